What follows belongs to an exercise in optimizing a design on an open flow for small area; a production flow would make more cautious choices.
Function was checked by simulation only, so behaviour that the tests miss may differ from the original.
The runs stand in the order in which they began. Some may have run side by side, so a run need not build on the results above it, and the first need not be the original design.
The series may have gaps, and a smaller design here may also do less where the tests do not look.
Power is estimated from default activity; no workload was simulated.

**flow/design.v**
```verilog
`timescale 1ns/1ps
package des_pkg;
  typedef enum logic [1:0] {IDLE, ROUND, DONE} ctrl_state_e;
  typedef enum logic {MODE_ENC, MODE_DEC} des_mode_e;
  typedef logic [1:64]  block_t;
  typedef logic [1:32]   half_t;
  typedef logic [1:48] subkey_t;
  typedef logic [5-1:0] round_t;
  localparam logic [511:0] IP_TAB_P = {
    256'h3a322a221a120a023c342c241c140c043e362e261e160e064038302820181008,
    256'h39312921191109013b332b231b130b033d352d251d150d053f372f271f170f07};
  function automatic int IP_AT(input int i);
    IP_AT = IP_TAB_P[(64 - i) * 8 +: 8];
  endfunction
  localparam logic [511:0] FP_TAB_P = {
    256'h280830103818402027072f0f37173f1f26062e0e36163e1e25052d0d35153d1d,
    256'h24042c0c34143c1c23032b0b33133b1b22022a0a32123a1a2101290931113919};
  function automatic int FP_AT(input int i);
    FP_AT = FP_TAB_P[(64 - i) * 8 +: 8];
  endfunction
  localparam logic [383:0] E_TAB_P = {
    256'h20010203040504050607080908090a0b0c0d0c0d0e0f10111011121314151415,
    128'h1617181918191a1b1c1d1c1d1e1f2001};
  function automatic int E_AT(input int i);
    E_AT = E_TAB_P[(48 - i) * 8 +: 8];
  endfunction
  localparam logic [255:0] P_TAB_P = {
    256'h100714151d0c1c11010f171a05121f0a0208180e201b0309130d1e06160b0419};
  function automatic int P_AT(input int i);
    P_AT = P_TAB_P[(32 - i) * 8 +: 8];
  endfunction
  localparam logic [447:0] PC1_TAB_P = {
    256'h39312921191109013a322a221a120a023b332b231b130b033c342c243f372f27,
    192'h1f170f073e362e261e160e063d352d251d150d051c140c04};
  function automatic int PC1_AT(input int i);
    PC1_AT = PC1_TAB_P[(56 - i) * 8 +: 8];
  endfunction
  localparam logic [383:0] PC2_TAB_P = {
    256'h0e110b180105031c0f06150a17130c041a0810071b140d0229341f252f371e28,
    128'h332d21302c31273822352e2a32241d20};
  function automatic int PC2_AT(input int i);
    PC2_AT = PC2_TAB_P[(48 - i) * 8 +: 8];
  endfunction
  localparam logic [2047:0] SBOX_TAB_P = {
    256'he4d12fb83a6c59070f74e2d1a6cb953841e8d62bfc973a50fc8249175b3ea06d,
    256'hf18e6b34972dc05a3d47f28ec01a69b50e7ba4d158c6932fd8a13f42b67c05e9,
    256'ha09e63f51dc7b428d709346a285ecbf1d6498f30b12c5ae71ad069874fe3b52c,
    256'h7de3069a1285bc4fd8b56f03472c1ae9a690cb7df13e52843f06a1d8945bc72e,
    256'h2c417ab6853fd0e9eb2c47d150fa3986421bad78f9c5630eb8c71e2d6f09a453,
    256'hc1af92680d34e75baf427c9561de0b389ef528c3704a1db6432c95fabe17608d,
    256'h4b2ef08d3c975a61d0b7491ae35c2f8614bdc37eaf6805926bd814a7950fe23c,
    256'hd2846fb1a93e50c71fd8a374c56b0e927b419ce206adf35821e74a8dfc90356b};
  function automatic logic [3:0] SBOX_AT(input int box, input logic [5:0] idx);
    SBOX_AT = SBOX_TAB_P[(511 - ((box - 1) * 64 + idx)) * 4 +: 4];
  endfunction
  localparam logic [31:0] SHIFT_TAB_P = 32'b01_01_10_10_10_10_10_10_01_10_10_10_10_10_10_01;
  function automatic logic [1:0] SHIFT_AT(input int i);
    SHIFT_AT = SHIFT_TAB_P[(16 - i) * 2 +: 2];
  endfunction
endpackage
`timescale 1ns/1ps
module des_ctrl (
  input  logic            clk,
  input  logic            rst,
  input  logic            start,
  output logic            load,
  output logic            round_en,
  output logic            busy,
  output logic            done,
  output des_pkg::round_t round
);
  des_pkg::ctrl_state_e state_q;
  des_pkg::round_t      round_q;
  assign load     = start && (state_q == des_pkg::IDLE);
  assign round_en = (state_q == des_pkg::ROUND);
  assign busy     = (state_q != des_pkg::IDLE);
  assign round    = round_q;
  always_ff @(posedge clk) begin
    if (rst) begin
      state_q <= des_pkg::IDLE;
      round_q <= '0;
      done    <= 1'b0;
    end else begin
      done <= 1'b0;
      case (state_q)
        des_pkg::IDLE: begin
          if (start) begin
            state_q <= des_pkg::ROUND;
            round_q <= des_pkg::round_t'(1);
          end
        end
        des_pkg::ROUND: begin
          if (round_q == 16) begin
            state_q <= des_pkg::DONE;
            round_q <= '0;
          end else begin
            round_q <= round_q + des_pkg::round_t'(1);
          end
        end
        des_pkg::DONE: begin
          state_q <= des_pkg::IDLE;
          done    <= 1'b1;
        end
        default: begin
          state_q <= des_pkg::IDLE;
        end
      endcase
    end
  end
endmodule
`timescale 1ns/1ps
module des_key_sched (
  input  logic             clk,
  input  logic             rst,
  input  logic             start,
  input  logic             load,
  input  logic             round_en,
  input  logic             decrypt,
  input  des_pkg::block_t  key_in,
  input  des_pkg::round_t  round,
  output des_pkg::subkey_t subkey
);
  logic [1:28]   c_q;
  logic [1:28]   d_q;
  logic [1:28]   c_nxt;
  logic [1:28]   d_nxt;
  logic [1:2*28] cd_nxt;
  logic                 rot_left;
  logic [1:0]           rot_n;
  des_pkg::des_mode_e   mode_q;
  function automatic logic [1:2*28] pc1(input logic [1:64] k);
    logic [1:2*28] y;
    for (int i = 1; i <= 2 * 28; i++) begin
      y[i] = k[des_pkg::PC1_AT(i)];
    end
    pc1 = y;
  endfunction
  function automatic logic [1:28] rotate(input logic [1:28] x,
                                                input logic left,
                                                input logic [1:0] n);
    logic [1:28] y;
    y = x;
    for (int k = 0; k < 2; k++) begin
      if (k < n) begin
        y = left ? {y[2:28], y[1]} : {y[28], y[1:28-1]};
      end
    end
    rotate = y;
  endfunction
  always_comb begin
    rot_left = (mode_q == des_pkg::MODE_ENC);
    rot_n    = 2'd0;
    if (round >= 1 && round <= 16) begin
      if (rot_left) begin
        rot_n = des_pkg::SHIFT_AT(round);
      end else if (round != 1) begin
        rot_n = des_pkg::SHIFT_AT(16 + 2 - round);
      end
    end
  end
  assign c_nxt  = rotate(c_q, rot_left, rot_n);
  assign d_nxt  = rotate(d_q, rot_left, rot_n);
  assign cd_nxt = {c_nxt, d_nxt};
  always_comb begin
    for (int i = 1; i <= 48; i++) begin
      subkey[i] = cd_nxt[des_pkg::PC2_AT(i)];
    end
  end
  always_ff @(posedge clk) begin
    if (rst) begin
      mode_q <= des_pkg::MODE_ENC;
    end else if (load) begin
      mode_q <= decrypt ? des_pkg::MODE_DEC : des_pkg::MODE_ENC;
    end
  end
  always_ff @(posedge clk) begin
    if (load) begin
      {c_q, d_q} <= pc1(key_in);
    end else if (round_en) begin
      c_q <= c_nxt;
      d_q <= d_nxt;
    end
  end
endmodule
`timescale 1ns/1ps
module des_round_f (
  input  des_pkg::half_t   right,
  input  des_pkg::subkey_t subkey,
  output des_pkg::half_t   f_out
);
  logic [1:48] x_mix;
  logic [1:32]   s_out;
  always_comb begin
    for (int i = 1; i <= 48; i++) begin
      x_mix[i] = right[des_pkg::E_AT(i)] ^ subkey[i];
    end
  end
  always_comb begin : sbox_lookup
    logic [5:0] grp;
    for (int s = 0; s < 8; s++) begin
      grp = x_mix[6*s+1 +: 6];
      s_out[4*s+1 +: 4] = des_pkg::SBOX_AT(s+1, {grp[5], grp[0], grp[4:1]});
    end
  end
  always_comb begin
    for (int i = 1; i <= 32; i++) begin
      f_out[i] = s_out[des_pkg::P_AT(i)];
    end
  end
endmodule
`timescale 1ns/1ps
module des_block_path (
  input  logic            clk,
  input  logic            rst,
  input  logic            load,
  input  logic            round_en,
  input  des_pkg::block_t block_in,
  input  des_pkg::half_t  f_out,
  output des_pkg::half_t  right,
  output des_pkg::block_t block_out
);
  des_pkg::half_t  l_q;
  des_pkg::half_t  r_q;
  des_pkg::block_t ip_blk;
  des_pkg::block_t pre_out;
  always_comb begin
    for (int i = 1; i <= 64; i++) begin
      ip_blk[i] = block_in[des_pkg::IP_AT(i)];
    end
  end
  always_ff @(posedge clk) begin
    if (rst) begin
      l_q <= '0;
      r_q <= '0;
    end else if (load) begin
      l_q <= ip_blk[1:32];
      r_q <= ip_blk[32+1:64];
    end else if (round_en) begin
      l_q <= r_q;
      r_q <= l_q ^ f_out;
    end
  end
  assign right = r_q;
  assign pre_out = {r_q, l_q};
  always_comb begin
    for (int i = 1; i <= 64; i++) begin
      block_out[i] = pre_out[des_pkg::FP_AT(i)];
    end
  end
endmodule
`timescale 1ns/1ps
module des_core (
  input  logic            clk,
  input  logic            rst,
  input  logic            start,
  input  logic            decrypt,
  input  des_pkg::block_t block_in,
  input  des_pkg::block_t key_in,
  output logic            busy,
  output logic            done,
  output des_pkg::block_t block_out
);
  logic             load;
  logic             round_en;
  des_pkg::round_t  round;
  des_pkg::subkey_t subkey;
  des_pkg::half_t   f_out;
  des_pkg::half_t   right;
  des_ctrl u_ctrl (
    .clk      (clk),
    .rst      (rst),
    .start    (start),
    .load     (load),
    .round_en (round_en),
    .busy     (busy),
    .done     (done),
    .round    (round)
  );
  des_key_sched u_key_sched (
    .clk      (clk),
    .rst      (rst),
    .start    (start),
    .load     (load),
    .round_en (round_en),
    .decrypt  (decrypt),
    .key_in   (key_in),
    .round    (round),
    .subkey   (subkey)
  );
  des_round_f u_round_f (
    .right  (right),
    .subkey (subkey),
    .f_out  (f_out)
  );
  des_block_path u_block_path (
    .clk       (clk),
    .rst       (rst),
    .load      (load),
    .round_en  (round_en),
    .block_in  (block_in),
    .f_out     (f_out),
    .right     (right),
    .block_out (block_out)
  );
endmodule
```
**flow/run.sh**
```bash
#!/bin/bash
# synth_recipe.tcl (not shown) runs the flow's synth.tcl, then flattens the netlist and writes it again
# the make line also repeats each setting of config.mk as NAME=value (left out here)
make -C /OpenROAD-flow-scripts/flow DESIGN_CONFIG=/design/flow/config.mk WORK_HOME=/design/flow/orfs CLKGATE_MAP_FILE= SYNTH_SCRIPT=/design/flow/synth_recipe.tcl finish
```
**flow/config.mk**
```make
export PLATFORM = sky130hd
export DESIGN_NAME = des_core
export DESIGN_NICKNAME = des_core
export VERILOG_FILES = /design/flow/design.v
export SDC_FILE = /design/flow/constraint.sdc
export NUM_CORES = 4
export LEC_CHECK = 0
export CAP_MARGIN = 20
export CORE_MARGIN = 2
export CORE_UTILIZATION = 40
export SLEW_MARGIN = 20
```
**flow/constraint.sdc**
```tcl
create_clock -name core_clock -period 5.5 [get_ports {clk}]
set_input_delay 1.1000 -clock core_clock [delete_from_list [all_inputs] [get_ports {clk}]]
set_output_delay 1.1000 -clock core_clock [all_outputs]
set_load 0.01 [all_outputs]
```
==> results of run 1 <==
## area by class of cell
| class | count | share of cell area [%] |
|---|---|---|
| inverters | 70 | 1.27 |
| clock buffers | 18 | 2.12 |
| flip-flops and latches | 129 | 15.2 |
| multi-input cells | 1778 | 59.6 |
| repair buffers | 422 | 18.0 |
| diodes | 1 | 0.0121 |
| clock inverters | 14 | 0.676 |
| well taps | 532 | 3.21 |
## timing repair
item	4_1_cts	5_1_grt
resized for setup	4	52
setup buffers	0	14
endpoints found under the setup margin	3	29
hold buffers	0	0
pin swaps	1	10
cloned	1	0
## cells in the final DEF (no fill, tap or decap), types with 56 or more instances in the layout
master / n
a211oi_1: 69
a21oi_1: 177
buf_4: 225
clkdlybuf4s50_1: 188
dfxtp_1: 72
edfxtp_1: 56
ha_1: 62
inv_1: 61
mux2i_1: 57
nand2_1: 197
nand3_1: 85
nor2_1: 187
nor3_1: 97
o211ai_1: 57
o21ai_0: 109
## logic make-up (layout without fill, tap and decap cells)
family | count (synthesis) | in the layout | share of synthesized area (%)
xor+xnor | 86 | 86 | 5.72
buf+inv | 272 | 524 | 7.64
other cells | 0 | 1 | 0
simple gates | 759 | 760 | 22.2
mux | 84 | 84 | 6.29
flops | 129 | 129 | 19.1
fa+ha+maj | 64 | 64 | 4.88
compound gates | 784 | 784 | 34.2
## power by group
| part | leakage [uW] | internal, uW | switching, uW | total, uW |
|---|---|---|---|---|
| Sequential | 0.00115 | 1220 | 451 | 1670 |
| Combinational | 0.00625 | 3950 | 5260 | 9210 |
| Clock | 0.000291 | 648 | 539 | 1190 |
| Total | 0.00769 | 5820 | 6250 | 12100 |
## cell usage after synthesis (all sizes together) (57+ instances only)
master,n,area share [%]
a211oi,74,3.4
o211ai,57,2.6
a21oi,183,5.8
buf,101,3.7
nand2,204,4.8
ha,64,4.9
clkbuf,101,2.3
inv,68,1.6
dfxtp,73,8.9
o21ai,122,3.8
nor3,100,3.1
nand3,88,2.8
mux2i,59,3.6
nor2,201,4.8
## critical path: cells and delay by family (launching register included)
kind                     cells  cell delay [ns]
AO/OA/AOI/OAI                4             1.13
AND/OR/NAND/NOR              6             0.94
adder cells (fa/ha/maj)      2             0.86
buffers and inverters        4             0.71
XOR/XNOR                     3             0.70
multiplexers                 1             0.46
flip-flops                   1             0.33
## worst paths after layout
check	cells after the start	slack [ns]	end	startpoint
hold reg to reg	2	0.49	u_block_path.l_q[4]	u_block_path.l_q[4]
setup reg to reg	20	0.19	u_block_path.r_q[22]	u_ctrl.round_q[1]
hold / removal	2	0.49	u_block_path.l_q[4]	u_block_path.l_q[4]
setup / recovery	20	0.19	u_block_path.r_q[22]	u_ctrl.round_q[1]
## stage by stage
step / worst slack (ns) / instance area, um2 / util [%] / TNS [ns]
after CTS: 0.0390 / 20400 / 50.1 / 0
final: 0.195 / 20700 / 51.0 / 0
after detailed placement: -0.0546 / 19700 / 48.6 / -0.108
after global routing: -0.0231 / 20700 / 51.0 / -0.0304
after global placement: -0.106 / 19700 / 48.6 / -0.154
after floorplan: 0.184 / 16400 / - / 0
## flip-flops by register name, summed over array words and instances (netlist names)
signal,cells
u_ctrl.round_q,5
u_key_sched.c_q,28
u_block_path.l_q,32
u_ctrl.state_q,2
u_key_sched.d_q,28
u_ctrl.done,1
u_key_sched.mode_q,1
u_block_path.r_q,32
## metal layers
metal	global-route usage, %	share of wire, %	vias up
met5	0	0	-
met2	52.1	43	1191
li1	-	-	8776
met1	48.1	42	9257
met3	7.60	10	185
met4	16.3	5.1	0
==> impl_metrics.csv, run 1 <==
group,metric,value,unit
outcome,outcome,"timing/DRC/antenna clean",
grt,grt_pass1_wl,113000,um
timing,setup_viol,0,
timing,skew,0.0165,ns
timing,rsz0062_at_grt,"true",
layout,drive_gt1_share,17.8,%
timing,drv_slew,0,
power_and_ir_drop,power_density,582,nW/um2
setup_path,critPathMaxFanout,11,
die,core-area,40600,um2
synthesis,ys_warn_count,4,
synthesis,ys.flop_type,"dfxtp_1",
grt,antenna_found_initial,2,
die,die_w,207,um
layout,layout.nets,2614,
worst_hold_path,hold_class,"reg -> reg",
setup_path,worstPathCellList,"inv_1, ha_1, and2b_1, nand2_1, xnor2_1, a21o_2, nand2_2, buf_4, nand2_1, nand3_1, a31o_2, xnor2_2, inv_1, ha_1, mux4_2, and2_0, o32ai_2, buf_4, xor2_1, a211oi_1",
power_and_ir_drop,leakagePower,0.00769,uW
layout,fin_cells,2964,
setup_path,crit_arrival,5.62,ns
grt,grt_pass1_vias,17892,
synthesis,synthArstFlopShare,0,%
setup_path,cp-end-kind,"flop",
detailed_routing,firstDrtPassIters,5,
place,hpwl,55600,um
synthesis,ys_seq_elements,129,
die,io_pins,198,
synthesis,synth_edf_count,56,
detailed_routing,ant_nets,0,
timing,worst_slew_pin_slew,0.976,ns
clock_tree,cts.path.max_buffers,2,
clock_tree,insertion_delay,0.47,ns
timing,fin_crit,5.31,ns
die,die_h,207,um
die,start_util,40.4,%
synthesis,synth_fp_nets,2374,
place,portBuffers,189,
setup_path,cp_slowest_cell,"ha_1",
synthesis,syn-cell-area,16400,um2
synthesis,seq_area_frac_synth,19.1,%
synthesis,synthDistinctLibCells,113,
detailed_routing,initialDrtViolationCount,2682,
grt,overflow,0,
timing,max_freq,0.188,GHz
detailed_routing,drc,0,
clock_tree,cts_num_sinks,129,
detailed_routing,vias,19409,
grt,grt.total_usage,35.0,%
timing,slew_headroom,34.5,%
layout,seqCellArea,3150,um2
layout,syn2layout_area_growth,26.3,%
timing,period_share,96.5,%
setup_path,cp.required,5.81,ns
setup_path,worstSetupPathType,"reg -> reg",
timing,fin_hold_ws,0.488,ns
grt,grt_max_degree,117,
setup_path,cp-start-kind,"flop",
timing,hold_viol,0,
power_and_ir_drop,power,12100,uW
clock_tree,cts_buffers,17,
flow_run,drv_cap,0,
clock_tree,cts_htree_levels,4,
die,dieArea,42700,um2
clock_tree,cts_tree,"done",
detailed_routing,viasPerCell,6.55,
power_and_ir_drop,ir_worst_vdd,0.274,mV
place,placed_cells,2916,
place,gp_congestion,0.995,
die,fp-row-count,74,
clock_tree,clockRootBuffer,"clkbuf_16",
detailed_routing,wirelength,75900,um
setup_path,worst_path_largest_cell_delay,0.47,ns
synthesis,synthCells,2178,
clock_tree,clkTransAtPathRegs,0.07,ns
synthesis,synth_area_per_cell,7.54,um2
layout,multi_input_area,12300,um2
layout,num-fill-cells,3988,
detailed_routing,wire_per_inst,25.6,um
==> run 2: changes to the inputs <==
==> flow/design.v (replaced) <==
`timescale 1ns/1ps
package des_pkg;
  typedef enum logic [1:0] {IDLE, ROUND, DONE} ctrl_state_e;
  typedef enum logic {MODE_ENC, MODE_DEC} des_mode_e;
  typedef logic [1:64]  block_t;
  typedef logic [1:32]   half_t;
  typedef logic [1:48] subkey_t;
  typedef logic [5-1:0] round_t;
  localparam logic [511:0] IP_TAB_P = {
    256'h3a322a221a120a023c342c241c140c043e362e261e160e064038302820181008,
    256'h39312921191109013b332b231b130b033d352d251d150d053f372f271f170f07};
  function automatic int IP_AT(input int i);
    IP_AT = IP_TAB_P[(64 - i) * 8 +: 8];
  endfunction
  localparam logic [511:0] FP_TAB_P = {
    256'h280830103818402027072f0f37173f1f26062e0e36163e1e25052d0d35153d1d,
    256'h24042c0c34143c1c23032b0b33133b1b22022a0a32123a1a2101290931113919};
  function automatic int FP_AT(input int i);
    FP_AT = FP_TAB_P[(64 - i) * 8 +: 8];
  endfunction
  localparam logic [383:0] E_TAB_P = {
    256'h20010203040504050607080908090a0b0c0d0c0d0e0f10111011121314151415,
    128'h1617181918191a1b1c1d1c1d1e1f2001};
  function automatic int E_AT(input int i);
    E_AT = E_TAB_P[(48 - i) * 8 +: 8];
  endfunction
  localparam logic [255:0] P_TAB_P = {
    256'h100714151d0c1c11010f171a05121f0a0208180e201b0309130d1e06160b0419};
  function automatic int P_AT(input int i);
    P_AT = P_TAB_P[(32 - i) * 8 +: 8];
  endfunction
  localparam logic [447:0] PC1_TAB_P = {
    256'h39312921191109013a322a221a120a023b332b231b130b033c342c243f372f27,
    192'h1f170f073e362e261e160e063d352d251d150d051c140c04};
  function automatic int PC1_AT(input int i);
    PC1_AT = PC1_TAB_P[(56 - i) * 8 +: 8];
  endfunction
  localparam logic [383:0] PC2_TAB_P = {
    256'h0e110b180105031c0f06150a17130c041a0810071b140d0229341f252f371e28,
    128'h332d21302c31273822352e2a32241d20};
  function automatic int PC2_AT(input int i);
    PC2_AT = PC2_TAB_P[(48 - i) * 8 +: 8];
  endfunction
  localparam logic [2047:0] SBOX_TAB_P = {
    256'he4d12fb83a6c59070f74e2d1a6cb953841e8d62bfc973a50fc8249175b3ea06d,
    256'hf18e6b34972dc05a3d47f28ec01a69b50e7ba4d158c6932fd8a13f42b67c05e9,
    256'ha09e63f51dc7b428d709346a285ecbf1d6498f30b12c5ae71ad069874fe3b52c,
    256'h7de3069a1285bc4fd8b56f03472c1ae9a690cb7df13e52843f06a1d8945bc72e,
    256'h2c417ab6853fd0e9eb2c47d150fa3986421bad78f9c5630eb8c71e2d6f09a453,
    256'hc1af92680d34e75baf427c9561de0b389ef528c3704a1db6432c95fabe17608d,
    256'h4b2ef08d3c975a61d0b7491ae35c2f8614bdc37eaf6805926bd814a7950fe23c,
    256'hd2846fb1a93e50c71fd8a374c56b0e927b419ce206adf35821e74a8dfc90356b};
  function automatic logic [3:0] SBOX_AT(input int box, input logic [5:0] idx);
    SBOX_AT = SBOX_TAB_P[(511 - ((box - 1) * 64 + idx)) * 4 +: 4];
  endfunction
  localparam logic [31:0] SHIFT_TAB_P = 32'b01_01_10_10_10_10_10_10_01_10_10_10_10_10_10_01;
  function automatic logic [1:0] SHIFT_AT(input int i);
    SHIFT_AT = SHIFT_TAB_P[(16 - i) * 2 +: 2];
  endfunction
endpackage
`timescale 1ns/1ps
module des_core (
  input  logic            clk,
  input  logic            rst,
  input  logic            start,
  input  logic            decrypt,
  input  des_pkg::block_t block_in,
  input  des_pkg::block_t key_in,
  output logic            busy,
  output logic            done,
  output des_pkg::block_t block_out
);
  logic [63:0] d_q;       
  logic [1:56] cd_q;      
  logic [5:0]  cnt_q;     
  logic [3:0]  rnd_q;
  logic        dec_q;
  logic        load;
  logic        step;
  logic        last;
  logic        adv;
  logic        sh0, sh1;
  logic [2:0]  k;
  logic [1:6]  e_bits, k_bits, x;
  logic [3:0]  s;
  logic [63:0] d_ld;
  logic [1:56] cd_ld;
  assign load = start & ~busy;
  assign step = cnt_q[5];
  assign k    = cnt_q[2:0];
  assign last = step & (k == 3'd7);
  assign sh0 = dec_q & (rnd_q == 4'd0);
  assign sh1 = (rnd_q == 4'd1) | (rnd_q == 4'd8) | (rnd_q == 4'd15) | (~dec_q & (rnd_q == 4'd0));
  always_comb begin
    if (step) adv = 1'b0;
    else if (!dec_q) adv = (cnt_q == 6'd0) | ((cnt_q == 6'd1) & ~sh1);
    else adv = (cnt_q < 6'd28) & ~((cnt_q == 6'd0) & ~sh0) & ~((cnt_q == 6'd1) & ~sh1 & ~sh0);
  end
  always_comb begin
    case (k)
      3'd0: begin e_bits = {d_q[39], d_q[48], d_q[57], d_q[44], d_q[43], d_q[35]};
             k_bits = {cd_q[14], cd_q[17], cd_q[11], cd_q[24], cd_q[1], cd_q[5]}; end
      3'd1: begin e_bits = {d_q[47], d_q[39], d_q[56], d_q[40], d_q[51], d_q[3]};
             k_bits = {cd_q[3], cd_q[28], cd_q[15], cd_q[6], cd_q[21], cd_q[10]}; end
      3'd2: begin e_bits = {d_q[55], d_q[7], d_q[57], d_q[49], d_q[46], d_q[3]};
             k_bits = {cd_q[23], cd_q[19], cd_q[12], cd_q[4], cd_q[26], cd_q[8]}; end
      3'd3: begin e_bits = {d_q[50], d_q[7], d_q[58], d_q[45], d_q[2], d_q[10]};
             k_bits = {cd_q[16], cd_q[7], cd_q[27], cd_q[20], cd_q[13], cd_q[2]}; end
      3'd4: begin e_bits = {d_q[6], d_q[14], d_q[8], d_q[56], d_q[2], d_q[48]};
             k_bits = {cd_q[41], cd_q[52], cd_q[31], cd_q[37], cd_q[47], cd_q[55]}; end
      3'd5: begin e_bits = {d_q[6], d_q[52], d_q[57], d_q[17], d_q[11], d_q[1]};
             k_bits = {cd_q[30], cd_q[40], cd_q[51], cd_q[45], cd_q[33], cd_q[48]}; end
      3'd6: begin e_bits = {d_q[15], d_q[5], d_q[11], d_q[58], d_q[18], d_q[2]};
             k_bits = {cd_q[44], cd_q[49], cd_q[39], cd_q[56], cd_q[34], cd_q[53]}; end
      3'd7: begin e_bits = {d_q[22], d_q[6], d_q[17], d_q[24], d_q[3], d_q[12]};
             k_bits = {cd_q[46], cd_q[42], cd_q[50], cd_q[36], cd_q[29], cd_q[32]}; end
      default: begin e_bits = 'x; k_bits = 'x; end
    endcase
  end
  assign x = e_bits ^ k_bits;
  assign s = des_pkg::SBOX_AT(int'(k) + 1, {x[1], x[6], x[2:5]});
  assign d_ld = {block_in[59], block_in[61], block_in[13], block_in[15], block_in[27], block_in[39], block_in[49], block_in[53], block_in[5], block_in[3], block_in[23], block_in[17], block_in[55], block_in[37], block_in[51], block_in[57], block_in[1], block_in[19], block_in[63], block_in[41], block_in[33], block_in[31], block_in[43], block_in[45], block_in[7], block_in[35], block_in[21], block_in[9], block_in[25], block_in[47], block_in[11], block_in[29], block_in[60], block_in[62], block_in[14], block_in[16], block_in[28], block_in[40], block_in[50], block_in[54], block_in[6], block_in[4], block_in[24], block_in[18], block_in[56], block_in[38], block_in[52], block_in[58], block_in[2], block_in[20], block_in[64], block_in[42], block_in[34], block_in[32], block_in[44], block_in[46], block_in[8], block_in[36], block_in[22], block_in[10], block_in[26], block_in[48], block_in[12], block_in[30]};
  assign cd_ld = {key_in[57], key_in[49], key_in[41], key_in[33], key_in[25], key_in[17], key_in[9], key_in[1], key_in[58], key_in[50], key_in[42], key_in[34], key_in[26], key_in[18], key_in[10], key_in[2], key_in[59], key_in[51], key_in[43], key_in[35], key_in[27], key_in[19], key_in[11], key_in[3], key_in[60], key_in[52], key_in[44], key_in[36], key_in[63], key_in[55], key_in[47], key_in[39], key_in[31], key_in[23], key_in[15], key_in[7], key_in[62], key_in[54], key_in[46], key_in[38], key_in[30], key_in[22], key_in[14], key_in[6], key_in[61], key_in[53], key_in[45], key_in[37], key_in[29], key_in[21], key_in[13], key_in[5], key_in[28], key_in[20], key_in[12], key_in[4]};
  always_ff @(posedge clk) begin
    if (load) begin
      d_q  <= d_ld;
      cd_q <= cd_ld;
    end else begin
      d_q <= {d_q[59:32], d_q[31:28] ^ (s & {4{step}}), d_q[27:0], d_q[63:60]};
      if (adv) cd_q <= {cd_q[2:28], cd_q[1], cd_q[30:56], cd_q[29]};
    end
  end
  always_ff @(posedge clk) begin
    if (load) begin
      cnt_q <= '0;
      rnd_q <= '0;
      dec_q <= decrypt;
    end else begin
      cnt_q <= last ? 6'd0 : cnt_q + 6'd1;
      if (last) rnd_q <= rnd_q + 4'd1;
    end
  end
  always_ff @(posedge clk) begin
    if (rst) begin
      busy <= 1'b0;
      done <= 1'b0;
    end else begin
      done <= busy & last & (rnd_q == 4'd15);
      if (load) busy <= 1'b1;
      else if (last & (rnd_q == 4'd15)) busy <= 1'b0;
    end
  end
  assign block_out = {d_q[15], d_q[47], d_q[22], d_q[54], d_q[23], d_q[55], d_q[7], d_q[39], d_q[4], d_q[36], d_q[1], d_q[33], d_q[29], d_q[61], d_q[28], d_q[60], d_q[20], d_q[52], d_q[14], d_q[46], d_q[5], d_q[37], d_q[21], d_q[53], d_q[3], d_q[35], d_q[27], d_q[59], d_q[0], d_q[32], d_q[10], d_q[42], d_q[11], d_q[43], d_q[6], d_q[38], d_q[18], d_q[50], d_q[26], d_q[58], d_q[12], d_q[44], d_q[9], d_q[41], d_q[8], d_q[40], d_q[2], d_q[34], d_q[25], d_q[57], d_q[17], d_q[49], d_q[24], d_q[56], d_q[19], d_q[51], d_q[16], d_q[48], d_q[31], d_q[63], d_q[30], d_q[62], d_q[13], d_q[45]};
endmodule
==> run 2 against run 1 <==
Critical endpoint is now d_q[33]; critical path type unchanged; via count is 26% lower; the layout now fails its checks (setup timing); highest routed layer unchanged; clock skew about the same; final cell count decreased by 23%; largest cell class unchanged; register-to-register slack got worse by 0.29 ns.
==> impl_metrics.csv, run 2 <==
group,metric,value,unit
detailed_routing,drc,0,
timing,max_freq,0.179,GHz
detailed_routing,initialDrtViolationCount,2010,
worst_hold_path,hold_class,"reg -> reg",
die,start_util,40.8,%
synthesis,ys_seq_elements,133,
detailed_routing,wirelength,59500,um
synthesis,ys.flop_type,"dfxtp_1",
clock_tree,cts.path.max_buffers,2,
timing,period_share,102,%
clock_tree,insertion_delay,0.44,ns
clock_tree,clkTransAtPathRegs,0.07,ns
timing,slew_headroom,43.9,%
synthesis,synth_top_cell_by_area,"edfxtp_1",
setup_path,cp-start-kind,"flop",
setup_path,critPathMaxFanout,22,
die,die_w,167,um
synthesis,syn-cell-area,10700,um2
layout,utilization,64.7,%
layout,regMostFlops,"d_q",
layout,final_cell_mix,"nand2_1, buf_4, clkdlybuf4s50_1",
detailed_routing,firstDrtPassIters,9,
synthesis,synthArstFlopShare,0,%
grt,grt.total_usage,41.0,%
clock_tree,clockRootBuffer,"clkbuf_16",
timing,setup_viol,3,
setup_path,cp.required,5.79,ns
grt,grt_max_degree,99,
layout,reg_top3,"d_q (64), cd_q (56), cnt_q (6)",
synthesis,synth_top_area_share,16.1,%
timing,worst_slew_pin_slew,0.842,ns
synthesis,synth_edf_count,57,
place,gp_congestion,1.04,
timing,fin_crit,5.60,ns
flow_run,drv_cap,0,
synthesis,synthDistinctLibCells,100,
clock_tree,cts_num_sinks,133,
place,portBuffers,189,
synthesis,synth_common_cells,"nand2_1, o21ai_0, a21oi_1",
timing,drv_slew,0,
clock_tree,cts_htree_levels,4,
layout,layout.nets,2067,
setup_path,worstSetupPathType,"reg -> reg",
grt,grt_pass1_vias,13897,
die,die_h,167,um
synthesis,ys_top_cells_by_area,"edfxtp_1, nand2_1, dfxtp_1",
layout,fin_area,16900,um2
clock_tree,cts_tree,"done",
layout,drive_gt1_share,29.3,%
setup_path,crit_arrival,5.89,ns
timing,skew,0.0166,ns
synthesis,ys_warn_count,1,
synthesis,seq_area_frac_synth,30.3,%
outcome,outcome,"failed layout checks",
timing,fin_hold_ws,0.445,ns
die,core-area,26100,um2
detailed_routing,viasPerCell,6.36,
timing,setup_slack,-0.0996,ns
setup_path,cp-end-kind,"flop",
layout,num-fill-cells,2179,
grt,overflow,0,
layout,syn2layout_area_growth,58.8,%
clock_tree,hold_buffers,0,
timing,rsz0062_at_grt,"true",
place,dpl_cell_area,15300,um2
synthesis,synth_fp_nets,1608,
detailed_routing,vias,14430,
die,io_pins,198,
die,dieArea,28000,um2
clock_tree,cts_buffers,17,
layout,largest_register_ffs,64,
place,hpwl,43400,um
synthesis,synthCells,1461,
detailed_routing,ant_nets,0,
detailed_routing,wire_per_inst,26.2,um
outcome,so_faults,"setup timing",
grt,antenna_found_initial,1,
timing,hold_viol,0,
synthesis,synth_area_per_cell,7.29,um2
die,fp-row-count,59,
layout,mostFrequentLayoutCell,"nand2_1",
synthesis,synth.most_common_cell,"nand2_1",
grt,grt_pass1_wl,86700,um
-- run 2: changes by cell type after synthesis, sizes merged, moves of 41 or more --
cell and delta:
a211oi -47, a21oi -83, buf -52, ha -49
inv -52, mux2i -56, nand2 +226, nand3 -47
nor2 -129, nor3 -50, xnor2 -41
-- run 2: kinds of logic (layout without fill, tap and decap cells) --
kind of cell             count (synthesis)  after routing  synth area share, %
XOR/XNOR                                23             23                 2.35
AO/OA/AOI/OAI                          482            482                 31.6
other                                    0              1                    0
buffers and inverters                  136            608                 5.91
multiplexers                             5              5                0.493
flip-flops                             133            133                 30.3
AND/OR/NAND/NOR                        664            664                 27.3
adder cells (fa/ha/maj)                 18             18                 2.04
-- run 2: per-layer routing --
layer	share of wire, %	global-route usage, %
met2	45	66.6
met1	36	47.6
met5	0	0
met4	8.4	28.7
met3	11	10.1
-- run 2: repair_timing --
item                                    4_1_cts  5_1_grt
resized for setup                            29      124
setup buffers                                 7       35
endpoints found under the setup margin        4        4
cloned                                        1        1
pin swaps                                    14       52
-- run 2: layout make-up --
class	count	area, um2	share of cell area (%)
clock inverter	15	178	1.05
tap	335	419	2.48
inverter	17	76.3	0.451
antenna	1	2.50	0.0148
clock buffer	17	425	2.51
timing repair buffer	559	5010	29.6
multi-input combinational	1192	7560	44.7
sequential	133	3240	19.2
-- run 2: through the flow --
stage	std cells	setup TNS, ns	setup slack (ns)
after floorplan	1461	-0.137	-0.0685
after global routing	2268	-0.739	-0.238
final	2269	-0.196	-0.0996
after global placement	2193	-0.639	-0.419
after CTS	2233	0	0.000916
after detailed placement	2193	-0.957	-0.395
-- run 2: worst paths after layout --
path | from | end | slack (ns) | cells past startpoint
setup / recovery | cnt_q[1] | d_q[33] | -0.1 | 26
hold / removal | d_q[20] | d_q[24] | 0.44 | 2
hold reg to reg | d_q[20] | d_q[24] | 0.44 | 2
setup reg to reg | cnt_q[1] | d_q[33] | -0.1 | 26
-- run 2: worst max-delay path: stages, from the launching register on --
cell	delay, ns
dfxtp_4	0.41
inv_4	0.06
ha_4	0.16
buf_12	0.14
or3_4	0.37
o211ai_1	0.18
buf_4	0.17
buf_6	0.11
o32ai_4	0.09
or2_4	0.28
ha_4	0.24
and3_1	0.18
mux2i_2	0.28
nand2_2	0.11
buf_4	0.17
a221o_2	0.46
buf_12	0.18
nand2_1	0.10
buf_12	0.18
o21ai_0	0.17
a221oi_1	0.32
o211ai_1	0.12
and4b_1	0.26
nor4_2	0.32
buf_4	0.19
xnor2_2	0.11
o21ai_1	0.07
Power of run 2 is left out: the tool's default activity adds up to more than one toggle a clock period on the data nets, which glitch-free logic cannot reach.
==> run 3: changes to the inputs <==
==> flow/design.v (replaced) <==
`timescale 1ns/1ps
package des_pkg;
  typedef enum logic [1:0] {IDLE, ROUND, DONE} ctrl_state_e;
  typedef enum logic {MODE_ENC, MODE_DEC} des_mode_e;
  typedef logic [1:64]  block_t;
  typedef logic [1:32]   half_t;
  typedef logic [1:48] subkey_t;
  typedef logic [5-1:0] round_t;
  localparam logic [511:0] IP_TAB_P = {
    256'h3a322a221a120a023c342c241c140c043e362e261e160e064038302820181008,
    256'h39312921191109013b332b231b130b033d352d251d150d053f372f271f170f07};
  function automatic int IP_AT(input int i);
    IP_AT = IP_TAB_P[(64 - i) * 8 +: 8];
  endfunction
  localparam logic [511:0] FP_TAB_P = {
    256'h280830103818402027072f0f37173f1f26062e0e36163e1e25052d0d35153d1d,
    256'h24042c0c34143c1c23032b0b33133b1b22022a0a32123a1a2101290931113919};
  function automatic int FP_AT(input int i);
    FP_AT = FP_TAB_P[(64 - i) * 8 +: 8];
  endfunction
  localparam logic [383:0] E_TAB_P = {
    256'h20010203040504050607080908090a0b0c0d0c0d0e0f10111011121314151415,
    128'h1617181918191a1b1c1d1c1d1e1f2001};
  function automatic int E_AT(input int i);
    E_AT = E_TAB_P[(48 - i) * 8 +: 8];
  endfunction
  localparam logic [255:0] P_TAB_P = {
    256'h100714151d0c1c11010f171a05121f0a0208180e201b0309130d1e06160b0419};
  function automatic int P_AT(input int i);
    P_AT = P_TAB_P[(32 - i) * 8 +: 8];
  endfunction
  localparam logic [447:0] PC1_TAB_P = {
    256'h39312921191109013a322a221a120a023b332b231b130b033c342c243f372f27,
    192'h1f170f073e362e261e160e063d352d251d150d051c140c04};
  function automatic int PC1_AT(input int i);
    PC1_AT = PC1_TAB_P[(56 - i) * 8 +: 8];
  endfunction
  localparam logic [383:0] PC2_TAB_P = {
    256'h0e110b180105031c0f06150a17130c041a0810071b140d0229341f252f371e28,
    128'h332d21302c31273822352e2a32241d20};
  function automatic int PC2_AT(input int i);
    PC2_AT = PC2_TAB_P[(48 - i) * 8 +: 8];
  endfunction
  localparam logic [2047:0] SBOX_TAB_P = {
    256'he4d12fb83a6c59070f74e2d1a6cb953841e8d62bfc973a50fc8249175b3ea06d,
    256'hf18e6b34972dc05a3d47f28ec01a69b50e7ba4d158c6932fd8a13f42b67c05e9,
    256'ha09e63f51dc7b428d709346a285ecbf1d6498f30b12c5ae71ad069874fe3b52c,
    256'h7de3069a1285bc4fd8b56f03472c1ae9a690cb7df13e52843f06a1d8945bc72e,
    256'h2c417ab6853fd0e9eb2c47d150fa3986421bad78f9c5630eb8c71e2d6f09a453,
    256'hc1af92680d34e75baf427c9561de0b389ef528c3704a1db6432c95fabe17608d,
    256'h4b2ef08d3c975a61d0b7491ae35c2f8614bdc37eaf6805926bd814a7950fe23c,
    256'hd2846fb1a93e50c71fd8a374c56b0e927b419ce206adf35821e74a8dfc90356b};
  function automatic logic [3:0] SBOX_AT(input int box, input logic [5:0] idx);
    SBOX_AT = SBOX_TAB_P[(511 - ((box - 1) * 64 + idx)) * 4 +: 4];
  endfunction
  localparam logic [31:0] SHIFT_TAB_P = 32'b01_01_10_10_10_10_10_10_01_10_10_10_10_10_10_01;
  function automatic logic [1:0] SHIFT_AT(input int i);
    SHIFT_AT = SHIFT_TAB_P[(16 - i) * 2 +: 2];
  endfunction
endpackage
module des_sbox_step (k, x, s);
  input logic [2:0] k;
  input logic [5:0] x;
  output logic [3:0] s;
  logic _000_;
  logic _001_;
  logic _002_;
  logic _003_;
  logic _004_;
  logic _005_;
  logic _006_;
  logic _007_;
  logic _008_;
  logic _009_;
  logic _010_;
  logic _011_;
  logic _012_;
  logic _013_;
  logic _014_;
  logic _015_;
  logic _016_;
  logic _017_;
  logic _018_;
  logic _019_;
  logic _020_;
  logic _021_;
  logic _022_;
  logic _023_;
  logic _024_;
  logic _025_;
  logic _026_;
  logic _027_;
  logic _028_;
  logic _029_;
  logic _030_;
  logic _031_;
  logic _032_;
  logic _033_;
  logic _034_;
  logic _035_;
  logic _036_;
  logic _037_;
  logic _038_;
  logic _039_;
  logic _040_;
  logic _041_;
  logic _042_;
  logic _043_;
  logic _044_;
  logic _045_;
  logic _046_;
  logic _047_;
  logic _048_;
  logic _049_;
  logic _050_;
  logic _051_;
  logic _052_;
  logic _053_;
  logic _054_;
  logic _055_;
  logic _056_;
  logic _057_;
  logic _058_;
  logic _059_;
  logic _060_;
  logic _061_;
  logic _062_;
  logic _063_;
  logic _064_;
  logic _065_;
  logic _066_;
  logic _067_;
  logic _068_;
  logic _069_;
  logic _070_;
  logic _071_;
  logic _072_;
  logic _073_;
  logic _074_;
  logic _075_;
  logic _076_;
  logic _077_;
  logic _078_;
  logic _079_;
  logic _080_;
  logic _081_;
  logic _082_;
  logic _083_;
  logic _084_;
  logic _085_;
  logic _086_;
  logic _087_;
  logic _088_;
  logic _089_;
  logic _090_;
  logic _091_;
  logic _092_;
  logic _093_;
  logic _094_;
  logic _095_;
  logic _096_;
  logic _097_;
  logic _098_;
  logic _099_;
  logic _100_;
  logic _101_;
  logic _102_;
  logic _103_;
  logic _104_;
  logic _105_;
  logic _106_;
  logic _107_;
  logic _108_;
  logic _109_;
  logic _110_;
  logic _111_;
  logic _112_;
  logic _113_;
  logic _114_;
  logic _115_;
  logic _116_;
  logic _117_;
  logic _118_;
  logic _119_;
  logic _120_;
  logic _121_;
  logic _122_;
  logic _123_;
  logic _124_;
  logic _125_;
  logic _126_;
  logic _127_;
  logic _128_;
  logic _129_;
  logic _130_;
  logic _131_;
  logic _132_;
  logic _133_;
  logic _134_;
  logic _135_;
  logic _136_;
  logic _137_;
  logic _138_;
  logic _139_;
  logic _140_;
  logic _141_;
  logic _142_;
  logic _143_;
  logic _144_;
  logic _145_;
  logic _146_;
  logic _147_;
  logic _148_;
  logic _149_;
  logic _150_;
  logic _151_;
  logic _152_;
  logic _153_;
  logic _154_;
  logic _155_;
  logic _156_;
  logic _157_;
  logic _158_;
  logic _159_;
  logic _160_;
  logic _161_;
  logic _162_;
  logic _163_;
  logic _164_;
  logic _165_;
  logic _166_;
  logic _167_;
  logic _168_;
  logic _169_;
  logic _170_;
  logic _171_;
  logic _172_;
  logic _173_;
  logic _174_;
  logic _175_;
  logic _176_;
  logic _177_;
  logic _178_;
  logic _179_;
  logic _180_;
  logic _181_;
  logic _182_;
  logic _183_;
  logic _184_;
  logic _185_;
  logic _186_;
  logic _187_;
  logic _188_;
  logic _189_;
  logic _190_;
  logic _191_;
  logic _192_;
  logic _193_;
  logic _194_;
  logic _195_;
  logic _196_;
  logic _197_;
  logic _198_;
  logic _199_;
  logic _200_;
  logic _201_;
  logic _202_;
  logic _203_;
  logic _204_;
  logic _205_;
  logic _206_;
  logic _207_;
  logic _208_;
  logic _209_;
  logic _210_;
  logic _211_;
  logic _212_;
  logic _213_;
  logic _214_;
  logic _215_;
  logic _216_;
  logic _217_;
  logic _218_;
  logic _219_;
  logic _220_;
  logic _221_;
  logic _222_;
  logic _223_;
  logic _224_;
  logic _225_;
  logic _226_;
  logic _227_;
  logic _228_;
  logic _229_;
  logic _230_;
  logic _231_;
  logic _232_;
  logic _233_;
  logic _234_;
  logic _235_;
  logic _236_;
  logic _237_;
  logic _238_;
  logic _239_;
  logic _240_;
  logic _241_;
  logic _242_;
  logic _243_;
  logic _244_;
  logic _245_;
  logic _246_;
  logic _247_;
  logic _248_;
  logic _249_;
  logic _250_;
  logic _251_;
  logic _252_;
  logic _253_;
  logic _254_;
  logic _255_;
  logic _256_;
  logic _257_;
  logic _258_;
  logic _259_;
  logic _260_;
  logic _261_;
  logic _262_;
  logic _263_;
  logic _264_;
  logic _265_;
  logic _266_;
  logic _267_;
  logic _268_;
  logic _269_;
  logic _270_;
  logic _271_;
  logic _272_;
  logic _273_;
  logic _274_;
  logic _275_;
  logic _276_;
  logic _277_;
  logic _278_;
  logic _279_;
  logic _280_;
  logic _281_;
  logic _282_;
  logic _283_;
  logic _284_;
  logic _285_;
  logic _286_;
  logic _287_;
  logic _288_;
  logic _289_;
  logic _290_;
  logic _291_;
  logic _292_;
  logic _293_;
  logic _294_;
  logic _295_;
  logic _296_;
  logic _297_;
  logic _298_;
  logic _299_;
  logic _300_;
  logic _301_;
  logic _302_;
  logic _303_;
  logic _304_;
  logic _305_;
  logic _306_;
  logic _307_;
  logic _308_;
  logic _309_;
  logic _310_;
  logic _311_;
  logic _312_;
  logic _313_;
  logic _314_;
  logic _315_;
  logic _316_;
  logic _317_;
  logic _318_;
  logic _319_;
  logic _320_;
  logic _321_;
  logic _322_;
  logic _323_;
  logic _324_;
  logic _325_;
  logic _326_;
  logic _327_;
  logic _328_;
  logic _329_;
  logic _330_;
  logic _331_;
  logic _332_;
  logic _333_;
  logic _334_;
  logic _335_;
  logic _336_;
  logic _337_;
  logic _338_;
  logic _339_;
  logic _340_;
  logic _341_;
  logic _342_;
  logic _343_;
  logic _344_;
  logic _345_;
  logic _346_;
  logic _347_;
  logic _348_;
  logic _349_;
  logic _350_;
  logic _351_;
  logic _352_;
  logic _353_;
  logic _354_;
  logic _355_;
  logic _356_;
  logic _357_;
  logic _358_;
  logic _359_;
  logic _360_;
  logic _361_;
  logic _362_;
  logic _363_;
  logic _364_;
  logic _365_;
  logic _366_;
  logic _367_;
  logic _368_;
  logic _369_;
  logic _370_;
  logic _371_;
  logic _372_;
  logic _373_;
  logic _374_;
  logic _375_;
  logic _376_;
  logic _377_;
  logic _378_;
  logic _379_;
  logic _380_;
  logic _381_;
  logic _382_;
  logic _383_;
  logic _384_;
  logic _385_;
  logic _386_;
  logic _387_;
  logic _388_;
  logic _389_;
  logic _390_;
  logic _391_;
  logic _392_;
  logic _393_;
  logic _394_;
  logic _395_;
  logic _396_;
  logic _397_;
  logic _398_;
  logic _399_;
  logic _400_;
  logic _401_;
  logic _402_;
  logic _403_;
  logic _404_;
  logic _405_;
  logic _406_;
  logic _407_;
  logic _408_;
  logic _409_;
  logic _410_;
  logic _411_;
  logic _412_;
  logic _413_;
  logic _414_;
  logic _415_;
  logic _416_;
  logic _417_;
  logic _418_;
  logic _419_;
  logic _420_;
  logic _421_;
  logic _422_;
  logic _423_;
  assign _040_ = (~(k[1]));
  assign _051_ = (~(k[2]));
  assign _062_ = (~(x[4]));
  assign _073_ = (~(x[2])&~(x[0]));
  assign _084_ = (~(x[2]));
  assign _095_ = (~(x[0])&~(x[1]));
  assign _106_ = (~(x[0]));
  assign _117_ = (~(x[1]));
  assign _127_ = (~(_106_)&~(_117_));
  assign _138_ = (~(_095_)&~(_127_));
  assign _149_ = (~(_084_)&~(_138_));
  assign _160_ = (~(x[3])&~(_149_));
  assign _171_ = (~(_160_));
  assign _182_ = (~(_073_)&~(_171_));
  assign _193_ = (~(_182_));
  assign _204_ = (~(x[2])&~(_106_));
  assign _215_ = (~(x[3]));
  assign _225_ = (~(_084_)&~(_095_));
  assign _236_ = (~(_215_)&~(_225_));
  assign _247_ = (~(_236_));
  assign _258_ = (~(_204_)&~(_247_));
  assign _269_ = (~(x[2])&~(_117_));
  assign _280_ = (~(_215_)&~(_138_));
  assign _291_ = (~(_280_));
  assign _301_ = (~(_269_)&~(_291_));
  assign _312_ = (~(_258_)&~(_301_));
  assign _323_ = (~(_193_)&~(_062_)) | (~(_312_)&~(_062_));
  assign _334_ = (~(_084_)&~(_106_));
  assign _345_ = (~(_334_));
  assign _356_ = (~(_215_)&~(_345_));
  assign _367_ = (~(x[1])&~(_084_));
  assign _369_ = (~(x[0])&~(_084_));
  assign _370_ = (~(_367_)&~(_369_));
  assign _371_ = (~(x[3])&~(_370_));
  assign _372_ = (~(_371_));
  assign _373_ = (~(x[3])&~(_367_));
  assign _374_ = (~(_369_)&~(_204_));
  assign _375_ = (~(_374_));
  assign _376_ = (~(_375_)) | (~(_373_));
  assign _377_ = (~(_372_)) | (~(_376_));
  assign _378_ = (~(_084_)&~(_095_)) | (~(_377_));
  assign _379_ = (~(_127_));
  assign _380_ = (~(_084_)&~(_215_)) | (~(_117_)&~(_215_));
  assign _381_ = (~(_379_)) | (~(_380_));
  assign _382_ = (~(_378_)) | (~(_062_)) | (~(_381_));
  assign _383_ = (~(_356_)&~(_382_)) | (~(x[5]));
  assign _384_ = (~(k[0]));
  assign _385_ = (~(_095_));
  assign _386_ = (~(_385_)) | (~(_084_));
  assign _387_ = (~(_386_)) | (~(x[3]));
  assign _388_ = (~(_387_)&~(_149_));
  assign _389_ = (~(_367_)&~(_334_));
  assign _390_ = (~(_269_)) | (~(_106_));
  assign _391_ = (~(_389_)) | (~(_390_));
  assign _392_ = (~(_391_));
  assign _393_ = (~(x[3])&~(_392_));
  assign _394_ = (~(_388_)&~(_393_)) | (~(x[4]));
  assign _395_ = (~(x[0])&~(_117_));
  assign _396_ = (~(x[2])&~(_395_)) | (~(_215_));
  assign _397_ = (~(x[1])&~(_106_));
  assign _398_ = (~(_215_)&~(_397_));
  assign _399_ = (~(_369_)&~(_269_));
  assign _400_ = (~(_399_)) | (~(_398_));
  assign _401_ = (~(_400_)&~(x[5])) | (~(_062_)&~(x[5])) | (~(_396_)&~(x[5]));
  assign _402_ = (~(_394_)&~(_384_)) | (~(_401_)&~(_384_));
  assign _403_ = (~(_383_)&~(_323_)) | (~(_402_));
  assign _404_ = (~(_193_)&~(_062_)) | (~(_381_)&~(_062_));
  assign _405_ = (~(_395_));
  assign _406_ = (~(_381_)) | (~(_062_));
  assign _407_ = (~(_373_)&~(_406_)) | (~(_405_)&~(_406_));
  assign _408_ = (~(_407_)&~(_404_)) | (~(x[5]));
  assign _409_ = (~(_149_));
  assign _410_ = (~(_409_)) | (~(_390_));
  assign _411_ = (~(_410_));
  assign _412_ = (~(_138_));
  assign _413_ = (~(_073_)&~(_412_));
  assign _414_ = (~(_413_)&~(_062_)) | (~(x[3])&~(_062_));
  assign _415_ = (~(x[3])&~(_411_)) | (~(_414_));
  assign _416_ = (~(_373_));
  assign _417_ = (~(_269_)&~(_416_));
  assign _418_ = (~(_417_));
  assign _419_ = (~(_418_)) | (~(_062_));
  assign _420_ = (~(_236_)&~(_280_)&~(_419_));
  assign _421_ = (~(x[5])&~(_420_));
  assign _422_ = (~(_421_)&~(k[0])) | (~(_415_)&~(k[0]));
  assign _423_ = (~(_408_)&~(_051_)) | (~(_422_)&~(_051_));
  assign _000_ = (~(x[5]));
  assign _001_ = (~(_399_)) | (~(_215_));
  assign _002_ = (~(_312_)&~(_062_)) | (~(_001_)&~(_062_));
  assign _003_ = (~(_127_)&~(_386_));
  assign _004_ = (~(_334_)&~(_003_));
  assign _005_ = (~(x[3])&~(_004_));
  assign _006_ = (~(x[4])&~(_005_));
  assign _007_ = (~(_312_)&~(_002_)) | (~(_006_)&~(_002_));
  assign _008_ = (~(_367_)&~(_269_));
  assign _009_ = (~(_008_));
  assign _010_ = (~(_380_));
  assign _011_ = (~(_084_)&~(_379_));
  assign _012_ = (~(_010_)&~(_011_));
  assign _013_ = (~(x[3])&~(_117_));
  assign _014_ = (~(_013_)&~(_399_));
  assign _015_ = (~(_014_));
  assign _016_ = (~(_015_)) | (~(_001_));
  assign _017_ = (~(_016_)) | (~(_062_));
  assign _018_ = (~(_062_)&~(_009_)&~(_012_)) | (~(_000_)) | (~(_017_));
  assign _019_ = (~(_000_)&~(_007_)) | (~(_384_)) | (~(_018_));
  assign _020_ = (~(_398_));
  assign _021_ = (~(_020_)&~(_391_)) | (~(_193_));
  assign _022_ = (~(_073_)&~(_416_));
  assign _023_ = (~(_370_));
  assign _024_ = (~(x[2])&~(_138_));
  assign _025_ = (~(_023_)&~(_024_));
  assign _026_ = (~(_215_)&~(_025_));
  assign _027_ = (~(_022_)&~(_026_)) | (~(_062_));
  assign _028_ = (~(_062_)&~(_280_)&~(_021_)) | (~(x[5])) | (~(_027_));
  assign _029_ = (~(_376_)) | (~(_062_));
  assign _030_ = (~(_215_)&~(_369_));
  assign _031_ = (~(_030_));
  assign _032_ = (~(_031_)&~(_412_));
  assign _033_ = (~(_062_)&~(_032_));
  assign _034_ = (~(_033_)&~(x[5])) | (~(_396_)&~(x[5]));
  assign _035_ = (~(_026_)&~(_029_)) | (~(_034_));
  assign _036_ = (~(_028_)) | (~(k[0])) | (~(_035_));
  assign _037_ = (~(_036_)&~(_403_)) | (~(_036_)&~(_423_)) | (~(_051_)&~(_403_)) | (~(_019_)&~(_403_)) | (~(_051_)&~(_423_)) | (~(_019_)&~(_423_));
  assign _038_ = (~(_127_)&~(_386_)) | (~(_030_));
  assign _039_ = (~(_020_)&~(_009_));
  assign _041_ = (~(x[4])&~(_039_));
  assign _042_ = (~(_041_)) | (~(_038_));
  assign _043_ = (~(_371_)&~(_042_));
  assign _044_ = (~(_084_)&~(_397_));
  assign _045_ = (~(_044_));
  assign _046_ = (~(_008_)&~(_062_)) | (~(x[3])&~(_062_));
  assign _047_ = (~(_046_));
  assign _048_ = (~(x[2])&~(_127_));
  assign _049_ = (~(_062_)&~(_048_));
  assign _050_ = (~(_049_));
  assign _052_ = (~(x[3])&~(_095_));
  assign _053_ = (~(_375_)) | (~(x[3]));
  assign _054_ = (~(_127_)&~(_053_));
  assign _055_ = (~(_045_)&~(_047_)&~(_054_)) | (~(_045_)&~(_050_)&~(_054_)) | (~(_052_)&~(_047_)&~(_054_)) | (~(_052_)&~(_050_)&~(_054_));
  assign _056_ = (~(_003_)&~(_149_));
  assign _057_ = (~(_215_)&~(_056_));
  assign _058_ = (~(_062_)&~(_417_));
  assign _059_ = (~(_058_));
  assign _060_ = (~(_052_));
  assign _061_ = (~(_060_)&~(_023_));
  assign _063_ = (~(_061_));
  assign _064_ = (~(_204_));
  assign _065_ = (~(x[1])&~(_215_));
  assign _066_ = (~(_064_)&~(x[4])) | (~(_065_)&~(x[4]));
  assign _067_ = (~(_063_)&~(x[5])) | (~(_066_)&~(x[5]));
  assign _068_ = (~(_149_)&~(_057_)&~(_059_)) | (~(_067_));
  assign _069_ = (~(_000_)&~(_055_)&~(_043_)) | (~(_384_)) | (~(_068_));
  assign _070_ = (~(x[3])&~(_003_));
  assign _071_ = (~(_024_));
  assign _072_ = (~(_071_)) | (~(x[3]));
  assign _074_ = (~(_225_)&~(_072_)) | (~(_062_));
  assign _075_ = (~(_400_)) | (~(_385_));
  assign _076_ = (~(_075_)&~(_377_)) | (~(x[4]));
  assign _077_ = (~(_070_)&~(_074_)) | (~(_076_));
  assign _078_ = (~(x[3])&~(_048_));
  assign _079_ = (~(_078_));
  assign _080_ = (~(_011_)&~(_079_));
  assign _081_ = (~(_215_)&~(_392_));
  assign _082_ = (~(x[4])&~(_081_)&~(_080_));
  assign _083_ = (~(_013_));
  assign _085_ = (~(_060_)&~(_011_));
  assign _086_ = (~(_149_)&~(_085_)) | (~(_083_)&~(_085_));
  assign _087_ = (~(_062_)&~(_086_));
  assign _088_ = (~(_087_)&~(_082_)) | (~(_000_));
  assign _089_ = (~(_000_)&~(_077_)) | (~(k[0])) | (~(_088_));
  assign _090_ = (~(_069_)) | (~(_089_)) | (~(_051_));
  assign _091_ = (~(_062_)&~(_081_));
  assign _092_ = (~(x[3])&~(_367_)&~(_138_)) | (~(_091_));
  assign _093_ = (~(_367_));
  assign _094_ = (~(_138_)&~(_215_)) | (~(_093_)&~(_215_));
  assign _096_ = (~(_083_)&~(_374_));
  assign _097_ = (~(_096_)&~(_094_)) | (~(_062_));
  assign _098_ = (~(_004_)) | (~(x[3]));
  assign _099_ = (~(_193_)) | (~(x[4])) | (~(_098_));
  assign _100_ = (~(_409_)) | (~(_070_));
  assign _101_ = (~(_030_)&~(x[4])) | (~(_064_)&~(x[4]));
  assign _102_ = (~(_100_)) | (~(_101_));
  assign _103_ = (~(_099_)&~(k[0])) | (~(_102_)&~(k[0]));
  assign _104_ = (~(k[0])&~(x[5])&~(_103_)) | (~(_092_)&~(x[5])&~(_103_)) | (~(_097_)&~(x[5])&~(_103_));
  assign _105_ = (~(x[1])&~(_374_));
  assign _107_ = (~(_044_)&~(_105_)) | (~(_215_));
  assign _108_ = (~(x[4])&~(_057_));
  assign _109_ = (~(_108_)) | (~(_107_));
  assign _110_ = (~(x[4])&~(_091_)) | (~(x[4])&~(_416_)) | (~(_105_)&~(_091_)) | (~(_105_)&~(_416_));
  assign _111_ = (~(_334_)&~(_060_));
  assign _112_ = (~(x[3])&~(_111_)) | (~(_108_));
  assign _113_ = (~(_071_)&~(_215_)) | (~(_093_)&~(_215_));
  assign _114_ = (~(_113_));
  assign _115_ = (~(_062_)&~(_111_));
  assign _116_ = (~(_114_)&~(k[0])) | (~(_115_)&~(k[0]));
  assign _118_ = (~(_110_)&~(_116_)) | (~(_110_)&~(_112_)) | (~(_109_)&~(_116_)) | (~(k[0])&~(_116_)) | (~(_109_)&~(_112_)) | (~(k[0])&~(_112_));
  assign _119_ = (~(_000_)&~(_118_)) | (~(k[2]));
  assign _120_ = (~(_119_)&~(_104_)) | (~(_040_)) | (~(_090_));
  assign s[2] = (~(_040_)&~(_037_)) | (~(_120_));
  assign _121_ = (~(_054_));
  assign _122_ = (~(_062_)&~(_022_));
  assign _123_ = (~(_121_)) | (~(_418_)) | (~(_122_));
  assign _124_ = ((x[4])&(x[5])&(_123_)) | ((_039_)&(x[5])&(_123_)) | ((_420_)&(x[5])&(_123_));
  assign _125_ = (~(_374_)&~(_042_)) | (~(_160_)&~(_042_));
  assign _126_ = (~(_011_));
  assign _128_ = (~(_105_));
  assign _129_ = (~(_128_)&~(_215_)) | (~(_126_)&~(_215_));
  assign _130_ = (~(_129_));
  assign _131_ = (~(_128_)) | (~(_126_)) | (~(_215_));
  assign _132_ = (~(x[4])&~(_125_)) | (~(_130_)&~(_125_)) | (~(_131_)&~(_125_));
  assign _133_ = (~(x[5])&~(_132_)) | (~(_384_));
  assign _134_ = (~(_204_)&~(_171_)) | (~(_038_));
  assign _135_ = ((_062_)&~(_134_)) | (~(_062_)&(_134_));
  assign _136_ = (~(_413_)&~(_062_)&~(_371_)&~(_081_)) | (~(_215_)&~(_062_)&~(_371_)&~(_081_));
  assign _137_ = (~(_269_)&~(_149_));
  assign _139_ = (~(_215_)&~(_137_));
  assign _140_ = (~(_139_));
  assign _141_ = (~(_269_));
  assign _142_ = (~(_160_)) | (~(_141_));
  assign _143_ = (~(_140_)) | (~(_142_));
  assign _144_ = (~(_143_));
  assign _145_ = (~(x[4])&~(_144_)) | (~(x[5]));
  assign _146_ = (~(_136_)&~(_145_)) | (~(x[5])&~(_135_));
  assign _147_ = (~(_146_)&~(_040_)) | (~(k[0])&~(_040_));
  assign _148_ = (~(_124_)&~(_133_)) | (~(_147_));
  assign _150_ = (~(_411_)) | (~(_030_));
  assign _151_ = (~(_150_)&~(x[4])) | (~(_131_)&~(x[4]));
  assign _152_ = (~(_225_)&~(_024_));
  assign _153_ = (~(x[1])&~(_152_)) | (~(x[3])&~(_152_));
  assign _154_ = (~(_062_)&~(_032_)&~(_153_));
  assign _155_ = (~(_101_));
  assign _156_ = (~(_117_)&~(_064_));
  assign _157_ = (~(_060_)&~(_156_));
  assign _158_ = (~(_280_)&~(_157_));
  assign _159_ = (~(_129_)&~(_059_)) | (~(_155_)&~(_158_)) | (~(_384_));
  assign _161_ = (~(_384_)&~(_154_)&~(_151_)) | (~(x[5])) | (~(_159_));
  assign _162_ = (~(_070_));
  assign _163_ = (~(_044_)&~(_162_));
  assign _164_ = (~(_236_)&~(_163_));
  assign _165_ = (~(x[4])&~(_164_));
  assign _166_ = (~(_291_)) | (~(x[4])) | (~(_247_));
  assign _167_ = (~(_385_)&~(_166_)) | (~(_371_)&~(_166_));
  assign _168_ = (~(_167_)&~(_165_)) | (~(k[0]));
  assign _169_ = (~(_397_));
  assign _170_ = (~(x[4])&~(_032_));
  assign _172_ = (~(_170_));
  assign _173_ = (~(_169_)&~(_172_)) | (~(_008_)&~(_172_)) | (~(_015_)&~(_172_));
  assign _174_ = (~(x[1])&~(_053_)) | (~(x[4]));
  assign _175_ = (~(_160_)&~(_174_));
  assign _176_ = (~(_175_)&~(_173_)) | (~(_384_));
  assign _177_ = (~(_168_)) | (~(_000_)) | (~(_176_));
  assign _178_ = (~(_161_)) | (~(_177_)) | (~(_040_));
  assign _179_ = (~(_062_)&~(_026_));
  assign _180_ = (~(_179_)) | (~(_142_));
  assign _181_ = (~(_215_)&~(_172_)) | (~(_412_)&~(_172_));
  assign _183_ = (~(_181_));
  assign _184_ = (~(_008_)) | (~(_062_));
  assign _185_ = (~(_062_)&~(_158_)) | (~(_356_)&~(_184_));
  assign _186_ = (~(x[5])&~(_185_)) | (~(k[0]));
  assign _187_ = (~(x[5])&~(_186_)) | (~(_180_)&~(_186_)) | (~(_183_)&~(_186_));
  assign _188_ = (~(_204_)&~(_171_)) | (~(_010_)&~(_395_));
  assign _189_ = (~(x[4])&~(_043_)) | (~(_188_)&~(_043_));
  assign _190_ = (~(_107_)) | (~(_062_)) | (~(_053_));
  assign _191_ = (~(_062_)&~(_039_));
  assign _192_ = (~(_016_)) | (~(_045_));
  assign _194_ = (~(_192_)) | (~(_191_));
  assign _195_ = (~(_194_)&~(_000_)) | (~(_190_)&~(_000_));
  assign _196_ = (~(_189_)&~(k[0])&~(_195_)) | (~(_000_)&~(k[0])&~(_195_));
  assign _197_ = (~(_187_)&~(_196_)) | (~(k[1]));
  assign _198_ = (~(_060_)&~(_375_));
  assign _199_ = (~(_198_)&~(_057_));
  assign _200_ = (~(_386_)) | (~(_215_));
  assign _201_ = (~(_369_)&~(_200_)) | (~(_062_));
  assign _202_ = (~(_062_)&~(_199_)) | (~(_139_)&~(_201_)) | (~(x[5]));
  assign _203_ = (~(_215_)&~(_410_));
  assign _205_ = (~(x[4])&~(_203_));
  assign _206_ = (~(x[3])&~(_056_)) | (~(_205_));
  assign _207_ = (~(_379_)&~(_062_)) | (~(_052_)&~(_062_));
  assign _208_ = (~(_207_));
  assign _209_ = (~(_301_)&~(_208_)) | (~(_000_)) | (~(_206_));
  assign _210_ = (~(_209_)) | (~(k[0])) | (~(_202_));
  assign _211_ = (~(_152_)) | (~(_215_));
  assign _212_ = (~(_211_));
  assign _213_ = (~(_156_)&~(_031_));
  assign _214_ = (~(_334_)&~(_079_));
  assign _216_ = (~(_213_)&~(_214_)) | (~(_062_));
  assign _217_ = (~(_062_)&~(_213_)&~(_212_)) | (~(x[5])) | (~(_216_));
  assign _218_ = (~(_215_)&~(_073_));
  assign _219_ = (~(_218_)) | (~(x[1]));
  assign _220_ = (~(_200_)) | (~(x[4])) | (~(_219_));
  assign _221_ = (~(x[4])&~(_269_)&~(_065_)) | (~(_000_)) | (~(_220_));
  assign _222_ = (~(_217_)&~(k[1])) | (~(_384_)&~(k[1])) | (~(_221_)&~(k[1]));
  assign _223_ = (~(_210_)&~(_051_)) | (~(_222_)&~(_051_));
  assign s[1] = (~(_148_)&~(_197_)) | (~(_148_)&~(_223_)) | (~(_051_)&~(_197_)) | (~(_178_)&~(_197_)) | (~(_051_)&~(_223_)) | (~(_178_)&~(_223_));
  assign _224_ = (~(_215_)&~(_008_));
  assign _226_ = (~(_224_)&~(_212_)) | (~(_062_));
  assign _227_ = (~(_226_));
  assign _228_ = (~(_062_)&~(_003_)&~(_301_));
  assign _229_ = (~(_228_)&~(_227_)) | (~(x[5]));
  assign _230_ = (~(_138_)&~(x[3])) | (~(_093_)&~(x[3]));
  assign _231_ = (~(_230_));
  assign _232_ = (~(_010_)&~(_075_)) | (~(_231_));
  assign _233_ = (~(_232_)&~(x[5])) | (~(x[4])&~(x[5]));
  assign _234_ = (~(_226_)&~(k[0])) | (~(_233_)&~(k[0]));
  assign _235_ = (~(_229_)) | (~(_234_));
  assign _237_ = (~(_100_)) | (~(_046_));
  assign _238_ = (~(_301_)&~(_237_));
  assign _239_ = (~(_238_)&~(_181_)) | (~(_000_));
  assign _240_ = (~(_367_)&~(_156_));
  assign _241_ = (~(_240_)&~(_062_)) | (~(_215_)&~(_062_));
  assign _242_ = (~(_241_));
  assign _243_ = (~(_079_)) | (~(_062_));
  assign _244_ = (~(_129_)&~(_242_)) | (~(_388_)&~(_243_)) | (~(x[5]));
  assign _245_ = (~(_239_)) | (~(k[0])) | (~(_244_));
  assign _246_ = (~(_235_)) | (~(k[1])) | (~(_245_));
  assign _248_ = (~(x[3])&~(_413_));
  assign _249_ = (~(_123_)&~(_248_)) | (~(_047_)&~(_248_));
  assign _250_ = (~(_093_)&~(x[4])&~(_182_)) | (~(_398_)&~(x[4])&~(_182_));
  assign _251_ = (~(_152_)&~(_200_)) | (~(_179_));
  assign _252_ = (~(_379_)&~(_061_)) | (~(_224_)&~(_061_));
  assign _253_ = (~(_252_));
  assign _254_ = (~(x[4])&~(_253_)) | (~(_000_)) | (~(_251_));
  assign _255_ = (~(_000_)&~(_250_)&~(_249_)) | (~(k[0])) | (~(_254_));
  assign _256_ = (~(_215_)&~(_166_)) | (~(_413_)&~(_166_));
  assign _257_ = (~(_015_)&~(x[4])) | (~(_169_)&~(x[4]));
  assign _259_ = (~(x[4])&~(_012_));
  assign _260_ = (~(_160_)) | (~(_405_));
  assign _261_ = (~(_259_)) | (~(_260_));
  assign _262_ = (~(x[3])&~(_137_));
  assign _263_ = (~(_062_)&~(_388_)&~(_262_)) | (~(_000_)) | (~(_261_));
  assign _264_ = (~(_000_)&~(_257_)&~(_256_)) | (~(_384_)) | (~(_263_));
  assign _265_ = (~(_255_)&~(_051_)) | (~(_040_)&~(_051_)) | (~(_264_)&~(_051_));
  assign _266_ = (~(_389_));
  assign _267_ = (~(x[3])&~(_242_)) | (~(_266_)&~(_242_));
  assign _268_ = (~(_048_)&~(_011_)) | (~(_083_));
  assign _270_ = (~(_268_)) | (~(_062_));
  assign _271_ = (~(_214_)&~(_270_)) | (~(_009_)&~(_270_));
  assign _272_ = (~(_020_)&~(_391_));
  assign _273_ = (~(_375_)&~(_171_)) | (~(_181_));
  assign _274_ = (~(_062_)&~(_272_)&~(_080_)) | (~(_000_)) | (~(_273_));
  assign _275_ = (~(_000_)&~(_267_)&~(_271_)) | (~(k[0])) | (~(_274_));
  assign _276_ = (~(_117_)&~(_143_)) | (~(_066_));
  assign _277_ = (~(_100_)&~(_000_)) | (~(_046_)&~(_000_)) | (~(_219_)&~(_000_));
  assign _278_ = (~(x[2])&~(_127_)) | (~(_160_));
  assign _279_ = (~(_278_)&~(x[4])) | (~(_387_)&~(x[4]));
  assign _281_ = (~(_381_)&~(_279_)) | (~(_122_)&~(_279_));
  assign _282_ = (~(_000_)&~(_276_)) | (~(_000_)&~(_277_)) | (~(_281_)&~(_276_)) | (~(_281_)&~(_277_));
  assign _283_ = (~(_282_)) | (~(_384_));
  assign _284_ = (~(_283_)) | (~(_275_)) | (~(_040_));
  assign _285_ = (~(_006_)) | (~(_045_)) | (~(_128_));
  assign _286_ = (~(_057_)) | (~(x[4]));
  assign _287_ = (~(_285_)&~(_000_)) | (~(_286_)&~(_000_)) | (~(_100_)&~(_000_));
  assign _288_ = (~(_062_)&~(_262_)&~(_203_));
  assign _289_ = (~(_149_)&~(_419_)) | (~(_000_));
  assign _290_ = (~(_289_)&~(_288_)) | (~(k[0]));
  assign _292_ = (~(_376_)&~(_021_)) | (~(_376_)&~(_062_)) | (~(_091_)&~(_021_)) | (~(_091_)&~(_062_));
  assign _293_ = (~(_292_)) | (~(x[5]));
  assign _294_ = (~(x[1])&~(_198_)) | (~(_218_)&~(_198_));
  assign _295_ = (~(_294_)&~(x[5])) | (~(_191_)&~(x[5]));
  assign _296_ = (~(x[4])&~(_199_)) | (~(_295_));
  assign _297_ = (~(_293_)&~(_040_)) | (~(_384_)&~(_040_)) | (~(_296_)&~(_040_));
  assign _298_ = (~(_287_)&~(_290_)) | (~(_297_));
  assign s[0] = (~(_298_)&~(_246_)) | (~(_298_)&~(_265_)) | (~(_051_)&~(_246_)) | (~(_284_)&~(_246_)) | (~(_051_)&~(_265_)) | (~(_284_)&~(_265_));
  assign _299_ = (~(_157_));
  assign _300_ = (~(_000_)&~(_248_));
  assign _302_ = (~(_000_)&~(_300_)) | (~(_299_)&~(_300_));
  assign _303_ = (~(x[3])&~(_062_)&~(_302_)) | (~(_025_)&~(_062_)&~(_302_));
  assign _304_ = (~(x[4])&~(_000_)&~(_272_)&~(_377_));
  assign _305_ = (~(x[5])&~(_054_)&~(_158_)&~(_172_));
  assign _306_ = (~(_384_)&~(_304_)&~(_305_)&~(_303_));
  assign _307_ = (~(_266_)&~(_162_));
  assign _308_ = (~(_138_)&~(_144_)) | (~(_299_));
  assign _309_ = (~(x[4])&~(_308_)) | (~(_047_)&~(_307_));
  assign _310_ = (~(_374_)&~(_083_)) | (~(_072_));
  assign _311_ = (~(_378_)&~(x[4])) | (~(_378_)&~(_310_)) | (~(_259_)&~(x[4])) | (~(_259_)&~(_310_));
  assign _313_ = (~(_000_)&~(_311_)) | (~(_384_));
  assign _314_ = (~(_309_)&~(_313_)) | (~(_000_)&~(_313_));
  assign _315_ = (~(_306_)&~(_314_)) | (~(_040_));
  assign _316_ = (~(_058_)&~(_122_)) | (~(_114_));
  assign _317_ = (~(_065_)&~(_155_)&~(_307_)) | (~(_000_)) | (~(_316_));
  assign _318_ = (~(x[3])&~(_141_)) | (~(_108_));
  assign _319_ = (~(_121_)&~(_000_)) | (~(_033_)&~(_000_)) | (~(_231_)&~(_000_));
  assign _320_ = (~(_319_)&~(_384_)) | (~(_318_)&~(_384_));
  assign _321_ = (~(_157_)&~(_258_));
  assign _322_ = (~(_370_)) | (~(_062_));
  assign _324_ = (~(_321_)&~(x[5])) | (~(_322_)&~(x[5]));
  assign _325_ = (~(_321_)&~(_322_)) | (~(_324_));
  assign _326_ = (~(_215_)&~(_367_)&~(_156_)) | (~(_062_));
  assign _327_ = (~(_326_)&~(_163_)) | (~(_208_)&~(_113_));
  assign _328_ = (~(_327_)&~(k[0])) | (~(x[5])&~(k[0]));
  assign _329_ = (~(_328_)&~(_320_)&~(_040_)) | (~(_328_)&~(_317_)&~(_040_)) | (~(_325_)&~(_320_)&~(_040_)) | (~(_325_)&~(_317_)&~(_040_));
  assign _330_ = (~(k[2])&~(_329_));
  assign _331_ = (~(_098_));
  assign _332_ = (~(_005_)&~(_331_)) | (~(_062_));
  assign _333_ = (~(_056_)) | (~(x[3]));
  assign _335_ = (~(_333_)) | (~(_058_));
  assign _336_ = (~(_332_)) | (~(_000_)) | (~(_335_));
  assign _337_ = (~(_280_)&~(_085_)) | (~(_345_)&~(_085_));
  assign _338_ = (~(_337_)&~(_000_)) | (~(_050_)&~(_000_));
  assign _339_ = (~(_050_)&~(_337_)) | (~(_338_));
  assign _340_ = (~(_336_)) | (~(_384_)) | (~(_339_));
  assign _341_ = (~(x[3])&~(_025_));
  assign _342_ = (~(x[4])&~(_057_)&~(_341_));
  assign _343_ = (~(_062_)&~(_253_)) | (~(x[5]));
  assign _344_ = (~(_006_)) | (~(_333_));
  assign _346_ = (~(_062_)&~(_272_)&~(_341_)) | (~(_000_)) | (~(_344_));
  assign _347_ = (~(_342_)&~(_343_)) | (~(k[0])) | (~(_346_));
  assign _348_ = (~(_347_)) | (~(k[1])) | (~(_340_));
  assign _349_ = (~(_371_)&~(_011_)&~(_174_));
  assign _350_ = (~(_334_)&~(_020_)) | (~(_260_));
  assign _351_ = (~(x[4])&~(_350_)) | (~(_000_));
  assign _352_ = (~(_373_)&~(x[4])&~(_113_)) | (~(_071_)&~(x[4])&~(_113_));
  assign _353_ = (~(_215_)&~(_240_));
  assign _354_ = (~(_353_));
  assign _355_ = (~(_354_)&~(_062_)) | (~(_396_)&~(_062_));
  assign _357_ = (~(_000_)&~(_352_)&~(_355_)) | (~(_349_)&~(_351_));
  assign _358_ = (~(_357_)) | (~(k[0]));
  assign _359_ = (~(_230_)&~(_074_));
  assign _360_ = (~(_241_)&~(_359_)) | (~(_354_)&~(_359_));
  assign _361_ = (~(_191_)) | (~(_372_)) | (~(_376_));
  assign _362_ = (~(_375_)&~(_412_)) | (~(_291_));
  assign _363_ = (~(x[4])&~(_362_)) | (~(_361_));
  assign _364_ = (~(_363_)&~(k[0])) | (~(x[5])&~(k[0]));
  assign _365_ = (~(x[5])&~(_360_)) | (~(_364_));
  assign _366_ = (~(_358_)) | (~(_365_));
  assign _368_ = (~(_366_)&~(_051_)) | (~(_040_)&~(_051_));
  assign s[3] = (~(_348_)&~(_315_)) | (~(_348_)&~(_330_)) | (~(_368_)&~(_315_)) | (~(_368_)&~(_330_));
endmodule
`timescale 1ns/1ps
module des_core (
  input  logic            clk,
  input  logic            rst,
  input  logic            start,
  input  logic            decrypt,
  input  des_pkg::block_t block_in,
  input  des_pkg::block_t key_in,
  output logic            busy,
  output logic            done,
  output des_pkg::block_t block_out
);
  logic [63:0] d_q;       
  logic [1:56] cd_q;      
  logic        xc_q, xd_q;
  logic [7:0]  cnt_q;     
  logic [4:0]  rnd_q;     
  logic        dec_q;
  logic [5:0]  x_q;       
  logic        load, step, last, bmode, sh0, sh1, apply;
  logic [7:0]  th;
  logic [2:0]  k;
  logic [5:0]  e_bits, k_bits;
  logic [3:0]  s;
  logic [63:0] d_ld;
  logic [1:56] cd_ld;
  assign load = start & ~busy;
  assign step = (cnt_q[7:3] == 5'b11000);
  assign k    = cnt_q[2:0];
  assign last = step & (k == 3'd7);
  assign sh0 = dec_q & (rnd_q[3:0] == 4'd0);
  assign sh1 = (rnd_q[3:0] == 4'd1) | (rnd_q[3:0] == 4'd8) | (rnd_q[3:0] == 4'd15) |
               (~dec_q & (rnd_q[3:0] == 4'd0));
  always_comb begin
    if (!dec_q) th = sh1 ? 8'd105 : 8'd134;
    else if (sh0) th = 8'd76;
    else th = sh1 ? 8'd47 : 8'd18;
  end
  assign bmode = ~(cnt_q[7] & cnt_q[6]) & (cnt_q >= th);
  always_comb begin
    case (k)
      3'd0: begin e_bits = {d_q[36], d_q[35], d_q[42], d_q[46], d_q[56], d_q[51]};
             k_bits = {cd_q[14], cd_q[17], cd_q[11], cd_q[24], cd_q[1], cd_q[5]}; end
      3'd1: begin e_bits = {d_q[36], d_q[52], d_q[42], d_q[1], d_q[56], d_q[51]};
             k_bits = {cd_q[29], cd_q[39], cd_q[50], cd_q[44], cd_q[32], cd_q[47]}; end
      3'd2: begin e_bits = {d_q[52], d_q[7], d_q[42], d_q[1], d_q[45], d_q[51]};
             k_bits = {cd_q[21], cd_q[17], cd_q[10], cd_q[2], cd_q[24], cd_q[6]}; end
      3'd3: begin e_bits = {d_q[52], d_q[7], d_q[3], d_q[10], d_q[48], d_q[47]};
             k_bits = {cd_q[43], cd_q[39], cd_q[47], cd_q[33], cd_q[54], cd_q[29]}; end
      3'd4: begin e_bits = {d_q[6], d_q[12], d_q[57], d_q[10], d_q[48], d_q[0]};
             k_bits = {cd_q[37], cd_q[48], cd_q[55], cd_q[33], cd_q[43], cd_q[51]}; end
      3'd5: begin e_bits = {d_q[12], d_q[7], d_q[9], d_q[59], d_q[0], d_q[19]};
             k_bits = {cd_q[26], cd_q[23], cd_q[10], cd_q[1], cd_q[16], cd_q[5]}; end
      3'd6: begin e_bits = {d_q[12], d_q[7], d_q[57], d_q[10], d_q[0], d_q[19]};
             k_bits = {cd_q[38], cd_q[43], cd_q[33], cd_q[50], cd_q[56], cd_q[47]}; end
      3'd7: begin e_bits = {d_q[1], d_q[7], d_q[9], d_q[13], d_q[18], d_q[24]};
             k_bits = {cd_q[9], cd_q[28], cd_q[20], cd_q[13], cd_q[6], cd_q[23]}; end
      default: begin e_bits = 6'd0; k_bits = 6'd0; end
    endcase
  end
  assign apply = (step & (k != 3'd0)) | (cnt_q == 8'd0);
  des_sbox_step u_sbox (.k(k), .x(x_q), .s(s));
  assign d_ld = {block_in[59], block_in[15], block_in[13], block_in[61], block_in[31], block_in[45], block_in[43], block_in[33], block_in[23], block_in[3], block_in[17], block_in[5], block_in[25], block_in[47], block_in[11], block_in[29], block_in[63], block_in[41], block_in[19], block_in[1], block_in[27], block_in[49], block_in[53], block_in[39], block_in[9], block_in[21], block_in[35], block_in[7], block_in[57], block_in[51], block_in[55], block_in[37], block_in[60], block_in[16], block_in[14], block_in[62], block_in[32], block_in[46], block_in[44], block_in[34], block_in[24], block_in[4], block_in[18], block_in[6], block_in[26], block_in[48], block_in[12], block_in[30], block_in[64], block_in[42], block_in[20], block_in[2], block_in[28], block_in[50], block_in[54], block_in[40], block_in[10], block_in[22], block_in[36], block_in[8], block_in[58], block_in[52], block_in[56], block_in[38]};
  assign cd_ld = {key_in[57], key_in[49], key_in[41], key_in[33], key_in[25], key_in[17], key_in[9], key_in[1], key_in[58], key_in[50], key_in[42], key_in[34], key_in[26], key_in[18], key_in[10], key_in[2], key_in[59], key_in[51], key_in[43], key_in[35], key_in[27], key_in[19], key_in[11], key_in[3], key_in[60], key_in[52], key_in[44], key_in[36], key_in[63], key_in[55], key_in[47], key_in[39], key_in[31], key_in[23], key_in[15], key_in[7], key_in[62], key_in[54], key_in[46], key_in[38], key_in[30], key_in[22], key_in[14], key_in[6], key_in[61], key_in[53], key_in[45], key_in[37], key_in[29], key_in[21], key_in[13], key_in[5], key_in[28], key_in[20], key_in[12], key_in[4]};
  always_ff @(posedge clk) begin
    xc_q <= cd_q[1];
    xd_q <= cd_q[29];
    if (load) begin
      d_q  <= d_ld;
      cd_q <= cd_ld;
    end else begin
      d_q  <= {d_q[59:0], d_q[63:60]} ^ {24'd0, s & {4{apply}}, 36'd0};
      cd_q <= {cd_q[2:28], bmode ? xc_q : cd_q[1], cd_q[30:56], bmode ? xd_q : cd_q[29]};
    end
  end
  always_ff @(posedge clk) begin
    x_q <= e_bits ^ k_bits;
  end
  always_ff @(posedge clk) begin
    if (load) begin
      cnt_q <= 8'd48;
      rnd_q <= '0;
      dec_q <= decrypt;
    end else begin
      cnt_q <= last ? 8'd0 : cnt_q + 8'd1;
      if (last) rnd_q <= rnd_q + 5'd1;
    end
  end
  always_ff @(posedge clk) begin
    if (rst) begin
      busy <= 1'b0;
      done <= 1'b0;
    end else begin
      done <= busy & rnd_q[4];
      if (load) busy <= 1'b1;
      else if (rnd_q[4]) busy <= 1'b0;
    end
  end
  assign block_out = {d_q[16], d_q[48], d_q[26], d_q[58], d_q[24], d_q[56], d_q[8], d_q[40], d_q[11], d_q[43], d_q[21], d_q[53], d_q[33], d_q[1], d_q[34], d_q[2], d_q[25], d_q[57], d_q[17], d_q[49], d_q[10], d_q[42], d_q[27], d_q[59], d_q[23], d_q[55], d_q[15], d_q[47], d_q[20], d_q[52], d_q[31], d_q[63], d_q[28], d_q[60], d_q[9], d_q[41], d_q[4], d_q[36], d_q[12], d_q[44], d_q[18], d_q[50], d_q[29], d_q[61], d_q[30], d_q[62], d_q[22], d_q[54], d_q[14], d_q[46], d_q[6], d_q[38], d_q[13], d_q[45], d_q[5], d_q[37], d_q[7], d_q[39], d_q[35], d_q[3], d_q[32], d_q[0], d_q[19], d_q[51]};
endmodule
==> flow/flow/run.sh (new file) <==
#!/bin/bash
# Layout flow: the standard synthesis (standard.sh synth), then the
# logic between the flip-flops re-mapped by ABC for area (the flip-flops
# are kept as they are), then the rest of the standard ORFS flow, with
# port buffers of the smallest buffer cell.  Each tool logs to its own file.
set -euo pipefail
F=$PWD
R=$F/orfs/results/$FLOW_PLATFORM/des_core/base
LIB=$FLOW_HOME/platforms/$FLOW_PLATFORM/lib/sky130_fd_sc_hd__tt_025C_1v80.lib
DONTUSE=""
for c in $(sed -n '/^export DONT_USE_CELLS/,/^$/p' $FLOW_HOME/platforms/$FLOW_PLATFORM/config.mk | tr -d '\\' | grep -o 'sky130_fd_sc_hd__[A-Za-z0-9_]*'); do
  DONTUSE="$DONTUSE -dont_use $c"
done
bash standard.sh synth > std_synth.log 2>&1
cp $R/1_2_yosys.v std_netlist.v
python3 flow/mkcomb.py $LIB > comb_cells.v 2> mkcomb.log
sed -e "s#@LIB@#$LIB#g" -e "s#@TOP@#$FLOW_TOP#g" -e "s#@ABCSCRIPT@#$F/flow/area.abc#g" \
    -e "s#@DONTUSE@#$DONTUSE#g" flow/resynth.ys.in > resynth.ys
yosys -s resynth.ys > resynth.log 2>&1
python3 flow/checkregs.py std_netlist.v new_netlist.v > checkregs.log 2>&1
cp new_netlist.v $R/1_2_yosys.v
rm -f $R/1_synth.odb $R/1_synth.sdc
bash standard.sh "BUFFER_PORTS_ARGS=-buffer_cell sky130_fd_sc_hd__buf_1" \
  "CTS_ARGS=-sink_clustering_enable -repair_clock_nets -dont_use_dummy_load -buf_list sky130_fd_sc_hd__clkbuf_8 -root_buf sky130_fd_sc_hd__clkbuf_8" \
  finish > std_finish.log 2>&1
==> flow/flow/area.abc (new file) <==
strash
&get -n
&deepsyn -T 90
&put
dch -f
map -a
strash
dch -f
map -a
==> flow/flow/checkregs.py (new file) <==
#!/usr/bin/env python3
# Compare the flip-flop instances (name, cell type) of two netlists.
import re, sys
def regs(path):
    src = open(path).read()
    r = {}
    for m in re.finditer(r'^\s*(sky130_fd_sc_hd__\w*df\w*)\s+(\\\S+|\w+)\s*\(', src, re.M):
        r[m.group(2)] = m.group(1)
    return r
a, b = regs(sys.argv[1]), regs(sys.argv[2])
print("registers:", len(a), len(b))
if a != b:
    for k in sorted(set(a) | set(b)):
        if a.get(k) != b.get(k): print("differ:", k, a.get(k), b.get(k))
    sys.exit(1)
print("same registers")
==> flow/flow/mkcomb.py (new file) <==
#!/usr/bin/env python3
# Write a Yosys techmap library giving each combinational sky130hd cell its
# liberty function, so the standard netlist's logic can be re-optimised while
# its flip-flop instances stay as they are.
import re, sys
lib = open(sys.argv[1]).read()
cells = re.split(r'\n\s*cell\s*\(\s*"?', lib)[1:]
out = []
for c in cells:
    name = re.match(r'(\w+)', c).group(1)
    if re.search(r'\b(ff|latch|statetable)\s*\(', c):
        continue
    pins = re.findall(r'pin\s*\(\s*"?(\w+)"?\s*\)\s*\{(.*?)\n\s{8}\}', c, re.S)
    ins, outs = [], []
    for pn, body in pins:
        d = re.search(r'direction\s*:\s*"?(\w+)', body)
        if not d: continue
        if d.group(1) == 'input': ins.append(pn)
        elif d.group(1) == 'output':
            f = re.search(r'function\s*:\s*"([^"]*)"', body)
            if not f: break
            outs.append((pn, f.group(1)))
    else:
        if not outs: continue
        def conv(f):
            f = f.replace('!', '~').replace('+', '|').replace('*', '&')
            f = re.sub(r'(?<=[\w\)])\s+(?=[\w~\(])', ' & ', f)
            f = re.sub(r"\b1\b", "1'b1", f) if f.strip() in ('1',) else f
            f = re.sub(r"^\s*0\s*$", "1'b0", f)
            return f
        ports = ins + [o for o, _ in outs]
        out.append("module %s(%s);" % (name, ", ".join(ports)))
        for i in ins: out.append("  input %s;" % i)
        for o, f in outs:
            out.append("  output %s;" % o)
            out.append("  assign %s = %s;" % (o, conv(f)))
        out.append("endmodule")
print("\n".join(out))
==> flow/flow/resynth.ys.in (new file) <==
# Re-map the combinational logic of the standard synthesis for area.
# Flip-flops stay the same instances (names, cell types); only the logic
# between them is rebuilt.
read_liberty -lib @LIB@
read_verilog std_netlist.v
hierarchy -top @TOP@
techmap -map comb_cells.v
opt -purge
techmap
opt -fast -purge
abc -liberty @LIB@ -script @ABCSCRIPT@ @DONTUSE@
setundef -zero
hilomap -singleton -hicell sky130_fd_sc_hd__conb_1 HI -locell sky130_fd_sc_hd__conb_1 LO
splitnets
opt_clean -purge
insbuf -buf sky130_fd_sc_hd__buf_4 A X
check -assert
stat -liberty @LIB@
write_verilog -noattr -noexpr -nohex -nodec new_netlist.v
==> flow/standard.sh (new file) <==
#!/bin/bash
# synth_recipe.tcl (not shown) runs the flow's synth.tcl, then flattens the netlist and writes it again
# the make line also repeats each setting of config.mk as NAME=value (left out here)
make -C /OpenROAD-flow-scripts/flow DESIGN_CONFIG=/design/flow/config.mk WORK_HOME=/design/flow/orfs CLKGATE_MAP_FILE= SYNTH_SCRIPT=/design/flow/synth_recipe.tcl "${@:-finish}"
--- a/flow/config.mk
+++ b/flow/config.mk
@@ -6,6 +6,8 @@
 export NUM_CORES = 4
 export LEC_CHECK = 0
+export ABC_AREA = 1
 export CAP_MARGIN = 20
 export CORE_MARGIN = 2
-export CORE_UTILIZATION = 40
+export CORE_UTILIZATION = 45
+export GPL_TIMING_DRIVEN = 0
 export SLEW_MARGIN = 20
removed: flow/run.sh
==> run 3 against run 2 <==
The run now finishes clean; synthesized area decreased by 33%; maximum frequency is 17% higher; worst setup slack better by 0.81 ns; non-clock buffer count fell by 368; register-to-register slack better by 0.81 ns; via count shrank 39%; core utilization decreased by 11 points; critical path depth is 12 lower; hold slack worse by 0.044 ns; sequential share of layout area up 15 points; final cell count is 33% lower; final area is 50% lower.
==> impl_metrics.csv, run 3 <==
group,metric,value,unit
outcome,outcome,"timing/DRC/antenna clean",
worst_hold_path,hold_class,"reg -> reg",
layout,n_antenna_cell,0,
setup_path,worstSetupPathType,"reg -> reg",
detailed_routing,wirelength,30800,um
flow_run,drv_cap,0,
power_and_ir_drop,pwr-share-seq,28.9,%
die,fp-row-count,46,
power_and_ir_drop,p_sw,2690,uW
power_and_ir_drop,clockPowerShare,12.9,%
detailed_routing,initialDrtViolationCount,905,
clock_tree,cts_num_sinks,144,
timing,worst_slew_pin_slew,0.987,ns
setup_path,cp_slowest_cell,"dfxtp_2",
setup_path,critPathMaxFanout,24,
layout,fin_area,8470,um2
timing,fin_hold_ws,0.400,ns
grt,grt_pass1_wl,45500,um
setup_path,cp-end-kind,"flop",
clock_tree,clkTransAtPathRegs,0.08,ns
die,die_w,130,um
die,core-area,15800,um2
clock_tree,cts_buffers,17,
layout,layout.nets,1446,
timing,max_freq,0.209,GHz
synthesis,synth_fp_nets,1236,
layout,num-fill-cells,1588,
grt,grt.total_usage,36.1,%
clock_tree,cts_tree,"done",
detailed_routing,drc,0,
layout,largest_register_ffs,64,
layout,fin_cells,1528,
clock_tree,cts_htree_levels,4,
setup_path,worstPathCellList,"clkinvlp_4, nor2_1, clkinv_1, nor2_1, clkinv_1, nor2_1, clkinv_1, nand3_1, o311ai_0, a32o_1, nand3_1, nand3_1, xor2_1, a21oi_1",
setup_path,crit_arrival,5.10,ns
clock_tree,insertion_delay,0.46,ns
grt,grt_pass1_vias,8148,
synthesis,ys_warn_count,1,
power_and_ir_drop,ir_worst_vdd,0.237,mV
timing,rsz0062_at_grt,"false",
clock_tree,hold_buffers,0,
power_and_ir_drop,p_int,2230,uW
power_and_ir_drop,power_frac_comb,58.2,%
synthesis,synthCells,1104,
timing,period_share,87.0,%
layout,reg_top3,"d_q (64), cd_q (56), cnt_q (8)",
place,dpl_cell_area,8240,um2
timing,skew,0.0349,ns
timing,fin_crit,4.79,ns
layout,regMostFlops,"d_q",
timing,setup_viol,0,
synthesis,syn-cell-area,7190,um2
timing,slew_headroom,33.8,%
clock_tree,clockRootBuffer,"clkbuf_8",
die,io_pins,198,
power_and_ir_drop,swShare,54.7,%
die,dieArea,17000,um2
grt,grt_max_degree,141,
timing,drv_slew,0,
timing,hold_viol,0,
grt,antenna_found_initial,0,
layout,drive_gt1_share,1.83,%
synthesis,synth_area_per_cell,6.51,um2
place,portBuffers,189,
detailed_routing,vias,8760,
layout,mostFrequentLayoutCell,"nand2_1",
detailed_routing,firstDrtPassIters,6,
layout,utilization,53.7,%
detailed_routing,wire_per_inst,20.2,um
detailed_routing,viasPerCell,5.73,
setup_path,cp.required,5.81,ns
layout,syn2layout_area_growth,17.9,%
power_and_ir_drop,leakagePower,0.00350,uW
place,gp_congestion,1.03,
die,start_util,45.6,%
power_and_ir_drop,power_density,581,nW/um2
setup_path,worst_path_largest_cell_delay,0.71,ns
grt,overflow,0,
die,die_h,130,um
place,hpwl,23200,um
clock_tree,cts.path.max_buffers,2,
clock_tree,post_cts_resized,0,
clock_tree,postCtsSetupBuffers,0,
place,placed_cells,1511,
layout,final_cell_mix,"nand2_1, buf_1, nor2_1",
power_and_ir_drop,power,4920,uW
setup_path,cp-start-kind,"flop",
detailed_routing,ant_nets,0,
run 3: worst max-delay path: cells and delay by family (launching register included):
family                    cells  cell delay [ns]
and+or+nand+nor               6             1.71
buffers and inverters         4             1.40
DFF                           1             0.71
AOI/OAI and AO/OA             3             0.68
xor gates and xnor gates      1             0.14
run 3: path summary, 6_finish.rpt:
kind                               start  endpoint  slack (ns)  cells past startpoint
worst min register to register  cd_q[31]  cd_q[30]        0.40                      2
worst min-delay path            cd_q[31]  cd_q[30]        0.40                      2
worst max register to register    x_q[3]   d_q[37]        0.71                     14
worst max-delay path              x_q[3]   d_q[37]        0.71                     14
run 3: cell type report:
cell class / instances / area, um2 / share of cell area (%)
tap: 216 / 270 / 3.19
clock buffer: 17 / 234 / 2.76
inverter: 126 / 482 / 5.68
multi-input combinational: 834 / 3840 / 45.3
sequential: 144 / 2900 / 34.2
timing repair buffer: 191 / 757 / 8.93
run 3: per-stage QoR:
step                      TNS, ns  worst slack (ns)
final                           0             0.715
after global routing            0             0.580
after CTS                       0             0.245
after detailed placement        0             0.232
after global placement    -107.50             -1.42
after floorplan                 0             0.326
run 3: power groups by stage:
stage | registers [uW] | logic (uW) | clock network, uW
5_1_grt | 1440 | 3030 | 673
6_report | 1420 | 2870 | 635
4_1_cts | 1410 | 2720 | 644
3_3_place_gp | 1470 | 2770 | 0
2_1_floorplan | 1410 | 1650 | 0
3_5_place_dp | 1430 | 2700 | 0
run 3: per-layer routing:
metal | vias up | global-route usage (%) | wire length [um]
li1 | 4085 | - | -
met1 | 4003 | 45.4 | 12200
met2 | 527 | 56.9 | 13800
met3 | 145 | 7.63 | 2830
met4 | 0 | 22.2 | 2080
met5 | - | 0 | 0
==> run 4: changes to the inputs <==
==> flow/run.sh (new file) <==
#!/bin/bash
# synth_recipe.tcl (not shown) runs the flow's synth.tcl, then flattens the netlist and writes it again
# the make line also repeats each setting of config.mk as NAME=value (left out here)
make -C /OpenROAD-flow-scripts/flow DESIGN_CONFIG=/design/flow/config.mk WORK_HOME=/design/flow/orfs CLKGATE_MAP_FILE= SYNTH_SCRIPT=/design/flow/synth_recipe.tcl finish
--- a/flow/config.mk
+++ b/flow/config.mk
@@ -10,4 +10,5 @@
 export CORE_MARGIN = 2
 export CORE_UTILIZATION = 45
+export CTS_BUF_LIST = sky130_fd_sc_hd__clkbuf_8
 export GPL_TIMING_DRIVEN = 0
 export SLEW_MARGIN = 20
removed: flow/flow/run.sh
removed: flow/flow/area.abc
removed: flow/flow/checkregs.py
removed: flow/flow/mkcomb.py
removed: flow/flow/resynth.ys.in
removed: flow/standard.sh
==> run 4 against run 3 <==
Still clean; wire length grew 24%; via count grew 18%; synthesized area grew 17%; combinational power grew 44%; die area grew 17%; clock power grew 44%; core utilization grew 5.7 points; sequential share of layout area shrank 8.0 points; maximum frequency grew 35%; synthesized cell count grew 22%; critical path depth grew 5; count of clock-buffer cells in the layout is the same; highest routed layer unchanged.
==> impl_metrics.csv, run 4 <==
group,metric,value,unit
detailed_routing,ant_nets,0,
synthesis,synthDistinctLibCells,45,
timing,setup_viol,0,
grt,grt_pass1_vias,9957,
synthesis,ys_seq_elements,144,
worst_hold_path,hold_class,"reg -> reg",
detailed_routing,firstDrtPassIters,8,
detailed_routing,initialDrtViolationCount,1252,
grt,met3_usage,6.66,%
power_and_ir_drop,pwr-share-seq,21.2,%
layout,syn2layout_area_growth,30.9,%
layout,regMostFlops,"d_q",
setup_path,worstSetupPathType,"reg -> reg",
setup_path,cp.required,5.85,ns
synthesis,syn-cell-area,8440,um2
grt,grt.total_usage,38.1,%
grt,grt_max_degree,17,
setup_path,crit_arrival,3.90,ns
synthesis,seq_area_frac_synth,34.3,%
setup_path,critPathMaxFanout,9,
place,gp_congestion,1.05,
setup_path,cp-end-kind,"flop",
grt,gr-usage-met1,48.9,%
power_and_ir_drop,clockPowerShare,14.3,%
power_and_ir_drop,p_sw,3560,uW
grt,top_usage_layer,"met2",
timing,drv_slew,0,
synthesis,synth_area_per_cell,6.26,um2
grt,grt_pass1_wl,57400,um
clock_tree,hold_buffers,0,
layout,reg_top3,"d_q (64), cd_q (56), cnt_q (8)",
synthesis,ys_top_cells_by_area,"dfxtp_1, nand2_1, nand3_1",
setup_path,cp_common_cell,"nand3_1",
synthesis,ys.flop_type,"dfxtp_1",
die,die_w,141,um
place,dp_slack,2.04,ns
synthesis,ys_warn_count,1,
layout,largest_register_ffs,64,
setup_path,cp_slowest_cell,"ha_1",
layout,final_cell_mix,"nand2_1, clkdlybuf4s50_1, nand3_1",
grt,overflow,0,
synthesis,synth_top_cell_by_area,"dfxtp_1",
timing,fin_tns_setup,0,ns
synthesis,synthArstFlopShare,0,%
synthesis,synth_edf_count,1,
setup_path,worst_path_largest_cell_delay,0.55,ns
synthesis,synth_fp_nets,1512,
timing,fin_hold_ws,0.367,ns
die,io_pins,198,
clock_tree,insertion_delay,0.46,ns
setup_path,worstPathCellList,"buf_2, inv_1, ha_1, nor2_2, nand2_4, inv_1, nor2_1, inv_1, ha_1, nor2_1, nand2_1, nand3_1, nand3_1, nand2_1, nand3_1, nand3_1, nand2_1, nand3_1, nand2_1",
layout,drive_gt1_share,6.18,%
setup_path,ff2ff_setup_slack,1.95,ns
layout,n_antenna_cell,0,
detailed_routing,drc,0,
power_and_ir_drop,p_int,2840,uW
layout,fin_area,11000,um2
power_and_ir_drop,leakagePower,0.00541,uW
timing,skew,0.0250,ns
synthesis,synth.most_common_cell,"nand2_1",
place,portBuffers,189,
outcome,outcome,"timing/DRC/antenna clean",
synthesis,synthCells,1348,
die,start_util,45.4,%
clock_tree,cts_num_sinks,144,
synthesis,synth_top_area_share,33.9,%
flow_run,drv_cap,0,
timing,period_share,64.6,%
clock_tree,cts.path.max_buffers,2,
power_and_ir_drop,swShare,55.6,%
synthesis,synth_common_cells,"nand2_1, nand3_1, dfxtp_1",
clock_tree,cts_htree_levels,4,
power_and_ir_drop,power_frac_comb,64.5,%
clock_tree,cts_buffers,17,
setup_path,cp-start-kind,"flop",
timing,setup_slack,1.95,ns
grt,antenna_found_initial,0,
layout,mostFrequentLayoutCell,"nand2_1",
clock_tree,postCtsSetupBuffers,0,
timing,max_freq,0.281,GHz
die,die_h,141,um
timing,rsz0062_at_grt,"false",
clock_tree,post_cts_resized,0,
timing,hold_viol,0,
power_and_ir_drop,ir_worst_vdd,0.277,mV
place,dpl_cell_area,10600,um2
place,hpwl,28700,um
detailed_routing,vias,10335,
clock_tree,clockRootBuffer,"clkbuf_8",
grt,use_met2,61.5,%
die,fp-row-count,50,
layout,layout.nets,1720,
timing,worst_slew_pin_slew,1.05,ns
timing,fin_crit,3.55,ns
power_and_ir_drop,power_density,580,nW/um2
detailed_routing,wirelength,38300,um
clock_tree,clkTransAtPathRegs,0.10,ns
die,dieArea,19900,um2
detailed_routing,viasPerCell,5.73,
clock_tree,cts_tree,"done",
die,core-area,18600,um2
timing,slew_headroom,29.6,%
detailed_routing,wire_per_inst,21.2,um
[run 4: layout make-up]
type	count	area, um2
Buffer	61	298
Clock buffer	17	234
Clock inverter	15	190
Fill cell	1695	7530
Inverter	104	393
Multi-Input combinational cell	1039	4860
Sequential cell	144	2890
Tap cell	234	293
Timing Repair Buffer	189	1890
[run 4: worst max-delay path, delay by kind of cell, from the launching register on]
kind                       cells  cell delay (ns)
and+or+nand+nor               13             1.72
adders and majority gates      2             0.72
buffers and inverters          4             0.62
DFF                            1             0.36
[run 4: through the flow]
step / utilization (%) / instances / total power (uW)
after detailed placement: 57.2 / 1771 / 5270
after floorplan: - / 1348 / 3770
after global routing: 59.5 / 1803 / 6710
after global placement: 57.2 / 1771 / 5360
after CTS: 59.5 / 1803 / 6190
final: 59.5 / 1803 / 6400
[run 4: cells by family (layout without fill, tap and decap cells)]
family	Yosys count	count (layout)	synth area share (%)
and+or+nand+nor	865	865	43.0
xor gates and xnor gates	6	6	0.623
DFF	144	144	34.3
adders and majority gates	32	32	4.74
AOI/OAI and AO/OA	136	136	9.13
buffers and inverters	165	386	8.18
[run 4: power groups by stage]
stage,clock network (uW),registers [uW],logic [uW]
final,917,1360,4130
after detailed placement,0,1370,3900
after global placement,0,1370,3990
after global routing,962,1370,4380
after floorplan,0,1350,2420
after CTS,921,1350,3920
[run 4: worst paths after layout]
check | from | endpoint | cells past startpoint
min reg2reg | cd_q[29] | xd_q | 0
max reg2reg | x_q[1] | d_q[39] | 19
max | x_q[1] | d_q[39] | 19
min | cd_q[29] | xd_q | 0
[run 4: layer usage]
layer	part of all wire [%]	routed length (um)
met3	10	3830
met4	5.3	2040
met1	39	14900
met5	0	0
met2	46	17500
==> run 5: changes to the inputs <==
--- a/flow/design.v
+++ b/flow/design.v
@@ -929,5 +929,8 @@
 );
   logic [63:0] d_q;       
+  localparam logic [1:56] KINV = {28{2'b10}};
   logic [1:56] cd_q;      
+  logic [1:56] cd;        
+  logic [1:56] cd_nx;
   logic        xc_q, xd_q;
   logic [7:0]  cnt_q;     
@@ -958,19 +961,19 @@
     case (k)
       3'd0: begin e_bits = {d_q[36], d_q[35], d_q[42], d_q[46], d_q[56], d_q[51]};
-             k_bits = {cd_q[14], cd_q[17], cd_q[11], cd_q[24], cd_q[1], cd_q[5]}; end
+             k_bits = {cd[14], cd[17], cd[11], cd[24], cd[1], cd[5]}; end
       3'd1: begin e_bits = {d_q[36], d_q[52], d_q[42], d_q[1], d_q[56], d_q[51]};
-             k_bits = {cd_q[29], cd_q[39], cd_q[50], cd_q[44], cd_q[32], cd_q[47]}; end
+             k_bits = {cd[29], cd[39], cd[50], cd[44], cd[32], cd[47]}; end
       3'd2: begin e_bits = {d_q[52], d_q[7], d_q[42], d_q[1], d_q[45], d_q[51]};
-             k_bits = {cd_q[21], cd_q[17], cd_q[10], cd_q[2], cd_q[24], cd_q[6]}; end
+             k_bits = {cd[21], cd[17], cd[10], cd[2], cd[24], cd[6]}; end
       3'd3: begin e_bits = {d_q[52], d_q[7], d_q[3], d_q[10], d_q[48], d_q[47]};
-             k_bits = {cd_q[43], cd_q[39], cd_q[47], cd_q[33], cd_q[54], cd_q[29]}; end
+             k_bits = {cd[43], cd[39], cd[47], cd[33], cd[54], cd[29]}; end
       3'd4: begin e_bits = {d_q[6], d_q[12], d_q[57], d_q[10], d_q[48], d_q[0]};
-             k_bits = {cd_q[37], cd_q[48], cd_q[55], cd_q[33], cd_q[43], cd_q[51]}; end
+             k_bits = {cd[37], cd[48], cd[55], cd[33], cd[43], cd[51]}; end
       3'd5: begin e_bits = {d_q[12], d_q[7], d_q[9], d_q[59], d_q[0], d_q[19]};
-             k_bits = {cd_q[26], cd_q[23], cd_q[10], cd_q[1], cd_q[16], cd_q[5]}; end
+             k_bits = {cd[26], cd[23], cd[10], cd[1], cd[16], cd[5]}; end
       3'd6: begin e_bits = {d_q[12], d_q[7], d_q[57], d_q[10], d_q[0], d_q[19]};
-             k_bits = {cd_q[38], cd_q[43], cd_q[33], cd_q[50], cd_q[56], cd_q[47]}; end
+             k_bits = {cd[38], cd[43], cd[33], cd[50], cd[56], cd[47]}; end
       3'd7: begin e_bits = {d_q[1], d_q[7], d_q[9], d_q[13], d_q[18], d_q[24]};
-             k_bits = {cd_q[9], cd_q[28], cd_q[20], cd_q[13], cd_q[6], cd_q[23]}; end
+             k_bits = {cd[9], cd[28], cd[20], cd[13], cd[6], cd[23]}; end
       default: begin e_bits = 6'd0; k_bits = 6'd0; end
     endcase
@@ -980,4 +983,6 @@
   assign d_ld = {block_in[59], block_in[15], block_in[13], block_in[61], block_in[31], block_in[45], block_in[43], block_in[33], block_in[23], block_in[3], block_in[17], block_in[5], block_in[25], block_in[47], block_in[11], block_in[29], block_in[63], block_in[41], block_in[19], block_in[1], block_in[27], block_in[49], block_in[53], block_in[39], block_in[9], block_in[21], block_in[35], block_in[7], block_in[57], block_in[51], block_in[55], block_in[37], block_in[60], block_in[16], block_in[14], block_in[62], block_in[32], block_in[46], block_in[44], block_in[34], block_in[24], block_in[4], block_in[18], block_in[6], block_in[26], block_in[48], block_in[12], block_in[30], block_in[64], block_in[42], block_in[20], block_in[2], block_in[28], block_in[50], block_in[54], block_in[40], block_in[10], block_in[22], block_in[36], block_in[8], block_in[58], block_in[52], block_in[56], block_in[38]};
   assign cd_ld = {key_in[57], key_in[49], key_in[41], key_in[33], key_in[25], key_in[17], key_in[9], key_in[1], key_in[58], key_in[50], key_in[42], key_in[34], key_in[26], key_in[18], key_in[10], key_in[2], key_in[59], key_in[51], key_in[43], key_in[35], key_in[27], key_in[19], key_in[11], key_in[3], key_in[60], key_in[52], key_in[44], key_in[36], key_in[63], key_in[55], key_in[47], key_in[39], key_in[31], key_in[23], key_in[15], key_in[7], key_in[62], key_in[54], key_in[46], key_in[38], key_in[30], key_in[22], key_in[14], key_in[6], key_in[61], key_in[53], key_in[45], key_in[37], key_in[29], key_in[21], key_in[13], key_in[5], key_in[28], key_in[20], key_in[12], key_in[4]};
+  assign cd    = cd_q ^ KINV;
+  assign cd_nx = {cd[2:28], bmode ? ~xc_q : cd[1], cd[30:56], bmode ? ~xd_q : cd[29]};
   always_ff @(posedge clk) begin
     xc_q <= cd_q[1];
@@ -985,8 +990,8 @@
     if (load) begin
       d_q  <= d_ld;
-      cd_q <= cd_ld;
+      cd_q <= cd_ld ^ KINV;
     end else begin
       d_q  <= {d_q[59:0], d_q[63:60]} ^ {24'd0, s & {4{apply}}, 36'd0};
-      cd_q <= {cd_q[2:28], bmode ? xc_q : cd_q[1], cd_q[30:56], bmode ? xd_q : cd_q[29]};
+      cd_q <= cd_nx ^ KINV;
     end
   end
==> flow/flow/run.sh (new file) <==
#!/bin/bash
# Layout flow: the standard synthesis (standard.sh synth), then the
# logic between the flip-flops re-mapped by ABC for area (the flip-flops
# are kept as they are), then the rest of the standard ORFS flow, with
# port buffers of the smallest buffer cell.  Each tool logs to its own file.
set -euo pipefail
F=$PWD
R=$F/orfs/results/$FLOW_PLATFORM/des_core/base
LIB=$FLOW_HOME/platforms/$FLOW_PLATFORM/lib/sky130_fd_sc_hd__tt_025C_1v80.lib
DONTUSE=""
for c in $(sed -n '/^export DONT_USE_CELLS/,/^$/p' $FLOW_HOME/platforms/$FLOW_PLATFORM/config.mk | tr -d '\\' | grep -o 'sky130_fd_sc_hd__[A-Za-z0-9_]*'); do
  DONTUSE="$DONTUSE -dont_use $c"
done
bash standard.sh synth > std_synth.log 2>&1
cp $R/1_2_yosys.v std_netlist.v
python3 flow/mkcomb.py $LIB > comb_cells.v 2> mkcomb.log
sed -e "s#@LIB@#$LIB#g" -e "s#@TOP@#$FLOW_TOP#g" -e "s#@ABCSCRIPT@#$F/flow/area.abc#g" \
    -e "s#@DONTUSE@#$DONTUSE#g" flow/resynth.ys.in > resynth.ys
yosys -s resynth.ys > resynth.log 2>&1
python3 flow/checkregs.py std_netlist.v new_netlist.v > checkregs.log 2>&1
cp new_netlist.v $R/1_2_yosys.v
rm -f $R/1_synth.odb $R/1_synth.sdc
bash standard.sh "BUFFER_PORTS_ARGS=-buffer_cell sky130_fd_sc_hd__buf_1" \
  "CTS_ARGS=-sink_clustering_enable -repair_clock_nets -dont_use_dummy_load -buf_list sky130_fd_sc_hd__clkbuf_8 -root_buf sky130_fd_sc_hd__clkbuf_8" \
  finish > std_finish.log 2>&1
==> flow/flow/area.abc (new file) <==
strash
&get -n
&deepsyn -T 90
&put
dch -f
map -a
strash
dch -f
map -a
==> flow/flow/checkregs.py (new file) <==
#!/usr/bin/env python3
# Compare the flip-flop instances (name, cell type) of two netlists.
import re, sys
def regs(path):
    src = open(path).read()
    r = {}
    for m in re.finditer(r'^\s*(sky130_fd_sc_hd__\w*df\w*)\s+(\\\S+|\w+)\s*\(', src, re.M):
        r[m.group(2)] = m.group(1)
    return r
a, b = regs(sys.argv[1]), regs(sys.argv[2])
print("registers:", len(a), len(b))
if a != b:
    for k in sorted(set(a) | set(b)):
        if a.get(k) != b.get(k): print("differ:", k, a.get(k), b.get(k))
    sys.exit(1)
print("same registers")
==> flow/flow/mkcomb.py (new file) <==
#!/usr/bin/env python3
# Write a Yosys techmap library giving each combinational sky130hd cell its
# liberty function, so the standard netlist's logic can be re-optimised while
# its flip-flop instances stay as they are.
import re, sys
lib = open(sys.argv[1]).read()
cells = re.split(r'\n\s*cell\s*\(\s*"?', lib)[1:]
out = []
for c in cells:
    name = re.match(r'(\w+)', c).group(1)
    if re.search(r'\b(ff|latch|statetable)\s*\(', c):
        continue
    pins = re.findall(r'pin\s*\(\s*"?(\w+)"?\s*\)\s*\{(.*?)\n\s{8}\}', c, re.S)
    ins, outs = [], []
    for pn, body in pins:
        d = re.search(r'direction\s*:\s*"?(\w+)', body)
        if not d: continue
        if d.group(1) == 'input': ins.append(pn)
        elif d.group(1) == 'output':
            f = re.search(r'function\s*:\s*"([^"]*)"', body)
            if not f: break
            outs.append((pn, f.group(1)))
    else:
        if not outs: continue
        def conv(f):
            f = f.replace('!', '~').replace('+', '|').replace('*', '&')
            f = re.sub(r'(?<=[\w\)])\s+(?=[\w~\(])', ' & ', f)
            f = re.sub(r"\b1\b", "1'b1", f) if f.strip() in ('1',) else f
            f = re.sub(r"^\s*0\s*$", "1'b0", f)
            return f
        ports = ins + [o for o, _ in outs]
        out.append("module %s(%s);" % (name, ", ".join(ports)))
        for i in ins: out.append("  input %s;" % i)
        for o, f in outs:
            out.append("  output %s;" % o)
            out.append("  assign %s = %s;" % (o, conv(f)))
        out.append("endmodule")
print("\n".join(out))
==> flow/flow/resynth.ys.in (new file) <==
# Re-map the combinational logic of the standard synthesis for area.
# Flip-flops stay the same instances (names, cell types); only the logic
# between them is rebuilt.
read_liberty -lib @LIB@
read_verilog std_netlist.v
hierarchy -top @TOP@
techmap -map comb_cells.v
opt -purge
techmap
opt -fast -purge
abc -liberty @LIB@ -script @ABCSCRIPT@ @DONTUSE@
setundef -zero
hilomap -singleton -hicell sky130_fd_sc_hd__conb_1 HI -locell sky130_fd_sc_hd__conb_1 LO
splitnets
opt_clean -purge
insbuf -buf sky130_fd_sc_hd__buf_4 A X
check -assert
stat -liberty @LIB@
write_verilog -noattr -noexpr -nohex -nodec new_netlist.v
==> flow/standard.sh (new file) <==
#!/bin/bash
# synth_recipe.tcl (not shown) runs the flow's synth.tcl, then flattens the netlist and writes it again
# the make line also repeats each setting of config.mk as NAME=value (left out here)
make -C /OpenROAD-flow-scripts/flow DESIGN_CONFIG=/design/flow/config.mk WORK_HOME=/design/flow/orfs CLKGATE_MAP_FILE= SYNTH_SCRIPT=/design/flow/synth_recipe.tcl "${@:-finish}"
--- a/flow/config.mk
+++ b/flow/config.mk
@@ -10,5 +10,4 @@
 export CORE_MARGIN = 2
 export CORE_UTILIZATION = 45
-export CTS_BUF_LIST = sky130_fd_sc_hd__clkbuf_8
 export GPL_TIMING_DRIVEN = 0
 export SLEW_MARGIN = 20
removed: flow/run.sh
==> run 5 against run 4 <==
Still clean; hold slack better by 0.017 ns; sequential share of layout area is 8.4 points higher; combinational power down 35%; global-route usage decreased by 3.4 points; synthesized area down 16%; final area is 24% lower; core utilization fell by 4.8 points; largest cell class unchanged.
==> impl_metrics.csv, run 5 <==
group,metric,value,unit
layout,mostFrequentLayoutCell,"nor2_1",
place,hpwl,21700,um
die,io_pins,198,
timing,skew,0.0302,ns
setup_path,cp_slowest_cell,"dfxtp_1",
detailed_routing,viasPerCell,5.78,
grt,top_usage_layer,"met2",
synthesis,synthCells,1028,
timing,setup_slack,0.897,ns
grt,grt_max_degree,136,
power_and_ir_drop,leakagePower,0.00326,uW
detailed_routing,wirelength,29000,um
timing,setup_viol,0,
layout,reg_top3,"d_q (64), cd_q (56), cnt_q (8)",
timing,worst_slew_pin_slew,1.12,ns
clock_tree,cts_buffers,17,
timing,drv_slew,0,
layout,largest_register_ffs,64,
die,core-area,15300,um2
power_and_ir_drop,power_density,571,nW/um2
setup_path,cp-start-kind,"flop",
detailed_routing,initialDrtViolationCount,960,
setup_path,worst_path_largest_cell_delay,0.91,ns
layout,layout.nets,1369,
layout,final_cell_mix,"nor2_1, nand2_1, buf_1",
clock_tree,cts_htree_levels,4,
timing,slew_headroom,24.9,%
power_and_ir_drop,ir_worst_vdd,0.289,mV
grt,grt_pass1_wl,43800,um
clock_tree,post_cts_resized,0,
die,dieArea,16800,um2
die,die_w,130,um
flow_run,drv_cap,0,
clock_tree,cts_tree,"done",
detailed_routing,vias,8359,
synthesis,synth_fp_nets,1160,
setup_path,worstPathCellList,"clkinv_1, nor2_1, clkinv_1, nor3_1, clkinv_1, nor2_1, nand2_1, nor2_1, o21ai_0, a21oi_1",
synthesis,synth_area_per_cell,6.92,um2
clock_tree,hold_buffers,0,
synthesis,syn-cell-area,7110,um2
die,start_util,46.4,%
synthesis,ys_warn_count,1,
setup_path,worstSetupPathType,"reg -> reg",
timing,period_share,83.7,%
layout,syn2layout_area_growth,17.7,%
clock_tree,cts_num_sinks,144,
layout,drive_gt1_share,2.19,%
detailed_routing,drc,0,
die,fp-row-count,45,
timing,fin_crit,4.60,ns
grt,use_met2,55.3,%
place,dp_slack,1.10,ns
timing,rsz0062_at_grt,"false",
clock_tree,insertion_delay,0.45,ns
setup_path,critPathMaxFanout,16,
grt,grt.total_usage,34.8,%
setup_path,cp.required,5.87,ns
grt,gr-usage-met1,43.7,%
worst_hold_path,hold_class,"reg -> reg",
outcome,outcome,"timing/DRC/antenna clean",
die,die_h,130,um
grt,antenna_found_initial,0,
detailed_routing,firstDrtPassIters,6,
setup_path,crit_arrival,4.97,ns
clock_tree,cts.path.max_buffers,2,
place,gp_congestion,1.02,
detailed_routing,ant_nets,0,
setup_path,cp-end-kind,"flop",
power_and_ir_drop,power,4780,uW
detailed_routing,wire_per_inst,20.1,um
grt,grt_pass1_vias,7881,
timing,max_freq,0.217,GHz
place,portBuffers,189,
layout,regMostFlops,"d_q",
clock_tree,clkTransAtPathRegs,0.09,ns
timing,fin_hold_ws,0.384,ns
clock_tree,postCtsSetupBuffers,0,
grt,met3_usage,9.10,%
timing,hold_viol,0,
clock_tree,clockRootBuffer,"clkbuf_8",
grt,overflow,0,
layout,n_antenna_cell,0,
==> run 5: cell count changes in the layout (fill, tap and decap cells not counted), moves of 32 or more <==
cell	previous run	this run
a21oi_1	45	111
clkdlybuf4s50_1	189	0
nand2_1	597	195
nand3_1	144	22
buf_1	6	189
ha_1	32	0
clkinv_1	2	122
inv_1	92	0
nor2_1	71	204
==> run 5: cell type report <==
class | instances | area [um2]
Inverter | 124 | 468
Fill cell | 1599 | 6950
Clock buffer | 17 | 234
Timing Repair Buffer | 190 | 737
Multi-Input combinational cell | 760 | 3770
Tap cell | 211 | 264
Sequential cell | 144 | 2900
==> run 5: worst max-delay path, delay by kind of cell (launching register included) <==
family	cells	cell delay, ns
buffers and inverters	3	1.60
flip-flops	1	0.91
AO/OA/AOI/OAI	2	0.22
AND/OR/NAND/NOR	5	1.81
==> run 5: per-layer routing <==
metal,vias up,wire length (um)
met2,561,13200
met5,-,0
met1,3741,11400
met4,0,1500
li1,3932,-
met3,125,2890
==> run 5: power breakdown <==
group | internal, uW | switching, uW
clock network | 272 | 353
logic | 718 | 1980
registers | 1210 | 247
==> run 5: stage by stage <==
step / setup TNS (ns) / instances / area, um2 / util, %
6_report: 0 / 1446 / 8370 / 54.6
5_1_grt: 0 / 1446 / 8370 / 54.6
4_1_cts: 0 / 1446 / 8370 / 54.6
3_5_place_dp: 0 / 1429 / 8130 / 53.1
3_3_place_gp: -46.92 / 1428 / 8090 / 52.8
2_1_floorplan: 0 / 1028 / 7110 / -
==> run 5: worst paths after layout <==
kind	from	end	slack (ns)	cells past startpoint
max	cnt_q[0]	rnd_q[3]	0.90	10
min	cd_q[27]	cd_q[26]	0.38	1
max reg2reg	cnt_q[0]	rnd_q[3]	0.90	10
min reg2reg	cd_q[27]	cd_q[26]	0.38	1
==> run 6: changes to the inputs <==
--- a/flow/flow/run.sh
+++ b/flow/flow/run.sh
@@ -15,11 +15,21 @@
 cp $R/1_2_yosys.v std_netlist.v
 python3 flow/mkcomb.py $LIB > comb_cells.v 2> mkcomb.log
-sed -e "s#@LIB@#$LIB#g" -e "s#@TOP@#$FLOW_TOP#g" -e "s#@ABCSCRIPT@#$F/flow/area.abc#g" \
-    -e "s#@DONTUSE@#$DONTUSE#g" flow/resynth.ys.in > resynth.ys
-yosys -s resynth.ys > resynth.log 2>&1
+# three ABC runs with different random seeds, in parallel; keep the smallest
+for s in 1 2 3; do
+  mkdir -p rs$s
+  sed -e "s#&deepsyn -T 90#\&deepsyn -T 90 -S $s#" flow/area.abc > rs$s/area.abc
+  sed -e "s#@LIB@#$LIB#g" -e "s#@TOP@#$FLOW_TOP#g" -e "s#@ABCSCRIPT@#$F/rs$s/area.abc#g" \
+      -e "s#@DONTUSE@#$DONTUSE#g" -e "s#std_netlist.v#$F/std_netlist.v#" -e "s#comb_cells.v#$F/comb_cells.v#" \
+      -e "s#new_netlist.v#$F/rs$s/new_netlist.v#" flow/resynth.ys.in > rs$s/resynth.ys
+  (cd rs$s && yosys -s resynth.ys > resynth.log 2>&1) &
+done
+wait
+best=$(for s in 1 2 3; do a=$(grep 'Chip area' rs$s/resynth.log | awk '{print $NF}' || true); [ -n "$a" ] && [ -s rs$s/new_netlist.v ] && echo "$a $s"; done | sort -g | head -n 1 | awk '{print $2}')
+echo "smallest: run $best" > pick.log
+cp rs$best/new_netlist.v new_netlist.v
 python3 flow/checkregs.py std_netlist.v new_netlist.v > checkregs.log 2>&1
 cp new_netlist.v $R/1_2_yosys.v
 rm -f $R/1_synth.odb $R/1_synth.sdc
 bash standard.sh "BUFFER_PORTS_ARGS=-buffer_cell sky130_fd_sc_hd__buf_1" \
-  "CTS_ARGS=-sink_clustering_enable -repair_clock_nets -dont_use_dummy_load -buf_list sky130_fd_sc_hd__clkbuf_8 -root_buf sky130_fd_sc_hd__clkbuf_8" \
+  "CTS_ARGS=-sink_clustering_enable -repair_clock_nets -dont_use_dummy_load -buf_list sky130_fd_sc_hd__clkbuf_8 -root_buf sky130_fd_sc_hd__clkbuf_8 -sink_clustering_size 20" \
   finish > std_finish.log 2>&1
==> run 6 against run 5 <==
Final cell count up 0.76%; non-clock buffer count up 1; die area up 0.15%; sequential power down 4%; global-route usage down 1.3 points; wire length down 0.92%; clock skew up 0.0060 ns; largest power group unchanged; first-iteration DRC count up 11%; via count down 0.17%.
==> impl_metrics.csv, run 6 <==
group,metric,value,unit
grt,antenna_found_initial,0,
place,placed_cells,1440,
flow_run,drv_cap,0,
detailed_routing,met3_wirelength,2610,um
clock_tree,post_cts_resized,0,
timing,max_freq,0.205,GHz
timing,worst_slew_pin_slew,1.03,ns
detailed_routing,drc,0,
synthesis,synthCells,1038,
clock_tree,cts_tree,"done",
place,dp_slack,0.983,ns
die,die_w,130,um
timing,setup_slack,0.625,ns
clock_tree,cts_htree_levels,4,
detailed_routing,initialDrtViolationCount,1069,
detailed_routing,firstDrtPassIters,6,
clock_tree,cts.path.max_buffers,2,
timing,skew,0.0362,ns
setup_path,critPathMaxFanout,25,
timing,setup_viol,0,
setup_path,cp-end-kind,"flop",
detailed_routing,wl_met1,11100,um
setup_path,crit_family,"simple AND/OR/NAND/NOR gates",
clock_tree,clockRootBuffer,"clkbuf_8",
worst_hold_path,hold_class,"reg -> reg",
place,portBuffers,189,
power_and_ir_drop,clockPowerShare,12.5,%
detailed_routing,route.met2.wl,13100,um
setup_path,ff2ff_setup_slack,0.62,ns
timing,drv_slew,0,
timing,fin_crit,4.88,ns
layout,largest_register_ffs,64,
grt,overflow,0,
setup_path,crit_arrival,5.23,ns
setup_path,worst-path-buf-inv,3,
synthesis,synth_area_per_cell,6.86,um2
synthesis,synth_fp_nets,1170,
die,io_pins,198,
place,hpwl,21600,um
timing,fin_tns_setup,0,ns
clock_tree,cts_num_sinks,144,
grt,grt_pass1_vias,7659,
grt,grt_max_degree,128,
synthesis,syn-cell-area,7120,um2
timing,hold_viol,0,
layout,layout.nets,1380,
grt,grt.total_usage,33.5,%
power_and_ir_drop,swShare,54.0,%
power_and_ir_drop,power_density,575,nW/um2
setup_path,cp.required,5.86,ns
detailed_routing,wirelength,28800,um
die,die_h,130,um
power_and_ir_drop,power_frac_comb,58.5,%
layout,utilization,54.8,%
layout,mostFrequentLayoutCell,"nand2_1",
setup_path,worstSetupPathType,"reg -> reg",
clock_tree,hold_buffers,0,
die,fp-row-count,45,
clock_tree,postCtsSetupBuffers,0,
power_and_ir_drop,p_int,2220,uW
power_and_ir_drop,pwr-share-seq,29.1,%
timing,rsz0062_at_grt,"false",
die,core-area,15300,um2
power_and_ir_drop,ir_worst_vdd,0.282,mV
detailed_routing,viasPerCell,5.73,
setup_path,cp_common_cell,"clkinv_1",
detailed_routing,highest_layer,"met4",
layout,reg_top3,"d_q (64), cd_q (56), cnt_q (8)",
synthesis,ys_warn_count,1,
setup_path,worstPathCellList,"clkinv_1, nor2_1, clkinv_1, nor2_1, clkinv_1, o211ai_1, nand4_1, nand2_1, a21oi_1, o221ai_1, nand2_1, nand3_1, o211ai_1, xor2_1, a21oi_1",
setup_path,worst_path_largest_cell_delay,1.00,ns
power_and_ir_drop,leakagePower,0.00337,uW
detailed_routing,vias,8345,
layout,regMostFlops,"d_q",
clock_tree,clkTransAtPathRegs,0.09,ns
layout,final_cell_mix,"nand2_1, nor2_1, buf_1",
clock_tree,insertion_delay,0.44,ns
timing,slew_headroom,30.4,%
layout,drive_gt1_share,2.01,%
layout,n_antenna_cell,0,
clock_tree,cts_buffers,17,
grt,grt_pass1_wl,42500,um
place,gp_congestion,1.06,
detailed_routing,ant_nets,0,
die,start_util,46.5,%
power_and_ir_drop,p_sw,2610,uW
timing,period_share,88.6,%
setup_path,cp_slowest_cell,"dfxtp_1",
die,dieArea,16900,um2
outcome,outcome,"timing/DRC/antenna clean",
layout,num-fill-cells,1579,
layout,syn2layout_area_growth,17.9,%
layout,fin_cells,1457,
setup_path,cp-start-kind,"flop",
detailed_routing,wire_per_inst,19.7,um
## run 6: final timing paths
check,from,endpoint,depth (start not counted)
worst max-delay path,x_q[3],d_q[38],15
worst min-delay path,cd_q[53],cd_q[52],1
worst max register to register,x_q[3],d_q[38],15
worst min register to register,cd_q[53],cd_q[52],1
## run 6: worst reg2reg max path, stage by stage, from the launching register on
cell      delay, ns
dfxtp_1        1.00
clkinv_1       0.94
nor2_1         0.52
clkinv_1       0.14
nor2_1         0.52
clkinv_1       0.26
o211ai_1       0.18
nand4_1        0.14
nand2_1        0.10
a21oi_1        0.10
o221ai_1       0.31
nand2_1        0.09
nand3_1        0.10
o211ai_1       0.13
xor2_1         0.17
a21oi_1        0.13
## run 6: area by class of cell
cell class	instances	area (um2)	share of cell area, %
multi-input combinational	779	3810	45.4
sequential	144	2890	34.5
timing repair buffer	191	757	9.02
inverter	115	433	5.16
tap	211	264	3.14
clock buffer	17	234	2.79
## run 6: power by group through the flow
stage | logic [uW] | registers [uW] | clock network [uW]
floorplan | 1640 | 1400 | 0
global route | 2990 | 1420 | 659
CTS | 2630 | 1390 | 616
detailed placement | 2620 | 1420 | 0
finish | 2820 | 1400 | 602
global placement | 2700 | 1460 | 0
## run 6: through the flow
stage / total power, uW / instance area (um2) / hold WS [ns]
after floorplan: 3040 / 7130 / 0.338
after global placement: 4160 / 8100 / 0.342
after detailed placement: 4040 / 8160 / 0.350
after CTS: 4640 / 8400 / 0.382
after global routing: 5060 / 8400 / 0.388
final: 4830 / 8400 / 0.379
## run 6: metal layers
layer | track usage, % | vias up
met2 | 52.6 | 562
met3 | 6.31 | 122
li1 | - | 3962
met4 | 21.4 | 0
met5 | 0 | -
met1 | 42.5 | 3699
==> run 7: changes to the inputs <==
--- a/flow/config.mk
+++ b/flow/config.mk
@@ -9,5 +9,5 @@
 export CAP_MARGIN = 20
 export CORE_MARGIN = 2
-export CORE_UTILIZATION = 45
+export CORE_UTILIZATION = 55
 export GPL_TIMING_DRIVEN = 0
 export SLEW_MARGIN = 20
==> run 7 against run 6 <==
Still clean on timing, DRC and antenna; core utilization up 11 points; sequential share of layout area up 0.17 points; sequential power about the same; die area down 18%; first-iteration DRC count up 22%; largest cell class unchanged; largest power group unchanged.
==> impl_metrics.csv, run 7 <==
group,metric,value,unit
die,fp-row-count,41,
place,dpl_cell_area,8120,um2
die,die_w,118,um
layout,layout.nets,1380,
timing,max_freq,0.212,GHz
layout,n_antenna_cell,0,
outcome,outcome,"timing/DRC/antenna clean",
layout,final_cell_mix,"nand2_1, nor2_1, buf_1",
layout,syn2layout_area_growth,17.3,%
timing,fin_crit,4.71,ns
timing,hold_viol,0,
clock_tree,insertion_delay,0.45,ns
flow_run,drv_cap,0,
timing,period_share,85.6,%
die,core-area,12600,um2
setup_path,crit_cells,14,
setup_path,worstReg2RegStart,"x_q[3]",
layout,fin_area,8360,um2
grt,grt_pass1_vias,8233,
clock_tree,clkTransAtPathRegs,0.08,ns
detailed_routing,firstDrtPassIters,6,
die,io_pins,198,
clock_tree,postCtsSetupBuffers,0,
timing,setup_viol,0,
layout,drive_gt1_share,2.01,%
synthesis,syn-cell-area,7120,um2
setup_path,critPathCapture,"d_q[37]",
power_and_ir_drop,p_sw,2600,uW
clock_tree,cts_buffers,17,
power_and_ir_drop,swShare,53.9,%
setup_path,worst-path-buf-inv,3,
timing,drv_slew,0,
layout,seqCellArea,2890,um2
clock_tree,cts_num_sinks,144,
clock_tree,clockRootBuffer,"clkbuf_8",
place,gp_congestion,1.13,
place,hpwl,21300,um
timing,fin_tns_setup,0,ns
detailed_routing,ant_nets,0,
layout,regMostFlops,"d_q",
grt,grt_pass1_wl,44200,um
grt,antenna_found_initial,0,
clock_tree,post_cts_resized,0,
power_and_ir_drop,ir_worst_vdd,0.326,mV
timing,slew_headroom,33.3,%
place,dp_slack,1.09,ns
layout,multi_input_area,3810,um2
power_and_ir_drop,p_int,2220,uW
synthesis,synth_fp_nets,1170,
setup_path,cp-end-kind,"flop",
setup_path,ff2ff_setup_slack,0.79,ns
setup_path,cp_slowest_cell,"dfxtp_1",
setup_path,r2r_end,"d_q[37]",
layout,num-fill-cells,1093,
detailed_routing,wire_per_inst,20.4,um
grt,overflow,0,
power_and_ir_drop,leakagePower,0.00337,uW
setup_path,worstPathCellList,"clkinv_1, nor2_1, clkinv_1, nor2_1, clkinv_1, nand2_1, a21oi_1, nor2_1, a21oi_1, o2111ai_1, o311ai_0, a31o_2, nand3_1, nand2_1",
timing,setup_slack,0.790,ns
layout,mostFrequentLayoutCell,"nand2_1",
layout,utilization,66.2,%
die,start_util,56.4,%
power_and_ir_drop,power_frac_comb,57.9,%
setup_path,cp-start-kind,"flop",
setup_path,worst_path_largest_cell_delay,0.97,ns
place,portBuffers,189,
setup_path,cp.required,5.83,ns
clock_tree,cts_tree,"done",
setup_path,worstSetupPathType,"reg -> reg",
power_and_ir_drop,pwr-share-seq,29.6,%
timing,worst_slew_pin_slew,0.999,ns
timing,skew,0.0220,ns
power_and_ir_drop,clockPowerShare,12.5,%
detailed_routing,wirelength,29000,um
setup_path,crit_family,"simple AND/OR/NAND/NOR gates",
detailed_routing,viasPerCell,6.12,
worst_hold_path,hold_path_depth,1,
setup_path,r2r_cells,14,
clock_tree,hold_buffers,0,
detailed_routing,initialDrtViolationCount,1303,
detailed_routing,drc,0,
detailed_routing,vias,8685,
grt,grt_max_degree,131,
setup_path,crit_arrival,5.04,ns
timing,rsz0062_at_grt,"false",
die,die_h,118,um
worst_hold_path,hold_class,"reg -> reg",
power_and_ir_drop,power_density,578,nW/um2
layout,largest_register_ffs,64,
clock_tree,cts_htree_levels,4,
grt,grt.total_usage,41.1,%
die,dieArea,13900,um2
clock_tree,cts.path.max_buffers,2,
synthesis,synth_area_per_cell,6.86,um2
setup_path,critPathMaxFanout,25,
setup_path,crit_start,"x_q[3]",
timing,fin_hold_ws,0.393,ns
synthesis,synthCells,1038,
synthesis,ys_warn_count,1,
layout,reg_top3,"d_q (64), cd_q (56), cnt_q (8)",
[run 7: changes by cell type in the layout (fill, tap and decap cells not counted)]
cell	change
o311ai_0	-1
buf_12	-1
buf_16	+1
o311ai_1	+1
[run 7: layer usage]
metal	GRT usage, %	part of all wire [%]	vias to the layer above
met4	22.4	5.5	0
met5	0	0	-
li1	-	-	3951
met2	67.7	47	632
met1	48.6	36	3948
met3	11.2	11	154
[run 7: layout make-up]
| type | instances | share of cell area [%] |
|---|---|---|
| inverter | 115 | 5.18 |
| timing repair buffer | 191 | 9.15 |
| sequential | 144 | 34.6 |
| multi-input combinational | 779 | 45.7 |
| tap | 172 | 2.58 |
| clock buffer | 17 | 2.80 |
[run 7: how the worst min path moves through the flow]
| stage | from | to | slack (ns) |
|---|---|---|---|
| after floorplan | cd_q[29] | xd_q | 0.34 |
| after global placement | cd_q[29] | xd_q | 0.34 |
| after detailed placement | cd_q[29] | xd_q | 0.35 |
| after CTS | cd_q[3] | cd_q[2] | 0.39 |
| after global routing | cd_q[29] | xd_q | 0.41 |
| final | cd_q[3] | cd_q[2] | 0.39 |
[run 7: per-stage QoR]
| stage | power (uW) | cells |
|---|---|---|
| after detailed placement | 4020 | 1401 |
| after CTS | 4610 | 1418 |
| after global placement | 4080 | 1399 |
| final | 4830 | 1418 |
| after global routing | 5030 | 1418 |
| after floorplan | 3040 | 1038 |
[run 7: power by group through the flow]
| stage | Combinational [uW] | Clock (uW) | Sequential [uW] |
|---|---|---|---|
| finish | 2800 | 605 | 1430 |
| global route | 2950 | 639 | 1440 |
| CTS | 2600 | 600 | 1410 |
| detailed placement | 2580 | 0 | 1430 |
| global placement | 2620 | 0 | 1460 |
| floorplan | 1640 | 0 | 1400 |

what the ideal ports hide:
In the flow no input, the clock included, has a driving cell. The finished layouts below were timed again as built, in two steps. Step 1 sets driving cells, clkbuf_16 on the clock port and buf_2 on the other inputs (assumed; they add their load-dependent delay and slew). Step 2 also shifts input and output timing later by t, the mid clock arrival at the registers, as if the neighbouring blocks saw the same clock. a / b / c = ideal / step 1 / step 2; a / b = the first two.
run | t (ns) | setup WS [ns] | worst register clock-pin slew, ns | cell pins on the clock port's net
run 1 | 0.520 | 0.195 / 0.195 / 0.195 | 0.08 / 0.08 | 1
run 2 | 0.477 | -0.100 / -0.100 / -0.100 | 0.07 / 0.07 | 1
run 3 | 0.484 | 0.715 / 0.715 / 0.715 | 0.10 / 0.10 | 1
run 4 | 0.489 | 1.946 / 1.946 / 1.946 | 0.10 / 0.10 | 1
run 5 | 0.486 | 0.897 / 0.897 / 0.897 | 0.09 / 0.09 | 1
run 6 | 0.459 | 0.625 / 0.625 / 0.625 | 0.09 / 0.09 | 1
run 7 | 0.473 | 0.790 / 0.790 / 0.790 | 0.08 / 0.08 | 1
